This design comes from an exercise in tuning for a short achievable clock period and few clock cycles per item on the open sky130 flow, not from production work. Where RTL was checked, it was by simulation tests only, not by an equivalence proof against the original. The runs stand in the order in which they began. Some may have run side by side, so a run need not build on the results above it, and the first need not be the original design. The series may have gaps, and a smaller design here may also do less where the tests do not look. The RTL of runs 2 and 3 was laid out without a check of its function.

File: design.v
module ascon_permutation #(
    parameter int unsigned MAX_ROUNDS = 12
) (
    input  logic         clk,
    input  logic         rst_n,
    input  logic         start,
    input  logic [3:0]   num_rounds,
    input  logic [319:0] state_in,
    output logic [319:0] state_out,
    output logic         busy,
    output logic         done
);
    typedef enum logic [0:0] {StIdle, StRun} fsm_e;
    localparam logic [3:0] MaxRounds = 4'(MAX_ROUNDS);
    fsm_e         fsm_q, fsm_d;
    logic [319:0] state_q, state_d;
    logic [3:0]   round_q, round_d;
    logic [3:0]   remaining_q, remaining_d;
    logic         done_q, done_d;
    logic [3:0]   n_eff;
    logic         last;
    function automatic logic [63:0] ror64(input logic [63:0] v, input int unsigned n);
        ror64 = (v >> n) | (v << (64 - n));
    endfunction
    function automatic logic [319:0] ascon_round(input logic [319:0] s, input logic [3:0] r);
        logic [63:0] x0, x1, x2, x3, x4;
        logic [63:0] t0, t1, t2, t3, t4;
        logic [7:0]  c;
        x0 = s[319:256];
        x1 = s[255:192];
        x2 = s[191:128];
        x3 = s[127:64];
        x4 = s[63:0];
        c  = {4'hF - r, r};
        x2[7:0] = x2[7:0] ^ c;
        x0 = x0 ^ x4;
        x4 = x4 ^ x3;
        x2 = x2 ^ x1;
        t0 = ~x0 & x1;
        t1 = ~x1 & x2;
        t2 = ~x2 & x3;
        t3 = ~x3 & x4;
        t4 = ~x4 & x0;
        x0 = x0 ^ t1;
        x1 = x1 ^ t2;
        x2 = x2 ^ t3;
        x3 = x3 ^ t4;
        x4 = x4 ^ t0;
        x1 = x1 ^ x0;
        x0 = x0 ^ x4;
        x3 = x3 ^ x2;
        x2 = ~x2;
        x0 = x0 ^ ror64(x0, 19) ^ ror64(x0, 28);
        x1 = x1 ^ ror64(x1, 61) ^ ror64(x1, 39);
        x2 = x2 ^ ror64(x2, 1)  ^ ror64(x2, 6);
        x3 = x3 ^ ror64(x3, 10) ^ ror64(x3, 17);
        x4 = x4 ^ ror64(x4, 7)  ^ ror64(x4, 41);
        ascon_round = {x0, x1, x2, x3, x4};
    endfunction
    assign n_eff = (num_rounds > MaxRounds) ? MaxRounds : num_rounds;
    assign last  = (remaining_q <= 4'd1);
    always_ff @(posedge clk or negedge rst_n) begin
        if (!rst_n) begin
            fsm_q       <= StIdle;
            state_q     <= '0;
            round_q     <= '0;
            remaining_q <= '0;
            done_q      <= 1'b0;
        end else begin
            fsm_q       <= fsm_d;
            state_q     <= state_d;
            round_q     <= round_d;
            remaining_q <= remaining_d;
            done_q      <= done_d;
        end
    end
    always_comb begin
        fsm_d       = fsm_q;
        state_d     = state_q;
        round_d     = round_q;
        remaining_d = remaining_q;
        done_d      = 1'b0;
        unique case (fsm_q)
            StIdle: begin
                if (start) begin
                    fsm_d       = StRun;
                    state_d     = state_in;
                    round_d     = MaxRounds - n_eff;
                    remaining_d = n_eff;
                end
            end
            StRun: begin
                if (remaining_q != 4'd0) begin
                    state_d     = ascon_round(state_q, round_q);
                    round_d     = round_q + 4'd1;
                    remaining_d = remaining_q - 4'd1;
                end
                if (last) begin
                    fsm_d  = StIdle;
                    done_d = 1'b1;
                end
            end
            default: fsm_d = StIdle;
        endcase
    end
    always_comb begin
        state_out = state_q;
        busy      = (fsm_q == StRun);
        done      = done_q;
    end
endmodule
File: run.sh
#!/bin/bash
# synth_recipe.tcl (not shown) runs the flow's synth.tcl, then flattens the netlist and writes it again
# the make line also repeats each setting of config.mk as NAME=value (left out here)
make -C /OpenROAD-flow-scripts/flow DESIGN_CONFIG=/design/flow/config.mk WORK_HOME=/design/flow/orfs CLKGATE_MAP_FILE= SYNTH_SCRIPT=/design/flow/synth_recipe.tcl finish
File: config.mk
export PLATFORM = sky130hd
export DESIGN_NAME = ascon_permutation
export DESIGN_NICKNAME = ascon_permutation
export VERILOG_FILES = /design/flow/design.v
export SDC_FILE = /design/flow/constraint.sdc
export NUM_CORES = 4
export LEC_CHECK = 0
export CAP_MARGIN = 20
export CORE_MARGIN = 2
export CORE_UTILIZATION = 40
export SLEW_MARGIN = 20
File: constraint.sdc
create_clock -name core_clock -period 5.5 [get_ports {clk}]
set_input_delay 1.1000 -clock core_clock [delete_from_list [all_inputs] [get_ports {clk}]]
set_output_delay 1.1000 -clock core_clock [all_outputs]
set_load 0.01 [all_outputs]
==> impl_metrics.tcl, run 1 <==
set metrics [dict create \
    cts.repair.resized 0 \
    critPathArrivalTime_ns 3.78 \
    fin_crit_ns 3.309 \
    fmax_ghz 0.3022 \
    use_met1_pct 52.84 \
    startpoint "round_q[2]" \
    core_sq_mm 0.07283 \
    crit_path_end_kind "flop" \
    grt_pass1_wl_um 209900 \
    finClkSkew_ns 0.02333 \
    drtIter0Drc 3053 \
    hold_viol_final 0 \
    met2_usage_pct 63.02 \
    ys.warnings.count 1 \
    postRouteAntennaNets 0 \
    initial_utilization_pct 40.37 \
    grt_max_degree 194 \
    criticalPathCategory "flop to flop" \
    cp_num_buf_inv 0 \
    synthFlopType "dfrtp_1" \
    ys_seq_elements 330 \
    r2r_slack_ns 2.19 \
    clk_path_buf_depth 3 \
    rsz0062_at_grt "no" \
    synthCells 3425 \
    grt_use_met3_pct 6.215 \
    r2r_end "state_q[124]" \
    cts_buffers 44 \
    grt_pass1_vias 27260 \
    synthesis.nets 3884 \
    crit_path_max_fanout 6 \
    post-route-period-util_pct 60.16 \
    drive_gt1_share_pct 4.199 \
    synth_area_sq_mm 0.02941 \
    die_w_um 275.1 \
    status "complete, no violations" \
    hp-class "input port to async pin" \
    syn2layout_area_growth_pct 31.31 \
    max_cap_viol_count 0 \
    die_height_um 275.1 \
    final.setup.tns_ns 0 \
    reg2reg_from "round_q[2]" \
    yosysSeqAreaShare_pct 28.08 \
    setup_violations 0 \
    detailed_place_hpwl_um 124900 \
    gp_congestion 1.038 \
    hold_slack_ns 0.4657 \
    synthDistinctLibCells 39 \
    worstMarginPinSlew_ns 1.284 \
    cts_hold_buf 0 \
    avgSynthCellArea_sq_um 8.586 \
    cts_post_setup_buffers_inserted 0 \
    path_delay_family "XOR/XNOR gates" \
    drc 0 \
    num_vias 28590 \
    grt_usage_pct 39.47 \
    clock-sinks 330 \
    rows 99 \
    vias_per_cell 5.681 \
    cts_tree "built" \
    cp_common_cell "xnor2_1" \
    max-slew-margin-rel_pct 13.75 \
    dieArea_sq_mm 0.07570 \
    drt-total-wl_um 152500 \
    async_flop_share_pct 100.0 \
    final-max-slew-violation-count 0 \
    overflow 0 \
    port_buffers 648 \
    cp-endpoint "state_q[124]" \
    fill_cells 6930 \
    wl_per_cell_um 30.30 \
    path_depth 7 \
    path_cells "xnor2_1 -> ha_1 -> xnor2_1 -> xnor2_1 -> xnor3_1 -> nor2b_1 -> o22ai_1" \
    slowest_delay_ns 0.94 \
    clockRootBuffer "clkbuf_16" \
    critPathLaunchType "flop" \
    worst_ep_required_time_ns 5.97 \
    drt_first_pass_iters 5 \
    grt.busiest_layer "met2" \
    antenna_found_initial 6 \
    ioPinCount 649 \
    htreeDepth 2 \
    clkTransAtPathRegs_ns 0.06 \
    fin_nets 4498 \
    cpMaxStageDelayCell "xnor2_1" \
    clk_latency_ns 0.60 \
    reg2reg_depth 7 \
    synth_edf_count 0 \
]
[routing by layer]
metal	routed length, um	part of all wire [%]
met2	69770	46
met1	62130	41
met3	12950	8.5
met5	13	0.0085
met4	7596	5.0
[placed cells by master (no fill, tap or decap), drive strengths merged, types with 44 or more instances in the layout]
master,instances
nand2,222
dfrtp,330
a21oi,289
nor2,138
clkdlybuf4s50,647
clkbuf,61
maj3,44
buf,70
xor2,375
o21ai,371
nor3b,242
nand3,106
or3,52
ha,132
xnor2,739
inv,179
[kinds of logic (layout without fill, tap and decap cells)]
group                      count (synthesis)  count (layout)  share of synthesized area, %
AOI/OAI and AO/OA                        684             684                         11.93
xor gates and xnor gates                1120            1120                         34.07
adders and majority gates                176             176                         7.114
buffers and inverters                    329             976                         4.408
DFF                                      330             330                         28.08
muxes                                      7               7                        0.2425
other                                      0               1                             0
and+or+nand+nor                          779             779                         14.15
[worst min path at each step]
stage	end	slack (ns)	from
after floorplan	remaining_q[3]	0.53	remaining_q[3]
after global routing	state_q[295]	0.53	rst_n
after global placement	state_q[135]	0.51	state_q[135]
final	state_q[295]	0.47	rst_n
after detailed placement	state_q[132]	0.52	state_q[132]
after CTS	state_q[295]	0.51	rst_n
[through the flow]
step	setup slack, ns	instances	instance area [sq um]	util [%]
after floorplan	3.081	3425	29410	-
after global placement	1.756	4949	37100	50.94
after detailed placement	1.684	4949	37110	50.95
after CTS	2.275	5028	38560	52.94
after global routing	2.073	5031	38610	53.01
final	2.191	5032	38610	53.01
[flip-flops by register name (all words and copies together), names as in the netlist]
register	flops
remaining_q	4
state_q	320
done_q	1
round_q	4
fsm_q	1
[cell type report]
cell class / count / area (sq um) / share of cell area [%]
multi-input combinational: 2766 / 19900 / 51.54
sequential: 330 / 8262 / 21.40
timing repair buffer: 718 / 7124 / 18.45
clock buffer: 60 / 1262 / 3.270
tap: 959 / 1200 / 3.108
inverter: 179 / 671.9 / 1.740
clock inverter: 19 / 188.9 / 0.4893
antenna: 1 / 2.502 / 0.006481
[synth_stat cells (2+ instances only)]
cell type	instances	area (sq um)
nor3b_1	241	1809
o221ai_1	9	78.83
buf_4	7	52.55
maj3_1	44	440.4
dfrtp_1	330	8258
a211oi_1	2	15.01
xnor3_1	6	135.1
xor2_2	2	32.53
inv_1	179	671.9
or3_1	52	325.3
nand3b_1	9	67.56
buf_1	3	11.26
buf_2	28	140.1
a21o_1	4	30.03
clkbuf_1	112	420.4
o21a_1	2	15.01
o21ai_0	370	1852
nor2b_1	5	31.28
mux2i_1	6	60.06
a21oi_1	287	1436
ha_1	132	1652
nor2_1	137	514.2
xor2_1	373	3267
xnor2_2	15	244.0
nand3_1	106	530.5
nor3_1	3	15.01
o22ai_1	5	31.28
a221o_1	2	20.02
xnor2_1	724	6341
nand2_1	221	829.6
[worst reg2reg max path, delay by kind of cell (launching register included)]
kind / cells / cell delay [ns]
and+or+nand+nor: 1 / 0.17
AOI/OAI and AO/OA: 1 / 0.10
xor gates and xnor gates: 4 / 2.11
DFF: 1 / 0.47
adders and majority gates: 1 / 0.33
Testbench counts, summed over its fixed seeds: cycles 31,358, items 3,200.
Power of run 1 is not shown: default switching activity piles up to over one toggle a cycle in this logic, so the estimate is an artifact.
==> inputs of run 2 (changes only) <==
==> design.v (replaced) <==
module ascon_permutation #(
    parameter int unsigned MAX_ROUNDS = 12
) (
    input  logic         clk,
    input  logic         rst_n,
    input  logic         start,
    input  logic [3:0]   num_rounds,
    input  logic [319:0] state_in,
    output logic [319:0] state_out,
    output logic         busy,
    output logic         done
);
    localparam int unsigned KI = 3;
    localparam int unsigned KR = 3;
    localparam int unsigned KO = 2;
    localparam logic [3:0] MaxRounds = 4'(MAX_ROUNDS);
    logic [319:0] state_q, state_d;
    logic [3:0]   round_q, round_d;
    logic [3:0]   rem_q, rem_d;
    logic         busy_q, busy_d;
    logic         done_q, done_d;
    logic         omode_q, omode_d;
    logic [3:0]   n_eff;
    logic [3:0]   r_first;
    logic [3:0]   n_first;
    logic [3:0]   n_last;
    logic [3:0]   n_mid;
    logic [3:0]   n_step;
    logic         accept;
    function automatic logic [63:0] ror64(input logic [63:0] v, input int unsigned n);
        ror64 = (v >> n) | (v << (64 - n));
    endfunction
    function automatic logic [319:0] ascon_round(input logic [319:0] s, input logic [3:0] r);
        logic [63:0] x0, x1, x2, x3, x4;
        logic [63:0] t0, t1, t2, t3, t4;
        logic [7:0]  c;
        x0 = s[319:256];
        x1 = s[255:192];
        x2 = s[191:128];
        x3 = s[127:64];
        x4 = s[63:0];
        c  = {4'hF - r, r};
        x2[7:0] = x2[7:0] ^ c;
        x0 = x0 ^ x4;
        x4 = x4 ^ x3;
        x2 = x2 ^ x1;
        t0 = ~x0 & x1;
        t1 = ~x1 & x2;
        t2 = ~x2 & x3;
        t3 = ~x3 & x4;
        t4 = ~x4 & x0;
        x0 = x0 ^ t1;
        x1 = x1 ^ t2;
        x2 = x2 ^ t3;
        x3 = x3 ^ t4;
        x4 = x4 ^ t0;
        x1 = x1 ^ x0;
        x0 = x0 ^ x4;
        x3 = x3 ^ x2;
        x2 = ~x2;
        x0 = x0 ^ ror64(x0, 19) ^ ror64(x0, 28);
        x1 = x1 ^ ror64(x1, 61) ^ ror64(x1, 39);
        x2 = x2 ^ ror64(x2, 1)  ^ ror64(x2, 6);
        x3 = x3 ^ ror64(x3, 10) ^ ror64(x3, 17);
        x4 = x4 ^ ror64(x4, 7)  ^ ror64(x4, 41);
        ascon_round = {x0, x1, x2, x3, x4};
    endfunction
    assign n_eff   = (num_rounds > MaxRounds) ? MaxRounds : num_rounds;
    assign r_first = MaxRounds - n_eff;
    assign n_last  = (n_eff > 4'(KI)) ? 4'(KO) : 4'd0;
    assign n_first = (n_eff - n_last > 4'(KI)) ? 4'(KI) : n_eff - n_last;
    assign n_mid   = n_eff - n_last - n_first;
    assign accept  = start && !busy_q;
    logic [319:0] in_tap [KI+1];
    always_comb begin
        in_tap[0] = state_in;
        for (int k = 1; k <= KI; k++)
            in_tap[k] = ascon_round(in_tap[k-1], r_first + 4'(k - 1));
    end
    logic [319:0] reg_tap [KR+1];
    always_comb begin
        reg_tap[0] = state_q;
        for (int k = 1; k <= KR; k++)
            reg_tap[k] = ascon_round(reg_tap[k-1], round_q + 4'(k - 1));
    end
    assign n_step = (rem_q > 4'(KR)) ? 4'(KR) : rem_q;
    logic [319:0] out_tap [KO+1];
    always_comb begin
        out_tap[0] = state_q;
        for (int k = 1; k <= KO; k++)
            out_tap[k] = ascon_round(out_tap[k-1], MaxRounds - 4'(KO) + 4'(k - 1));
    end
    always_ff @(posedge clk or negedge rst_n) begin
        if (!rst_n) begin
            busy_q <= 1'b0;
            done_q <= 1'b0;
        end else begin
            busy_q <= busy_d;
            done_q <= done_d;
        end
    end
    always_ff @(posedge clk) begin
        state_q <= state_d;
        round_q <= round_d;
        rem_q   <= rem_d;
        omode_q <= omode_d;
    end
    always_comb begin
        state_d = state_q;
        round_d = round_q;
        rem_d   = rem_q;
        omode_d = omode_q;
        busy_d  = 1'b0;
        done_d  = 1'b0;
        if (accept) begin
            state_d = in_tap[n_first];
            round_d = r_first + n_first;
            rem_d   = n_mid;
            omode_d = (n_last != 4'd0);
            busy_d  = (n_mid != 4'd0);
            done_d  = (n_mid == 4'd0);
        end else if (busy_q) begin
            state_d = reg_tap[n_step];
            round_d = round_q + n_step;
            rem_d   = rem_q - n_step;
            busy_d  = (rem_q > 4'(KR));
            done_d  = (rem_q <= 4'(KR));
        end
    end
    assign state_out = omode_q ? out_tap[KO] : state_q;
    assign busy      = busy_q;
    assign done      = done_q;
endmodule
==> impl_metrics.tcl, run 2 <==
set metrics [dict create \
    place_area_sq_mm 0.2283 \
    synthTopCellsByCount "4064 x xnor2_1, 1375 x xor2_1, 1100 x nand2_1, 1022 x xnor3_1, 952 x inv_1" \
    grt_pass1_vias 203400 \
    synthCells 14720 \
    gp_congestion 1.554 \
    initial_utilization_pct 40.09 \
    yosysSeqAreaShare_pct 7.170 \
    synth_top_area_cell "xnor2_1" \
    cts_buffers 36 \
    yosys.cell_count.top_type "xnor2_1" \
    die_height_um 592.4 \
    clk_path_buf_depth 3 \
    async_flop_share_pct 0.6042 \
    synth_top_area_share_pct 25.70 \
    grt_max_degree 155 \
    htreeDepth 2 \
    ys.warnings.count 4 \
    dp.cells 27940 \
    grt_pass1_wl_um 2241000 \
    synthesis.nets 15880 \
    synthDistinctLibCells 82 \
    synthFlopType "edfxtp_1" \
    cts_hold_buf 0 \
    overflow 16370 \
    synth_area_sq_mm 0.1385 \
    ys_seq_elements 331 \
    clockRootBuffer "clkbuf_16" \
    synthTopCellsByArea "xnor2_1 26%, xnor3_1 17%, xor2_1 8.7%" \
    status "did not finish" \
    grt_usage_pct 90.55 \
    port_buffers 648 \
    avgSynthCellArea_sq_um 9.410 \
    detailed_place_hpwl_um 1213000 \
    clock-sinks 331 \
    die_w_um 592.4 \
    error "[ERROR GRT-0116] Global routing finished with congestion. Check the congestion regions in the DRC Viewer." \
    rows 216 \
    synth_edf_count 329 \
    ioPinCount 649 \
    stop_stage "global routing" \
    place_ws_ns -3.218 \
]
run 2: how the worst max path moves through the flow:
stage / cells past startpoint / endpoint / start / slack [ns]
floorplan: 31 / state_q[179] / num_rounds[3] / -1.13
global placement: 27 / state_q[93] / num_rounds[3] / -3.23
detailed placement: 27 / state_q[93] / num_rounds[3] / -3.22
CTS: 13 / state_out[272] / state_q[80] / -0.83
run 2: cell families after synthesis:
logic type | synth area share [%]
xor gates and xnor gates | 59.48
AOI/OAI and AO/OA | 9.933
and+or+nand+nor | 6.050
buffers and inverters | 3.918
adders and majority gates | 10.04
muxes | 3.408
DFF | 7.170
other | 0.002708
run 2: metal layers:
layer,overflow,global-route usage [%]
met1,130,87.97
met2,12800,112.1
met3,201,73.10
met4,3221,91.03
met5,15,38.88
run 2: per-stage QoR:
stage | TNS [ns] | util [%] | hold WS [ns]
4_1_cts | -361.64 | 69.95 | 0.6216
3_5_place_dp | -781.82 | 66.11 | 0.6099
2_1_floorplan | -226.53 | - | 0.5531
3_3_place_gp | -761.21 | 66.11 | 0.5996
run 2: what timing repair did:
action / in CTS
pin swaps: 693
gates cloned: 0
setup buffers: 316
hold endpoints to repair: 0
gates resized for setup: 1580
endpoints found under the setup margin: 640
==> inputs of run 3 (changes only) <==
--- a/config.mk
+++ b/config.mk
@@ -7,5 +7,6 @@
 export LEC_CHECK = 0
 export CAP_MARGIN = 20
 export CORE_MARGIN = 2
-export CORE_UTILIZATION = 40
+export CORE_UTILIZATION = 50
+export SETUP_SLACK_MARGIN = 1.5
 export SLEW_MARGIN = 20
==> impl_metrics.tcl, run 3 <==
set metrics [dict create \
    initial_utilization_pct 50.17 \
    synthTopCellsByArea "xnor2_1 26%, xnor3_1 17%, xor2_1 8.7%" \
    ys.warnings.count 4 \
    yosysSeqAreaShare_pct 7.170 \
    clock-sinks 331 \
    async_flop_share_pct 0.6042 \
    stop_stage "global routing" \
    place_ws_ns -3.017 \
    synthFlopType "edfxtp_1" \
    ys_seq_elements 331 \
    synth_edf_count 329 \
    yosys.cell_count.top_type "xnor2_1" \
    synth_compound_area_share_pct 9.933 \
    synthTopCellsByCount "4064 x xnor2_1, 1375 x xor2_1, 1100 x nand2_1, 1022 x xnor3_1, 952 x inv_1" \
    synth_comb_area_leader "XOR/XNOR gates" \
    status "did not finish" \
    ioPinCount 649 \
    cts_buffers 44 \
    grt_usage_pct 102.4 \
    synth-adder-area-share_pct 10.04 \
    detailed_place_hpwl_um 1118000 \
    rows 193 \
    synth.mux.area_fraction_pct 3.408 \
    htreeDepth 2 \
    clk_path_buf_depth 3 \
    synthDistinctLibCells 82 \
    die_height_um 530.3 \
    cts_hold_buf 0 \
    error "[ERROR GRT-0116] Global routing finished with congestion. Check the congestion regions in the DRC Viewer." \
    grt_max_degree 159 \
    synth_area_sq_mm 0.1385 \
    yosys.area_share.simple_pct 6.050 \
    synth_xor_xnor_area_share_pct 59.48 \
    clockRootBuffer "clkbuf_16" \
    grt_pass1_wl_um 1992000 \
    gp_congestion 1.645 \
    avgSynthCellArea_sq_um 9.410 \
    synth_top_area_cell "xnor2_1" \
    synthCells 14720 \
    die_w_um 530.3 \
    grt_pass1_vias 211800 \
    overflow 35640 \
    port_buffers 648 \
    synth_top_area_share_pct 25.70 \
    synthesis.nets 15880 \
]
## run 3: cell counts after synthesis
Identical to the previous run, type by type.
## run 3: repair_timing
item                                     CTS
pin swaps                                694
endpoints found under the setup margin   640
setup buffers                            478
resized for setup                       2164
## run 3: routing by layer
layer  global-route usage [%]  GRT overflow
met1                    86.69           235
met5                    50.92            14
met4                    107.1          5556
met3                    73.01           161
met2                    146.5         29670
## run 3: cells by family after synthesis
kind of cell    after synthesis
xor+xnor                   7113
compound gates             2200
simple gates               2007
buf+inv                    1428
fa+ha+maj                  1177
mux                         459
flops                       331
other cells                   1
## run 3: metrics by stage
| step | hold slack [ns] | utilization, % | cells | cell area (sq um) |
|---|---|---|---|---|
| floorplan | 0.5531 | - | 14720 | 143300 |
| global placement | 0.5798 | 79.87 | 26650 | 220400 |
| detailed placement | 0.6338 | 79.88 | 26650 | 220500 |
| CTS | 0.5677 | 86.50 | 27210 | 238800 |
## run 3: how the worst max path moves through the flow
stage | slack (ns) | to | depth (start not counted)
2_1_floorplan | -1.13 | state_q[179] | 31
3_3_place_gp | -2.96 | state_q[141] | 29
3_5_place_dp | -3.02 | state_q[141] | 29
4_1_cts | -0.77 | state_out[193] | 18
==> inputs of run 4 (changes only) <==
--- a/design.v
+++ b/design.v
@@ -10,9 +10,10 @@
     output logic         busy,
     output logic         done
 );
-    localparam int unsigned KI = 3;
-    localparam int unsigned KR = 3;
-    localparam int unsigned KO = 2;
+    localparam int unsigned K  = 2;
+    localparam int unsigned KO = 1;
+    localparam int unsigned NB = 20;
+    localparam int unsigned BW = 320 / NB;
     localparam logic [3:0] MaxRounds = 4'(MAX_ROUNDS);
     logic [319:0] state_q, state_d;
     logic [3:0]   round_q, round_d;
@@ -20,6 +21,7 @@
     logic         busy_q, busy_d;
     logic         done_q, done_d;
     logic         omode_q, omode_d;
+    logic [NB-1:0] bsel_q, bsel_d;
     logic [3:0]   n_eff;
     logic [3:0]   r_first;
     logic [3:0]   n_first;
@@ -67,23 +69,27 @@
     endfunction
     assign n_eff   = (num_rounds > MaxRounds) ? MaxRounds : num_rounds;
     assign r_first = MaxRounds - n_eff;
-    assign n_last  = (n_eff > 4'(KI)) ? 4'(KO) : 4'd0;
-    assign n_first = (n_eff - n_last > 4'(KI)) ? 4'(KI) : n_eff - n_last;
+    assign n_last  = (n_eff > 4'(K)) ? 4'(KO) : 4'd0;
+    assign n_first = (n_eff - n_last > 4'(K)) ? 4'(K) : n_eff - n_last;
     assign n_mid   = n_eff - n_last - n_first;
     assign accept  = start && !busy_q;
-    logic [319:0] in_tap [KI+1];
+    assign n_step  = (rem_q > 4'(K)) ? 4'(K) : rem_q;
+    logic [319:0] ch_tap [K+1];
+    logic [3:0]   ch_round;
+    logic [3:0]   ch_n;
+    logic [319:0] ch_out;
+    assign ch_round = busy_q ? round_q : r_first;
+    assign ch_n     = busy_q ? n_step : n_first;
     always_comb begin
-        in_tap[0] = state_in;
-        for (int k = 1; k <= KI; k++)
-            in_tap[k] = ascon_round(in_tap[k-1], r_first + 4'(k - 1));
+        for (int j = 0; j < NB; j++)
+            ch_tap[0][j*BW +: BW] = bsel_q[j] ? state_q[j*BW +: BW] : state_in[j*BW +: BW];
+        for (int k = 1; k <= K; k++)
+            ch_tap[k] = ascon_round(ch_tap[k-1], ch_round + 4'(k - 1));
+        ch_out = ch_tap[0];
+        for (int k = 1; k < K; k++)
+            if (ch_n == 4'(k)) ch_out = ch_tap[k];
+        if (ch_n >= 4'(K)) ch_out = ch_tap[K];
     end
-    logic [319:0] reg_tap [KR+1];
-    always_comb begin
-        reg_tap[0] = state_q;
-        for (int k = 1; k <= KR; k++)
-            reg_tap[k] = ascon_round(reg_tap[k-1], round_q + 4'(k - 1));
-    end
-    assign n_step = (rem_q > 4'(KR)) ? 4'(KR) : rem_q;
     logic [319:0] out_tap [KO+1];
     always_comb begin
         out_tap[0] = state_q;
@@ -94,9 +100,19 @@
         if (!rst_n) begin
             busy_q <= 1'b0;
             done_q <= 1'b0;
+            bsel_q <= '0;
         end else begin
             busy_q <= busy_d;
             done_q <= done_d;
+            bsel_q <= bsel_d;
+        end
+    end
+    always_comb begin
+        for (int j = 0; j < NB; j++) begin
+            if (start && !bsel_q[j])
+                bsel_d[j] = (n_mid != 4'd0);
+            else
+                bsel_d[j] = bsel_q[j] && (rem_q > 4'(K));
         end
     end
     always_ff @(posedge clk) begin
@@ -113,18 +129,18 @@
         busy_d  = 1'b0;
         done_d  = 1'b0;
         if (accept) begin
-            state_d = in_tap[n_first];
+            state_d = ch_out;
             round_d = r_first + n_first;
             rem_d   = n_mid;
             omode_d = (n_last != 4'd0);
             busy_d  = (n_mid != 4'd0);
             done_d  = (n_mid == 4'd0);
         end else if (busy_q) begin
-            state_d = reg_tap[n_step];
+            state_d = ch_out;
             round_d = round_q + n_step;
             rem_d   = rem_q - n_step;
-            busy_d  = (rem_q > 4'(KR));
-            done_d  = (rem_q <= 4'(KR));
+            busy_d  = (rem_q > 4'(K));
+            done_d  = (rem_q <= 4'(K));
         end
     end
     assign state_out = omode_q ? out_tap[KO] : state_q;
==> flow/run.sh (new file) <==
#!/bin/bash
# Layout flow: the standard layout (standard.sh) with two changes:
#  * Yosys's half/full adder extraction is off (ADDER_MAP_FILE empty): the
#    design has no arithmetic, and extracted half adders only slow the
#    XOR/AND logic of the rounds. Registers are as in the standard synthesis.
#  * every input and output port still gets its buffer, but a plain buf_4
#    rather than the slow delay cell the default choice lands on.
set -uo pipefail
export ADDER_MAP_FILE=
export BUFFER_PORTS_ARGS="-buffer_cell sky130_fd_sc_hd__buf_4"
bash standard.sh finish > standard_flow.log 2>&1
status=$?
tail -n 40 standard_flow.log
exit $status
==> standard.sh (new file) <==
#!/bin/bash
# synth_recipe.tcl (not shown) runs the flow's synth.tcl, then flattens the netlist and writes it again
# the make line also repeats each setting of config.mk as NAME=value (left out here)
make -C /OpenROAD-flow-scripts/flow DESIGN_CONFIG=/design/flow/config.mk WORK_HOME=/design/flow/orfs CLKGATE_MAP_FILE= SYNTH_SCRIPT=/design/flow/synth_recipe.tcl "${@:-finish}"
--- a/config.mk
+++ b/config.mk
@@ -7,6 +7,5 @@
 export LEC_CHECK = 0
 export CAP_MARGIN = 20
 export CORE_MARGIN = 2
-export CORE_UTILIZATION = 50
-export SETUP_SLACK_MARGIN = 1.5
+export CORE_UTILIZATION = 30
 export SLEW_MARGIN = 20
removed: run.sh
==> impl_metrics.tcl, run 4 <==
set metrics [dict create \
    status "failed layout checks" \
    failed_checks "setup timing" \
    drtIter0Drc 12450 \
    initial_utilization_pct 30.15 \
    grt_pass1_wl_um 783300 \
    synthDistinctLibCells 70 \
    syn2layout_area_growth_pct 37.29 \
    ys.warnings.count 3 \
    port_buffers 648 \
    synth_top_area_cell "xnor2_1" \
    async_flop_share_pct 6.268 \
    grt_pass1_vias 69290 \
    num_vias 76190 \
    final_common_cell "buf_4" \
    r2r_slack_ns -0.07 \
    reg2reg_from "bsel_q[14]" \
    detailed_place_hpwl_um 549200 \
    postRouteAntennaNets 0 \
    critPathArrivalTime_ns 6.02 \
    gp_congestion 1.119 \
    hp-class "input port to async pin" \
    setup_violations 1 \
    synthCells 7951 \
    cts_buffers 55 \
    fmax_ghz 0.1794 \
    ys_seq_elements 351 \
    synth_top_area_share_pct 27.58 \
    die_w_um 484.7 \
    criticalPathCategory "flop to flop" \
    reg2reg_depth 17 \
    top_regs "state_q: 320 flops, bsel_q: 20 flops" \
    clkTransAtPathRegs_ns 0.07 \
    cts_tree "built" \
    rsz0062_at_grt "no" \
    drive_gt1_share_pct 32.58 \
    synthFlopType "edfxtp_1" \
    vias_per_cell 5.795 \
    max_cap_viol_count 0 \
    worstMarginPinSlew_ns 1.260 \
    antenna_found_initial 57 \
    clk_latency_ns 0.75 \
    final-max-slew-violation-count 0 \
    fin_nets 10370 \
    drt-total-wl_um 635300 \
    hold_viol_final 0 \
    rows 176 \
    final_cell_mix "2388 x buf_4, 2057 x xnor2_1, 876 x xor2_1" \
    finClkSkew_ns 0.04022 \
    cts_hold_buf 0 \
    cts.repair.resized 0 \
    die_height_um 484.7 \
    yosys.cell_count.top_type "xnor2_1" \
    grt_usage_pct 52.21 \
    clock-sinks 351 \
    top_register "state_q" \
    overflow 0 \
    synthTopCellsByCount "2183 x xnor2_1, 905 x xor2_1, 647 x nor2_1, 458 x mux2i_1, 441 x clkbuf_1" \
    wl_per_cell_um 48.32 \
    grt_max_degree 109 \
    clockRootBuffer "clkbuf_16" \
    layout.cells.non_filler 13150 \
    fin_crit_ns 5.574 \
    max-slew-margin-rel_pct 15.57 \
    avgSynthCellArea_sq_um 8.719 \
    dieArea_sq_mm 0.2349 \
    synthTopCellsByArea "xnor2_1 28%, edfxtp_1 14%, xor2_1 11%" \
    crit_path_end_kind "flop" \
    cts_post_setup_buffers_inserted 0 \
    clk_path_buf_depth 3 \
    critPathLaunchType "flop" \
    synth_area_sq_mm 0.06932 \
    htreeDepth 2 \
    largest_reg_flops 320 \
    yosysSeqAreaShare_pct 15.05 \
    crit_path_max_fanout 10 \
    fin_ws_ns -0.07439 \
    core_sq_mm 0.2299 \
    post-route-period-util_pct 101.4 \
    r2r_end "state_q[43]" \
    synthesis.nets 8278 \
    worst_ep_required_time_ns 5.95 \
    drc 0 \
    synth_edf_count 329 \
    dp.cells 13010 \
    ioPinCount 649 \
    drt_first_pass_iters 6 \
]
run 4: cell types whose count changed after synthesis, moves of 232 or more:
cell and change:
xnor2_1 -1881, xnor2_2 -347, nand2_1 -670, o22ai_1 -276, inv_1 -896, xor2_1 -470
maj3_1 -322, a22oi_1 -232, xnor3_1 -903, ha_1 -835
run 4: area by class of cell:
| type | instances | area [sq um] |
|---|---|---|
| Timing Repair Buffer | 2535 | 20860 |
| Multi-Input combinational cell | 7045 | 57860 |
| Clock inverter | 41 | 470.5 |
| Sequential cell | 351 | 10430 |
| Antenna cell | 31 | 77.57 |
| Clock buffer | 62 | 1475 |
| Fill cell | 23490 | 134700 |
| Inverter | 57 | 214.0 |
| Tap cell | 3026 | 3786 |
run 4: cells by family (layout without fill, tap and decap cells):
group                    Yosys count  count (layout)  synth area share [%]
AND/OR/NAND/NOR                 1809            1809                 11.98
flip-flops                       351             351                 15.05
adder cells (fa/ha/maj)            1               1               0.01444
AO/OA/AOI/OAI                   1051            1051                 8.730
multiplexers                     762             762                 12.14
buffers and inverters            555            2695                 3.397
XOR/XNOR                        3422            3422                 48.69
other                              0              31                     0
run 4: stage by stage:
stage | cell area (sq um) | util (%) | hold WS [ns] | TNS (ns) | setup WS (ns)
final | 95180 | 41.40 | 0.4479 | -0.07439 | -0.07439
after global routing | 95110 | 41.37 | 0.4472 | 0 | 0.1227
after CTS | 94990 | 41.32 | 0.4681 | 0 | 0.2072
after detailed placement | 93040 | 40.47 | 0.5979 | -0.2118 | -0.2118
after global placement | 92930 | 40.42 | 0.5407 | -3.817 | -0.5633
after floorplan | 69330 | - | 0.5778 | 0 | 1.143
run 4: how the worst max path moves through the flow:
stage | from | to | slack, ns
after floorplan | num_rounds[0] | state_q[294] | 1.14
after global placement | state_in[229] | state_q[60] | -0.56
after detailed placement | num_rounds[0] | state_q[50] | -0.21
after CTS | busy_q | state_q[50] | 0.21
after global routing | bsel_q[14] | state_q[43] | 0.12
final | bsel_q[14] | state_q[43] | -0.07
run 4: per-layer routing:
metal | track usage [%] | share of wire (%) | vias to the layer above
li1 | - | - | 30830
met1 | 63.78 | 38 | 37910
met2 | 70.47 | 38 | 5951
met3 | 17.40 | 12 | 1482
met4 | 50.75 | 12 | 20
met5 | 0 | 0.023 | -
run 4: critical path, cell delays in order (launching register included):
cell	delay (ns)
dfrtp_1	0.35
buf_4	0.35
buf_4	0.25
mux2i_1	0.20
buf_4	0.19
mux2i_1	0.10
xnor2_1	0.85
buf_4	0.32
xor2_1	0.10
xnor2_1	0.68
buf_4	0.28
mux2i_1	0.09
xor2_1	0.15
buf_4	0.22
xnor2_1	0.62
xnor2_1	0.21
buf_4	0.18
o21ai_0	0.07
Testbench counts for the RTL of run 4, summed over its fixed seeds: cycles 14,083, items 3,200.
Power of run 4 is left out for the same reason.
==> inputs of run 5 (changes only) <==
==> design.v (replaced) <==
module ascon_permutation #(
    parameter int unsigned MAX_ROUNDS = 12
) (
    input  logic         clk,
    input  logic         rst_n,
    input  logic         start,
    input  logic [3:0]   num_rounds,
    input  logic [319:0] state_in,
    output logic [319:0] state_out,
    output logic         busy,
    output logic         done
);
    localparam int unsigned KI = 3;
    localparam int unsigned KR = 3;
    localparam int unsigned KO = 1;
    localparam logic [3:0] MaxRounds = 4'(MAX_ROUNDS);
    logic [319:0] state_q, state_d;
    logic [3:0]   round_q, round_d;
    logic [3:0]   rem_q, rem_d;
    logic         busy_q, busy_d;
    logic         done_q, done_d;
    logic         omode_q, omode_d;
    logic [3:0]   n_eff;
    logic [3:0]   r_first;
    logic [3:0]   n_first;
    logic [3:0]   n_last;
    logic [3:0]   n_mid;
    logic [3:0]   n_step;
    logic         accept;
    function automatic logic [63:0] ror64(input logic [63:0] v, input int unsigned n);
        ror64 = (v >> n) | (v << (64 - n));
    endfunction
    function automatic logic [319:0] ascon_round(input logic [319:0] s, input logic [3:0] r);
        logic [63:0] x0, x1, x2, x3, x4;
        logic [63:0] t0, t1, t2, t3, t4;
        logic [63:0] c;
        logic [63:0] i1, i3;
        c  = {56'd0, 4'hF - r, r};
        x0 = s[319:256];
        x1 = s[255:192];
        x2 = s[191:128];
        x3 = s[127:64];
        x4 = s[63:0];
        i1 = x1;
        i3 = x3;
        x0 = x0 ^ x4;
        x4 = x4 ^ x3;
        x2 = x2 ^ x1;
        t0 = ~x0 & x1;
        t1 = ~x1 & x2;
        t2 = ~x2 & x3;
        t3 = ~x3 & x4;
        t4 = ~x4 & x0;
        x0 = x0 ^ t1;
        x1 = x1 ^ t2;
        x2 = x2 ^ t3;
        x3 = x3 ^ t4;
        x4 = x4 ^ t0;
        x1 = x1 ^ x0;
        x0 = x0 ^ x4;
        x3 = x3 ^ x2;
        x2 = ~x2;
        x0 = x0 ^ (c & ~i1);
        x1 = x1 ^ (c & ~(i1 ^ i3));
        x2 = x2 ^ c;
        x3 = x3 ^ c;
        x0 = x0 ^ ror64(x0, 19) ^ ror64(x0, 28);
        x1 = x1 ^ ror64(x1, 61) ^ ror64(x1, 39);
        x2 = x2 ^ ror64(x2, 1)  ^ ror64(x2, 6);
        x3 = x3 ^ ror64(x3, 10) ^ ror64(x3, 17);
        x4 = x4 ^ ror64(x4, 7)  ^ ror64(x4, 41);
        ascon_round = {x0, x1, x2, x3, x4};
    endfunction
    assign n_eff   = (num_rounds > MaxRounds) ? MaxRounds : num_rounds;
    assign r_first = MaxRounds - n_eff;
    assign n_last  = (n_eff > 4'(KI)) ? 4'(KO) : 4'd0;
    assign n_first = (n_eff - n_last > 4'(KI)) ? 4'(KI) : n_eff - n_last;
    assign n_mid   = n_eff - n_last - n_first;
    assign accept  = start && !busy_q;
    logic [319:0] in_tap [KI+1];
    always_comb begin
        in_tap[0] = state_in;
        for (int k = 1; k <= KI; k++)
            in_tap[k] = ascon_round(in_tap[k-1], r_first + 4'(k - 1));
    end
    logic [319:0] in_out, reg_out;
    always_comb begin
        in_out = in_tap[0];
        for (int k = 1; k < KI; k++)
            if (n_first == 4'(k)) in_out = in_tap[k];
        if (n_first >= 4'(KI)) in_out = in_tap[KI];
        reg_out = reg_tap[0];
        for (int k = 1; k < KR; k++)
            if (n_step == 4'(k)) reg_out = reg_tap[k];
        if (n_step >= 4'(KR)) reg_out = reg_tap[KR];
    end
    logic [319:0] reg_tap [KR+1];
    always_comb begin
        reg_tap[0] = state_q;
        for (int k = 1; k <= KR; k++)
            reg_tap[k] = ascon_round(reg_tap[k-1], round_q + 4'(k - 1));
    end
    assign n_step = (rem_q > 4'(KR)) ? 4'(KR) : rem_q;
    logic [319:0] out_tap [KO+1];
    always_comb begin
        out_tap[0] = state_q;
        for (int k = 1; k <= KO; k++)
            out_tap[k] = ascon_round(out_tap[k-1], MaxRounds - 4'(KO) + 4'(k - 1));
    end
    always_ff @(posedge clk or negedge rst_n) begin
        if (!rst_n) begin
            busy_q <= 1'b0;
            done_q <= 1'b0;
        end else begin
            busy_q <= busy_d;
            done_q <= done_d;
        end
    end
    always_ff @(posedge clk) begin
        state_q <= state_d;
        round_q <= round_d;
        rem_q   <= rem_d;
        omode_q <= omode_d;
    end
    always_comb begin
        state_d = state_q;
        round_d = round_q;
        rem_d   = rem_q;
        omode_d = omode_q;
        busy_d  = 1'b0;
        done_d  = 1'b0;
        if (accept) begin
            state_d = in_out;
            round_d = r_first + n_first;
            rem_d   = n_mid;
            omode_d = (n_last != 4'd0);
            busy_d  = (n_mid != 4'd0);
            done_d  = (n_mid == 4'd0);
        end else if (busy_q) begin
            state_d = reg_out;
            round_d = round_q + n_step;
            rem_d   = rem_q - n_step;
            busy_d  = (rem_q > 4'(KR));
            done_d  = (rem_q <= 4'(KR));
        end
    end
    assign state_out = omode_q ? out_tap[KO] : state_q;
    assign busy      = busy_q;
    assign done      = done_q;
endmodule
--- a/config.mk
+++ b/config.mk
@@ -8,4 +8,5 @@
 export CAP_MARGIN = 20
 export CORE_MARGIN = 2
 export CORE_UTILIZATION = 30
+export SETUP_SLACK_MARGIN = 0.2
 export SLEW_MARGIN = 20
==> impl_metrics.tcl, run 5 <==
set metrics [dict create \
    status "did not finish" \
    stop_stage "global routing" \
    error "[ERROR GRT-0116] Global routing finished with congestion. Check the congestion regions in the DRC Viewer." \
    port_buffers 648 \
    synthFlopType "edfxtp_1" \
    synthDistinctLibCells 90 \
    die_w_um 657.5 \
    synth_top_area_cell "xnor2_1" \
    cts_hold_buf 0 \
    detailed_place_hpwl_um 1153000 \
    yosys.cell_count.top_type "xnor2_1" \
    synth_top_area_share_pct 23.63 \
    clockRootBuffer "clkbuf_16" \
    clk_path_buf_depth 3 \
    synthTopCellsByCount "3457 x xnor2_1, 1295 x xor2_1, 1251 x nor2_1, 1102 x xnor3_1, 879 x nand2_1" \
    grt_usage_pct 71.50 \
    synth_area_sq_mm 0.1281 \
    gp_congestion 1.335 \
    synth_edf_count 329 \
    async_flop_share_pct 0.6042 \
    ioPinCount 649 \
    yosysSeqAreaShare_pct 7.749 \
    synthesis.nets 14510 \
    rows 240 \
    clock-sinks 331 \
    die_height_um 657.5 \
    ys.warnings.count 4 \
    overflow 5699 \
    htreeDepth 2 \
    dp.cells 27130 \
    initial_utilization_pct 30.05 \
    ys_seq_elements 331 \
    synthCells 14180 \
    grt_pass1_wl_um 2188000 \
    avgSynthCellArea_sq_um 9.036 \
    cts_buffers 47 \
    grt_pass1_vias 189200 \
    grt_max_degree 118 \
    synthTopCellsByArea "xnor2_1 24%, xnor3_1 19%, xor2_1 8.9%" \
]
## run 5: changes by cell type after synthesis, moves of 173 or more
cell / change
xnor2_1: +1274
a211oi_1: +173
nand2_1: +449
o21ai_0: +305
xnor3_1: +983
xor3_1: +211
nor2_1: +604
a21oi_1: +407
nor2b_1: +234
nor3_1: +177
xor2_1: +390
## run 5: how the worst min path moves through the flow
stage              from  endpoint  depth (start not counted)  slack, ns
3_5_place_dp   rem_q[3]  rem_q[3]                          2       0.68
3_3_place_gp   rem_q[3]  rem_q[3]                          2       0.65
2_1_floorplan  rem_q[3]  rem_q[3]                          2       0.61
4_1_cts           rst_n    busy_q                          1       0.13
## run 5: cells by family after synthesis
family | count (synthesis) | synth area share [%]
AO/OA/AOI/OAI | 2472 | 11.84
XOR/XNOR | 6291 | 59.12
adder cells (fa/ha/maj) | 17 | 0.1328
buffers and inverters | 850 | 2.697
flip-flops | 331 | 7.749
multiplexers | 745 | 5.965
AND/OR/NAND/NOR | 3474 | 12.49
## run 5: layer usage
metal | track usage (%) | overflow
met2 | 83.94 | 3609
met4 | 67.57 | 1930
met1 | 75.07 | 57
met3 | 58.28 | 86
met5 | 23.18 | 17
## run 5: through the flow
stage	area (sq um)	setup slack [ns]	setup TNS, ns
global placement	203800	-1.877	-291.06
CTS	215200	-0.1026	-0.1026
detailed placement	203900	-1.876	-289.14
floorplan	128200	-1.570	-502.44
## run 5: repair_timing
| action | 4_1_cts |
|---|---|
| resized for setup | 1255 |
| setup buffers | 321 |
| pin swaps | 420 |
| endpoints found under the setup margin | 320 |
Testbench counts for the RTL of run 5, summed over its fixed seeds: cycles 9,721, items 3,200.
==> inputs of run 6 (changes only) <==
--- a/design.v
+++ b/design.v
@@ -10,9 +10,10 @@
     output logic         busy,
     output logic         done
 );
-    localparam int unsigned KI = 3;
-    localparam int unsigned KR = 3;
+    localparam int unsigned K  = 2;
     localparam int unsigned KO = 1;
+    localparam int unsigned NB = 20;
+    localparam int unsigned BW = 320 / NB;
     localparam logic [3:0] MaxRounds = 4'(MAX_ROUNDS);
     logic [319:0] state_q, state_d;
     logic [3:0]   round_q, round_d;
@@ -20,6 +21,7 @@
     logic         busy_q, busy_d;
     logic         done_q, done_d;
     logic         omode_q, omode_d;
+    logic [NB-1:0] bsel_q, bsel_d;
     logic [3:0]   n_eff;
     logic [3:0]   r_first;
     logic [3:0]   n_first;
@@ -73,34 +75,27 @@
     endfunction
     assign n_eff   = (num_rounds > MaxRounds) ? MaxRounds : num_rounds;
     assign r_first = MaxRounds - n_eff;
-    assign n_last  = (n_eff > 4'(KI)) ? 4'(KO) : 4'd0;
-    assign n_first = (n_eff - n_last > 4'(KI)) ? 4'(KI) : n_eff - n_last;
+    assign n_last  = (n_eff > 4'(K)) ? 4'(KO) : 4'd0;
+    assign n_first = (n_eff - n_last > 4'(K)) ? 4'(K) : n_eff - n_last;
     assign n_mid   = n_eff - n_last - n_first;
     assign accept  = start && !busy_q;
-    logic [319:0] in_tap [KI+1];
+    assign n_step  = (rem_q > 4'(K)) ? 4'(K) : rem_q;
+    logic [319:0] ch_tap [K+1];
+    logic [3:0]   ch_round;
+    logic [3:0]   ch_n;
+    logic [319:0] ch_out;
+    assign ch_round = busy_q ? round_q : r_first;
+    assign ch_n     = busy_q ? n_step : n_first;
     always_comb begin
-        in_tap[0] = state_in;
-        for (int k = 1; k <= KI; k++)
-            in_tap[k] = ascon_round(in_tap[k-1], r_first + 4'(k - 1));
+        for (int j = 0; j < NB; j++)
+            ch_tap[0][j*BW +: BW] = bsel_q[j] ? state_q[j*BW +: BW] : state_in[j*BW +: BW];
+        for (int k = 1; k <= K; k++)
+            ch_tap[k] = ascon_round(ch_tap[k-1], ch_round + 4'(k - 1));
+        ch_out = ch_tap[0];
+        for (int k = 1; k < K; k++)
+            if (ch_n == 4'(k)) ch_out = ch_tap[k];
+        if (ch_n >= 4'(K)) ch_out = ch_tap[K];
     end
-    logic [319:0] in_out, reg_out;
-    always_comb begin
-        in_out = in_tap[0];
-        for (int k = 1; k < KI; k++)
-            if (n_first == 4'(k)) in_out = in_tap[k];
-        if (n_first >= 4'(KI)) in_out = in_tap[KI];
-        reg_out = reg_tap[0];
-        for (int k = 1; k < KR; k++)
-            if (n_step == 4'(k)) reg_out = reg_tap[k];
-        if (n_step >= 4'(KR)) reg_out = reg_tap[KR];
-    end
-    logic [319:0] reg_tap [KR+1];
-    always_comb begin
-        reg_tap[0] = state_q;
-        for (int k = 1; k <= KR; k++)
-            reg_tap[k] = ascon_round(reg_tap[k-1], round_q + 4'(k - 1));
-    end
-    assign n_step = (rem_q > 4'(KR)) ? 4'(KR) : rem_q;
     logic [319:0] out_tap [KO+1];
     always_comb begin
         out_tap[0] = state_q;
@@ -111,9 +106,19 @@
         if (!rst_n) begin
             busy_q <= 1'b0;
             done_q <= 1'b0;
+            bsel_q <= '0;
         end else begin
             busy_q <= busy_d;
             done_q <= done_d;
+            bsel_q <= bsel_d;
+        end
+    end
+    always_comb begin
+        for (int j = 0; j < NB; j++) begin
+            if (start && !bsel_q[j])
+                bsel_d[j] = (n_mid != 4'd0);
+            else
+                bsel_d[j] = bsel_q[j] && (rem_q > 4'(K));
         end
     end
     always_ff @(posedge clk) begin
@@ -130,18 +135,18 @@
         busy_d  = 1'b0;
         done_d  = 1'b0;
         if (accept) begin
-            state_d = in_out;
+            state_d = ch_out;
             round_d = r_first + n_first;
             rem_d   = n_mid;
             omode_d = (n_last != 4'd0);
             busy_d  = (n_mid != 4'd0);
             done_d  = (n_mid == 4'd0);
         end else if (busy_q) begin
-            state_d = reg_out;
+            state_d = ch_out;
             round_d = round_q + n_step;
             rem_d   = rem_q - n_step;
-            busy_d  = (rem_q > 4'(KR));
-            done_d  = (rem_q <= 4'(KR));
+            busy_d  = (rem_q > 4'(K));
+            done_d  = (rem_q <= 4'(K));
         end
     end
     assign state_out = omode_q ? out_tap[KO] : state_q;
--- a/config.mk
+++ b/config.mk
@@ -8,5 +8,5 @@
 export CAP_MARGIN = 20
 export CORE_MARGIN = 2
 export CORE_UTILIZATION = 30
-export SETUP_SLACK_MARGIN = 0.2
+export SETUP_SLACK_MARGIN = 0.5
 export SLEW_MARGIN = 20
==> impl_metrics.tcl, run 6 <==
set metrics [dict create \
    port_buffers 648 \
    fill_cells 23270 \
    clk_latency_ns 0.75 \
    grt_pass1_wl_um 787100 \
    top_register "state_q" \
    max_cap_viol_count 0 \
    worst_ep_required_time_ns 4.40 \
    cp_num_buf_inv 2 \
    grt_usage_pct 52.34 \
    crit_path_end_kind "primary output" \
    syn2layout_area_growth_pct 38.66 \
    synth_area_sq_mm 0.06947 \
    fin_nets 10450 \
    synthTopCellsByArea "xnor2_1 28%, edfxtp_1 14%, xor2_1 11%" \
    async_flop_share_pct 6.268 \
    drc 0 \
    largest_reg_flops 320 \
    yosys.cell_count.top_type "xnor2_1" \
    initial_utilization_pct 30.19 \
    gp_congestion 1.139 \
    htreeDepth 2 \
    wl_per_cell_um 48.20 \
    clock-sinks 351 \
    critPathLaunchType "flop" \
    path_delay_family "XOR/XNOR gates" \
    detailed_place_hpwl_um 552500 \
    rows 176 \
    dieArea_sq_mm 0.2354 \
    path_cells "buf_4 -> o21ai_0 -> xnor2_2 -> xnor2_1 -> a21oi_1 -> buf_4" \
    die_w_um 485.2 \
    hold_viol_final 0 \
    ys.warnings.count 3 \
    final_core_util_pct 41.86 \
    hold_slack_ns 0.4889 \
    setup_violations 0 \
    drtIter0Drc 12830 \
    synth_top_area_cell "xnor2_1" \
    cts_tree "built" \
    drt-total-wl_um 637600 \
    status "complete, no violations" \
    clkTransAtPathRegs_ns 0.07 \
    cp_common_cell "buf_4" \
    criticalPathCategory "flop to primary output" \
    fin_crit_ns 5.217 \
    postRouteAntennaNets 0 \
    reg2reg_depth 15 \
    drive_gt1_share_pct 33.34 \
    synthTopCellsByCount "2193 x xnor2_1, 910 x xor2_1, 660 x nor2_1, 441 x mux2i_1, 440 x clkbuf_1" \
    fmax_ghz 0.1917 \
    path_depth 6 \
    synthDistinctLibCells 69 \
    num_vias 76710 \
    synth_edf_count 329 \
    cpMaxStageDelayCell "xnor2_2" \
    worstMarginPinSlew_ns 1.425 \
    critPathArrivalTime_ns 4.12 \
    drt_first_pass_iters 6 \
    clk_path_buf_depth 3 \
    cts_hold_buf 0 \
    vias_per_cell 5.800 \
    synthesis.nets 8283 \
    top_regs "state_q: 320 flops, bsel_q: 20 flops" \
    max-slew-margin-rel_pct 4.326 \
    synth_top_area_share_pct 27.65 \
    final_common_cell "buf_4" \
    ys_seq_elements 351 \
    crit_path_max_fanout 9 \
    avgSynthCellArea_sq_um 8.732 \
    rsz0062_at_grt "yes" \
    cts_buffers 53 \
    overflow 0 \
    slowest_delay_ns 1.00 \
    core_sq_mm 0.2301 \
    hp-class "input port to async pin" \
    antenna_found_initial 57 \
    final_cell_mix "2444 x buf_4, 2066 x xnor2_1, 874 x xor2_1" \
    die_height_um 485.2 \
    post-route-period-util_pct 94.86 \
    grt_pass1_vias 69830 \
    clockRootBuffer "clkbuf_16" \
    ioPinCount 649 \
    final-max-slew-violation-count 0 \
    finClkSkew_ns 0.02990 \
    grt_max_degree 169 \
    synthFlopType "edfxtp_1" \
    yosysSeqAreaShare_pct 15.01 \
    synthCells 7956 \
]
run 6: cell families after synthesis:
logic type                 Yosys count  share of synthesized area [%]
muxes                              769                          12.45
and+or+nand+nor                   1810                          11.93
adders and majority gates            2                        0.02882
buffers and inverters              557                          3.372
DFF                                351                          15.01
xor gates and xnor gates          3430                          48.61
AOI/OAI and AO/OA                 1037                          8.598
run 6: metal layers:
| metal | part of all wire [%] | up-vias | wire (um) | track usage, % |
|---|---|---|---|---|
| met2 | 37 | 6292 | 237400 | 69.02 |
| li1 | - | 30940 | - | - |
| met4 | 13 | 12 | 80550 | 52.79 |
| met1 | 38 | 38010 | 240200 | 64.17 |
| met5 | 0.012 | - | 77 | 0 |
| met3 | 12 | 1461 | 79340 | 18.04 |
run 6: area by class of cell:
| class | count | area [sq um] | area share [%] |
|---|---|---|---|
| clock inverter | 29 | 447.9 | 0.4650 |
| multi-input combinational | 7048 | 58250 | 60.48 |
| clock buffer | 71 | 1466 | 1.522 |
| tap | 3026 | 3786 | 3.931 |
| antenna | 31 | 77.57 | 0.08053 |
| sequential | 351 | 10440 | 10.84 |
| inverter | 61 | 229.0 | 0.2377 |
| timing repair buffer | 2609 | 21620 | 22.45 |
run 6: stage by stage:
step | setup slack (ns) | cell area (sq um) | instances | setup TNS, ns
after floorplan | 1.176 | 69470 | 7956 | 0
after global placement | -0.9078 | 93700 | 13080 | -16.45
after detailed placement | -0.2774 | 93760 | 13080 | -1.170
after CTS | 0.3046 | 95850 | 13180 | 0
after global routing | 0.4948 | 96260 | 13200 | 0
final | 0.2830 | 96320 | 13230 | 0
run 6: worst reg2reg max path: cells and delay by family (launching register included):
family	cells	cell delay, ns
XOR/XNOR	7	2.72
flip-flops	1	0.93
buffers and inverters	4	0.80
multiplexers	2	0.30
AND/OR/NAND/NOR	1	0.08
AO/OA/AOI/OAI	1	0.05
run 6: repair_timing:
item / CTS / global route
gates resized for setup: 19 / 27
setup endpoints to repair: 21 / 34
cloned: 0 / 0
setup buffers: 2 / 10
pin swaps: 0 / 1
run 6: worst paths after layout:
| check | startpoint | endpoint | slack [ns] |
|---|---|---|---|
| max | state_q[251] | state_out[18] | 0.28 |
| min | rst_n | bsel_q[3] | 0.49 |
| max reg2reg | state_q[215] | state_q[127] | 0.35 |
| min reg2reg | bsel_q[13] | bsel_q[13] | 0.62 |
| max in group asynchronous | rst_n | bsel_q[14] | 4.24 |
| min in group core_clock | bsel_q[13] | bsel_q[13] | 0.62 |
Testbench counts for the RTL of run 6, summed over its fixed seeds: cycles 14,083, items 3,200.
Power of run 6 is left out for the same reason.
==> inputs of run 7 (changes only) <==
--- a/design.v
+++ b/design.v
@@ -10,10 +10,9 @@
     output logic         busy,
     output logic         done
 );
-    localparam int unsigned K  = 2;
+    localparam int unsigned KI = 2;
+    localparam int unsigned KR = 3;
     localparam int unsigned KO = 1;
-    localparam int unsigned NB = 20;
-    localparam int unsigned BW = 320 / NB;
     localparam logic [3:0] MaxRounds = 4'(MAX_ROUNDS);
     logic [319:0] state_q, state_d;
     logic [3:0]   round_q, round_d;
@@ -21,7 +20,6 @@
     logic         busy_q, busy_d;
     logic         done_q, done_d;
     logic         omode_q, omode_d;
-    logic [NB-1:0] bsel_q, bsel_d;
     logic [3:0]   n_eff;
     logic [3:0]   r_first;
     logic [3:0]   n_first;
@@ -75,27 +73,31 @@
     endfunction
     assign n_eff   = (num_rounds > MaxRounds) ? MaxRounds : num_rounds;
     assign r_first = MaxRounds - n_eff;
-    assign n_last  = (n_eff > 4'(K)) ? 4'(KO) : 4'd0;
-    assign n_first = (n_eff - n_last > 4'(K)) ? 4'(K) : n_eff - n_last;
+    assign n_last  = (n_eff > 4'(KI)) ? 4'(KO) : 4'd0;
+    assign n_first = (n_eff > 4'(KI)) ? 4'((n_eff - n_last) % KR) : n_eff;
     assign n_mid   = n_eff - n_last - n_first;
     assign accept  = start && !busy_q;
-    assign n_step  = (rem_q > 4'(K)) ? 4'(K) : rem_q;
-    logic [319:0] ch_tap [K+1];
-    logic [3:0]   ch_round;
-    logic [3:0]   ch_n;
-    logic [319:0] ch_out;
-    assign ch_round = busy_q ? round_q : r_first;
-    assign ch_n     = busy_q ? n_step : n_first;
+    logic [319:0] in_tap [KI+1];
     always_comb begin
-        for (int j = 0; j < NB; j++)
-            ch_tap[0][j*BW +: BW] = bsel_q[j] ? state_q[j*BW +: BW] : state_in[j*BW +: BW];
-        for (int k = 1; k <= K; k++)
-            ch_tap[k] = ascon_round(ch_tap[k-1], ch_round + 4'(k - 1));
-        ch_out = ch_tap[0];
-        for (int k = 1; k < K; k++)
-            if (ch_n == 4'(k)) ch_out = ch_tap[k];
-        if (ch_n >= 4'(K)) ch_out = ch_tap[K];
+        in_tap[0] = state_in;
+        for (int k = 1; k <= KI; k++)
+            in_tap[k] = ascon_round(in_tap[k-1], r_first + 4'(k - 1));
     end
+    logic [319:0] in_out, reg_out;
+    always_comb begin
+        in_out = in_tap[0];
+        for (int k = 1; k < KI; k++)
+            if (n_first == 4'(k)) in_out = in_tap[k];
+        if (n_first >= 4'(KI)) in_out = in_tap[KI];
+        reg_out = reg_tap[KR];
+    end
+    logic [319:0] reg_tap [KR+1];
+    always_comb begin
+        reg_tap[0] = state_q;
+        for (int k = 1; k <= KR; k++)
+            reg_tap[k] = ascon_round(reg_tap[k-1], round_q + 4'(k - 1));
+    end
+    assign n_step = 4'(KR);
     logic [319:0] out_tap [KO+1];
     always_comb begin
         out_tap[0] = state_q;
@@ -106,19 +108,9 @@
         if (!rst_n) begin
             busy_q <= 1'b0;
             done_q <= 1'b0;
-            bsel_q <= '0;
         end else begin
             busy_q <= busy_d;
             done_q <= done_d;
-            bsel_q <= bsel_d;
-        end
-    end
-    always_comb begin
-        for (int j = 0; j < NB; j++) begin
-            if (start && !bsel_q[j])
-                bsel_d[j] = (n_mid != 4'd0);
-            else
-                bsel_d[j] = bsel_q[j] && (rem_q > 4'(K));
         end
     end
     always_ff @(posedge clk) begin
@@ -135,18 +127,18 @@
         busy_d  = 1'b0;
         done_d  = 1'b0;
         if (accept) begin
-            state_d = ch_out;
+            state_d = in_out;
             round_d = r_first + n_first;
             rem_d   = n_mid;
             omode_d = (n_last != 4'd0);
             busy_d  = (n_mid != 4'd0);
             done_d  = (n_mid == 4'd0);
         end else if (busy_q) begin
-            state_d = ch_out;
+            state_d = reg_out;
             round_d = round_q + n_step;
             rem_d   = rem_q - n_step;
-            busy_d  = (rem_q > 4'(K));
-            done_d  = (rem_q <= 4'(K));
+            busy_d  = (rem_q > 4'(KR));
+            done_d  = (rem_q <= 4'(KR));
         end
     end
     assign state_out = omode_q ? out_tap[KO] : state_q;
--- a/config.mk
+++ b/config.mk
@@ -7,6 +7,6 @@
 export LEC_CHECK = 0
 export CAP_MARGIN = 20
 export CORE_MARGIN = 2
-export CORE_UTILIZATION = 30
+export CORE_UTILIZATION = 25
 export SETUP_SLACK_MARGIN = 0.5
 export SLEW_MARGIN = 20
==> impl_metrics.tcl, run 7 <==
set metrics [dict create \
    port_buffers 648 \
    synthFlopType "edfxtp_1" \
    max-slew-margin-rel_pct 10.57 \
    clock-sinks 331 \
    largest_reg_flops 320 \
    worst_ep_required_time_ns 5.95 \
    gp_congestion 1.191 \
    drt-total-wl_um 962500 \
    grt_usage_pct 45.86 \
    detailed_place_hpwl_um 832000 \
    clkTransAtPathRegs_ns 0.06 \
    final_cell_mix "4550 x buf_4, 3188 x xnor2_1, 1212 x xor2_1" \
    avgSynthCellArea_sq_um 8.554 \
    grt_pass1_wl_um 1199000 \
    critPathArrivalTime_ns 5.84 \
    async_flop_share_pct 0.6042 \
    top_register "state_q" \
    yosysSeqAreaShare_pct 9.934 \
    overflow 0 \
    synth_edf_count 329 \
    final-max-slew-violation-count 0 \
    final_common_cell "buf_4" \
    post-route-period-util_pct 98.03 \
    hp-class "input port to async pin" \
    drive_gt1_share_pct 40.66 \
    fin_crit_ns 5.392 \
    vias_per_cell 5.517 \
    yosys.cell_count.top_type "xnor2_1" \
    die_w_um 636.3 \
    setup_violations 0 \
    final.setup.tns_ns 0 \
    cts_tree "built" \
    synthTopCellsByCount "3560 x xnor2_1, 1321 x xor2_1, 972 x nor2_1, 850 x nand2_1, 560 x o21ai_0" \
    clockRootBuffer "clkbuf_16" \
    drtIter0Drc 21150 \
    synth_top_area_cell "xnor2_1" \
    fill_cells 40610 \
    hold_viol_final 0 \
    fin_nets 16770 \
    dieArea_sq_mm 0.4049 \
    synthCells 11690 \
    synthDistinctLibCells 75 \
    core_sq_mm 0.3986 \
    worstMarginPinSlew_ns 1.332 \
    ioPinCount 649 \
    criticalPathCategory "flop to flop" \
    crit_path_end_kind "flop" \
    fmax_ghz 0.1855 \
    synthesis.nets 12010 \
    clk_latency_ns 0.80 \
    critPathLaunchType "flop" \
    initial_utilization_pct 25.08 \
    clk_path_buf_depth 3 \
    syn2layout_area_growth_pct 59.15 \
    synthTopCellsByArea "xnor2_1 31%, xor2_1 12%, edfxtp_1 9.9%" \
    rsz0062_at_grt "yes" \
    grt_pass1_vias 106800 \
    top_regs "state_q: 320 flops, rem_q: 4 flops, round_q: 4 flops" \
    max_cap_viol_count 0 \
    final_core_util_pct 39.91 \
    ys.warnings.count 4 \
    drc 0 \
    antenna_found_initial 86 \
    finClkSkew_ns 0.07301 \
    ys_seq_elements 331 \
    wl_per_cell_um 44.13 \
    status "complete, no violations" \
    rows 232 \
    htreeDepth 2 \
    die_height_um 636.3 \
    grt_max_degree 129 \
    drt_first_pass_iters 8 \
    synth_area_sq_mm 0.09996 \
    cts_buffers 50 \
    num_vias 120300 \
    synth_top_area_share_pct 31.19 \
    crit_path_max_fanout 7 \
    postRouteAntennaNets 0 \
]
==> run 7: worst paths after layout <==
path | startpoint | endpoint | slack, ns | cells after the start
max reg2reg | state_q[115] | state_q[194] | 0.11 | 20
min in group core_clock | rem_q[3] | busy_q | 0.58 | 2
max | state_q[115] | state_q[194] | 0.11 | 20
min reg2reg | rem_q[3] | busy_q | 0.58 | 2
min | rst_n | busy_q | 0.15 | 1
max in group asynchronous | rst_n | done_q | 5.25 | 1
==> run 7: cell families after synthesis <==
kind of cell / share of synthesized area (%)
AO/OA/AOI/OAI: 9.357
XOR/XNOR: 59.65
adder cells (fa/ha/maj): 0.2203
buffers and inverters: 2.487
flip-flops: 9.934
multiplexers: 5.200
AND/OR/NAND/NOR: 13.15
==> run 7: through the flow <==
| step | hold WS, ns | std cells | setup slack [ns] | instance area, sq um |
|---|---|---|---|---|
| after detailed placement | 0.5746 | 21250 | -0.6337 | 147600 |
| after CTS | 0.1404 | 21600 | 0.3386 | 155100 |
| after global placement | 0.5595 | 21240 | -1.561 | 147500 |
| after floorplan | 0.5156 | 11690 | 0.9450 | 99960 |
| final | 0.1501 | 21810 | 0.1084 | 159100 |
| after global routing | 0.1623 | 21770 | 0.1231 | 159000 |
==> run 7: timing repair <==
item,4_1_cts,5_1_grt
hold buffers,0,0
endpoints found under the setup margin,322,317
setup buffers,259,153
pin swaps,250,224
resized for setup,628,432
==> run 7: final cells by class <==
| cell class | count | area, sq um | share of cell area, % |
|---|---|---|---|
| multi-input combinational | 10750 | 93560 | 58.82 |
| clock inverter | 33 | 345.3 | 0.2171 |
| inverter | 61 | 236.5 | 0.1487 |
| timing repair buffer | 5253 | 46970 | 29.52 |
| antenna | 56 | 140.1 | 0.08809 |
| sequential | 331 | 9930 | 6.242 |
| clock buffer | 60 | 1310 | 0.8235 |
| tap | 5265 | 6588 | 4.141 |
==> run 7: worst max-delay path: stages, from the launching register on <==
cell      delay, ns
edfxtp_1       0.58
nor2b_1        0.13
nor3_1         0.25
xor2_1         0.24
buf_6          0.21
xnor3_1        0.46
buf_4          0.18
nor2b_1        0.12
a22oi_1        0.28
xnor2_1        0.22
buf_4          0.25
buf_4          0.17
xnor3_2        0.34
buf_4          0.18
o31a_1         0.28
xnor2_1        0.13
buf_4          0.18
xor2_1         0.17
xnor2_2        0.41
buf_4          0.19
o21ai_1        0.07
==> run 7: routing by layer <==
| metal | global-route usage (%) | share of wire (%) |
|---|---|---|
| met5 | 0.1891 | 0.035 |
| met4 | 49.31 | 14 |
| met3 | 16.43 | 12 |
| met2 | 63.18 | 39 |
| met1 | 52.48 | 35 |
Testbench counts for the RTL of run 7, summed over its fixed seeds: cycles 9,721, items 3,200.
Power of run 7 is left out for the same reason.
==> inputs of run 8 (changes only) <==
--- a/config.mk
+++ b/config.mk
@@ -8,5 +8,6 @@
 export CAP_MARGIN = 20
 export CORE_MARGIN = 2
 export CORE_UTILIZATION = 25
-export SETUP_SLACK_MARGIN = 0.5
+export PLACE_DENSITY = 0.7
+export SETUP_SLACK_MARGIN = 0.9
 export SLEW_MARGIN = 20
==> impl_metrics.tcl, run 8 <==
set metrics [dict create \
    status "failed layout checks" \
    worst_ep_required_time_ns 5.97 \
    synthCells 11690 \
    dieArea_sq_mm 0.4049 \
    fin_ws_ns -0.1357 \
    ys.warnings.count 4 \
    gp_congestion 1.193 \
    synth_area_sq_mm 0.09996 \
    finClkSkew_ns 0.05460 \
    fin_nets 17360 \
    synthesis.nets 12010 \
    critPathArrivalTime_ns 6.11 \
    synth_compound_area_share_pct 9.357 \
    drt-total-wl_um 1094000 \
    cts_tree "built" \
    antenna_found_initial 90 \
    top_register "state_q" \
    async_flop_share_pct 0.6042 \
    initial_utilization_pct 25.08 \
    ioPinCount 649 \
    crit_path_end_kind "flop" \
    failed_checks "setup timing" \
    max-slew-margin-rel_pct 9.684 \
    final_cell_mix "4943 x buf_4, 3112 x xnor2_1, 1181 x xor2_1" \
    synth_edf_count 329 \
    finalInstanceArea_sq_mm 0.1669 \
    synthDistinctLibCells 75 \
    worstMarginPinSlew_ns 1.355 \
    layout.cells.non_filler 22400 \
    synth_top_area_cell "xnor2_1" \
    overflow 0 \
    die_height_um 636.3 \
    clk_path_buf_depth 3 \
    die_w_um 636.3 \
    clock-sinks 331 \
    yosys.area_share.simple_pct 13.15 \
    synth-adder-area-share_pct 0.2203 \
    rows 232 \
    yosys.cell_count.top_type "xnor2_1" \
    drt_first_pass_iters 8 \
    num_vias 120200 \
    crit_path_max_fanout 4 \
    htreeDepth 2 \
    dp.cells 21970 \
    grt_usage_pct 52.41 \
    port_buffers 648 \
    synthFlopType "edfxtp_1" \
    synth_comb_area_leader "XOR/XNOR gates" \
    fin_crit_ns 5.636 \
    critPathLaunchType "flop" \
    final_common_cell "buf_4" \
    post-route-period-util_pct 102.5 \
    clockRootBuffer "clkbuf_16" \
    grt_max_degree 117 \
    syn2layout_area_growth_pct 66.92 \
    max_cap_viol_count 0 \
    drive_gt1_share_pct 43.18 \
    hp-class "input port to async pin" \
    criticalPathCategory "flop to flop" \
    cts_buffers 51 \
    place_area_sq_mm 0.1573 \
    fmax_ghz 0.1774 \
    postRouteAntennaNets 0 \
    drc 0 \
    synth_xor_xnor_area_share_pct 59.65 \
    final_core_util_pct 41.86 \
    synthTopCellsByCount "3560 x xnor2_1, 1321 x xor2_1, 972 x nor2_1, 850 x nand2_1, 560 x o21ai_0" \
    clk_latency_ns 0.78 \
    synth_top_area_share_pct 31.19 \
    hold_viol_final 0 \
    vias_per_cell 5.368 \
    cts_hold_buf 0 \
    synth.mux.area_fraction_pct 5.200 \
    detailed_place_hpwl_um 963700 \
    ys_seq_elements 331 \
    avgSynthCellArea_sq_um 8.554 \
    grt_pass1_vias 110800 \
    largest_reg_flops 320 \
    yosysSeqAreaShare_pct 9.934 \
    synthTopCellsByArea "xnor2_1 31%, xor2_1 12%, edfxtp_1 9.9%" \
    final.setup.tns_ns -0.2053 \
    core_sq_mm 0.3986 \
    drtIter0Drc 18010 \
    grt_pass1_wl_um 1346000 \
    rsz0062_at_grt "yes" \
    final-max-slew-violation-count 0 \
    wl_per_cell_um 48.87 \
    setup_violations 3 \
    clkTransAtPathRegs_ns 0.07 \
    top_regs "state_q: 320 flops, rem_q: 4 flops, round_q: 4 flops" \
]
==> run 8: cell types whose count changed in the layout (fill, tap and decap cells not counted), moves of 16 or more <==
cell,before,now
xor2_1,1212,1181
buf_4,4550,4943
xnor3_2,151,125
buf_12,531,745
xor2_2,124,149
xnor3_1,244,269
buf_6,154,138
xnor2_2,552,637
xnor2_1,3188,3112
==> run 8: layer usage <==
metal  global-route usage [%]  wire, um
met5                  0.03545        73
met4                    63.50    167500
met3                    12.05     91900
met2                    77.46    454500
met1                    57.29    380500
==> run 8: path summary, 6_finish.rpt <==
kind / cells after the start / slack [ns] / startpoint / end
max: 24 / -0.14 / state_q[305] / state_q[6]
min: 1 / 0.11 / rst_n / done_q
max reg2reg: 24 / -0.14 / state_q[305] / state_q[6]
min reg2reg: 1 / 0.58 / busy_q / done_q
max in group asynchronous: 1 / 5.30 / rst_n / busy_q
min in group core_clock: 1 / 0.58 / busy_q / done_q
==> run 8: critical path, cell delays in order (launching register included) <==
cell and delay, ns:
edfxtp_1 0.75, buf_12 0.31, buf_8 0.13, xor2_1 0.15
o21ai_1 0.17, xor2_1 0.24, clkbuf_16 0.23, buf_12 0.13
buf_4 0.10, xnor2_1 0.12, xnor2_1 0.19, nand2_1 0.10
xnor2_1 0.14, buf_4 0.18, buf_4 0.17, xnor2_2 0.16
xnor2_2 0.22, buf_4 0.16, xor2_1 0.15, buf_4 0.44
xor2_1 0.15, buf_4 0.18, xnor2_1 0.38, buf_4 0.19
a21oi_1 0.06
==> run 8: metrics by stage <==
step	worst slack, ns	hold WS [ns]
after floorplan	0.9450	0.5156
after global placement	-1.063	0.5459
after detailed placement	-0.7266	0.5676
after CTS	0.2116	0.1042
after global routing	-0.2229	0.1097
final	-0.1357	0.1142
==> run 8: area by class of cell <==
| type | instances | area (sq um) |
|---|---|---|
| fill | 40360 | 231700 |
| multi-input combinational | 10750 | 94230 |
| timing repair buffer | 5840 | 53860 |
| sequential | 331 | 9930 |
| tap | 5265 | 6588 |
| clock buffer | 52 | 1301 |
| clock inverter | 43 | 561.8 |
| inverter | 61 | 236.5 |
| antenna | 56 | 140.1 |
==> run 8: kinds of logic after synthesis <==
group           count (synthesis)
xor+xnor                     5701
simple gates                 2877
compound gates               1649
buf+inv                       605
mux                           501
flops                         331
fa+ha+maj                      22
==> run 8: repair_timing <==
action | CTS | global route
setup endpoints to repair | 409 | 389
gates resized for setup | 483 | 460
setup buffers | 120 | 152
pin swaps | 152 | 205
Power of run 8 is left out for the same reason.
==> inputs of run 9 (changes only) <==
--- a/config.mk
+++ b/config.mk
@@ -7,7 +7,7 @@
 export LEC_CHECK = 0
 export CAP_MARGIN = 20
 export CORE_MARGIN = 2
-export CORE_UTILIZATION = 25
-export PLACE_DENSITY = 0.7
-export SETUP_SLACK_MARGIN = 0.9
+export CORE_UTILIZATION = 30
+export PLACE_DENSITY = 0.6
+export SETUP_SLACK_MARGIN = 0.7
 export SLEW_MARGIN = 20
==> impl_metrics.tcl, run 9 <==
set metrics [dict create \
    cts_buffers 47 \
    synthFlopType "edfxtp_1" \
    grt_max_degree 121 \
    grt_pass1_wl_um 1619000 \
    avgSynthCellArea_sq_um 8.554 \
    clock-sinks 331 \
    ys_seq_elements 331 \
    synthTopCellsByCount "3560 x xnor2_1, 1321 x xor2_1, 972 x nor2_1, 850 x nand2_1, 560 x o21ai_0" \
    yosysSeqAreaShare_pct 9.934 \
    ys.warnings.count 4 \
    synth_top_area_share_pct 31.19 \
    detailed_place_hpwl_um 897000 \
    async_flop_share_pct 0.6042 \
    synth_area_sq_mm 0.09996 \
    synth_top_area_cell "xnor2_1" \
    synthTopCellsByArea "xnor2_1 31%, xor2_1 12%, edfxtp_1 9.9%" \
    ioPinCount 649 \
    overflow 1077 \
    initial_utilization_pct 30.19 \
    synth_edf_count 329 \
    stop_stage "global routing" \
    yosys.cell_count.top_type "xnor2_1" \
    error "[ERROR GRT-0116] Global routing finished with congestion. Check the congestion regions in the DRC Viewer." \
    place_ws_ns -0.8336 \
    clk_path_buf_depth 3 \
    clockRootBuffer "clkbuf_16" \
    die_height_um 581.2 \
    die_w_um 581.2 \
    rows 211 \
    grt_pass1_vias 130900 \
    port_buffers 648 \
    synthDistinctLibCells 75 \
    htreeDepth 2 \
    status "did not finish" \
    synthCells 11690 \
    grt_usage_pct 70.64 \
    gp_congestion 1.225 \
    synthesis.nets 12010 \
]
run 9: cell counts after synthesis:
Identical to the previous run, type by type.
run 9: repair_timing:
action,in CTS
pin swaps,165
endpoints found under the setup margin,339
setup buffers,224
hold buffers,0
resized for setup,509
run 9: cell families after synthesis:
| group | Yosys count | share of synthesized area, % |
|---|---|---|
| compound gates | 1649 | 9.357 |
| fa+ha+maj | 22 | 0.2203 |
| flops | 331 | 9.934 |
| mux | 501 | 5.200 |
| xor+xnor | 5701 | 59.65 |
| buf+inv | 605 | 2.487 |
| simple gates | 2877 | 13.15 |
run 9: worst max path at each step:
stage / endpoint / slack, ns / start
floorplan: state_q[116] / 0.95 / num_rounds[1]
global placement: state_q[247] / -0.88 / state_q[190]
detailed placement: state_q[187] / -0.83 / state_q[190]
CTS: state_q[127] / 0.33 / state_q[154]
run 9: metrics by stage:
stage	utilization [%]	cell area, sq um	std cells	setup TNS [ns]
after floorplan	-	99960	11690	0
after global placement	44.72	148000	20370	-46.60
after detailed placement	44.73	148100	20370	-37.72
after CTS	46.67	154500	20680	0
run 9: metal layers:
metal / global-route usage, % / GRT overflow
met1: 76.99 / 0
met4: 70.57 / 446
met2: 86.99 / 614
met5: 10.15 / 3
met3: 47.06 / 14
==> inputs of run 10 (changes only) <==
--- a/design.v
+++ b/design.v
@@ -14,7 +14,8 @@
     localparam int unsigned KR = 3;
     localparam int unsigned KO = 1;
     localparam logic [3:0] MaxRounds = 4'(MAX_ROUNDS);
-    logic [319:0] state_q, state_d;
+    logic [319:0] state_q, state_d;    
+    logic [319:0] res_q;               
     logic [3:0]   round_q, round_d;
     logic [3:0]   rem_q, rem_d;
     logic         busy_q, busy_d;
@@ -100,7 +101,7 @@
     assign n_step = 4'(KR);
     logic [319:0] out_tap [KO+1];
     always_comb begin
-        out_tap[0] = state_q;
+        out_tap[0] = res_q;
         for (int k = 1; k <= KO; k++)
             out_tap[k] = ascon_round(out_tap[k-1], MaxRounds - 4'(KO) + 4'(k - 1));
     end
@@ -115,12 +116,13 @@
     end
     always_ff @(posedge clk) begin
         state_q <= state_d;
+        if (done_d) res_q <= state_d;
         round_q <= round_d;
         rem_q   <= rem_d;
         omode_q <= omode_d;
     end
     always_comb begin
-        state_d = state_q;
+        state_d = reg_out;
         round_d = round_q;
         rem_d   = rem_q;
         omode_d = omode_q;
@@ -134,14 +136,13 @@
             busy_d  = (n_mid != 4'd0);
             done_d  = (n_mid == 4'd0);
         end else if (busy_q) begin
-            state_d = reg_out;
             round_d = round_q + n_step;
             rem_d   = rem_q - n_step;
             busy_d  = (rem_q > 4'(KR));
             done_d  = (rem_q <= 4'(KR));
         end
     end
-    assign state_out = omode_q ? out_tap[KO] : state_q;
+    assign state_out = omode_q ? out_tap[KO] : res_q;
     assign busy      = busy_q;
     assign done      = done_q;
 endmodule
--- a/config.mk
+++ b/config.mk
@@ -7,7 +7,6 @@
 export LEC_CHECK = 0
 export CAP_MARGIN = 20
 export CORE_MARGIN = 2
-export CORE_UTILIZATION = 30
-export PLACE_DENSITY = 0.6
+export CORE_UTILIZATION = 24
 export SETUP_SLACK_MARGIN = 0.7
 export SLEW_MARGIN = 20
==> impl_metrics.tcl, run 10 <==
set metrics [dict create \
    synth-adder-area-share_pct 0.2161 \
    critPathArrivalTime_ns 6.12 \
    cts_hold_buf 0 \
    setup_violations 23 \
    fmax_ghz 0.1782 \
    drt-total-wl_um 1179000 \
    fin_ws_ns -0.1106 \
    synth_top_area_cell "xnor2_1" \
    drc 0 \
    final_cell_mix "4542 x buf_4, 3990 x xnor2_1, 1502 x xor2_1" \
    grt_max_degree 135 \
    final-max-slew-violation-count 0 \
    gp_congestion 1.150 \
    synth_xor_xnor_area_share_pct 57.24 \
    cpMaxStageDelayCell "xor2_4" \
    path_cells "buf_12 -> xnor3_1 -> mux2i_4 -> xor2_4 -> buf_12 -> buf_12 -> xor3_2 -> buf_6 -> xnor2_1 -> xnor2_1 -> buf_4 -> xnor3_1 -> buf_6 -> nor3b_2 -> a21oi_2 -> xnor2_2 -> buf_4 -> xnor2_1 -> xnor2_2 -> buf_4 -> o21ai_4 -> buf_6" \
    syn2layout_area_growth_pct 55.24 \
    synth_compound_area_share_pct 8.627 \
    port_buffers 648 \
    place_ws_ns -1.384 \
    synth_edf_count 329 \
    hold_viol_final 0 \
    crit_path_end_kind "flop" \
    slowest_delay_ns 0.56 \
    critPathLaunchType "flop" \
    finClkSkew_ns 0.08534 \
    drive_gt1_share_pct 35.84 \
    async_flop_share_pct 0.3072 \
    clockRootBuffer "clkbuf_16" \
    final_common_cell "buf_4" \
    synth_area_sq_mm 0.1158 \
    synthTopCellsByArea "xnor2_1 34%, xor2_1 12%, edfxtp_1 8.5%" \
    vias_per_cell 5.280 \
    detailed_place_hpwl_um 1059000 \
    synthFlopType "edfxtp_1" \
    max-slew-margin-rel_pct 5.800 \
    yosys.cell_count.top_type "xnor2_1" \
    worst_ep_required_time_ns 6.01 \
    crit_path_max_fanout 4 \
    clkTransAtPathRegs_ns 0.07 \
    fin_crit_ns 5.611 \
    top_regs "res_q: 320 flops, state_q: 320 flops" \
    drt_first_pass_iters 8 \
    grt_pass1_wl_um 1437000 \
    synth_comb_area_leader "XOR/XNOR gates" \
    cts_tree "built" \
    ys.warnings.count 4 \
    clk_path_buf_depth 3 \
    post-route-period-util_pct 102.0 \
    num_vias 132300 \
    die_height_um 698.6 \
    yosysSeqAreaShare_pct 14.11 \
    worstMarginPinSlew_ns 1.406 \
    postRouteAntennaNets 0 \
    die_w_um 698.6 \
    avgSynthCellArea_sq_um 8.463 \
    drtIter0Drc 19260 \
    cp_num_buf_inv 9 \
    synthDistinctLibCells 64 \
    fin_nets 18810 \
    rsz0062_at_grt "yes" \
    r2r_slack_ns -0.11 \
    ys_seq_elements 651 \
    met2_usage_pct 66.87 \
    reg2reg_depth 22 \
    clk_latency_ns 0.75 \
    grt_use_met3_pct 10.94 \
    rows 255 \
    grt.busiest_layer "met2" \
    ioPinCount 649 \
    criticalPathCategory "flop to flop" \
    antenna_found_initial 96 \
    yosys.area_share.simple_pct 13.51 \
    synthCells 13680 \
    hp-class "input port to async pin" \
    status "failed layout checks" \
    initial_utilization_pct 24.05 \
    overflow 0 \
    reg2reg_from "state_q[128]" \
    clock-sinks 651 \
    core_sq_mm 0.4815 \
    dieArea_sq_mm 0.4881 \
    r2r_end "res_q[242]" \
    htreeDepth 3 \
    synthTopCellsByCount "4446 x xnor2_1, 1638 x xor2_1, 1073 x nor2_1, 1012 x nand2_1, 785 x o21ai_0" \
    use_met1_pct 53.29 \
    synthesis.nets 14010 \
    wl_per_cell_um 47.06 \
    grt_pass1_vias 120700 \
    startpoint "state_q[128]" \
    cts_buffers 75 \
    path_delay_family "XOR/XNOR gates" \
    failed_checks "setup timing" \
    grt_usage_pct 46.48 \
    synth_top_area_share_pct 33.62 \
    max_cap_viol_count 0 \
    synth.mux.area_fraction_pct 4.209 \
]
run 10: changes by cell type after synthesis, sizes merged, moves of 51 or more:
cell    delta
clkbuf   +113
nor2     +102
nand2    +161
o21ai    +115
and3      +51
nor2b    +157
dfxtp    +320
a21oi     +72
nor3     +112
xnor2    +702
xor2     +290
buf       -96
run 10: repair_timing:
item / 4_1_cts / 5_1_grt
pin swaps: 139 / 165
endpoints found under the setup margin: 655 / 663
resized for setup: 541 / 511
setup buffers: 69 / 83
cloned: 0 / 0
run 10: per-layer routing:
layer  wire (um)  vias up
li1            -    54550
met1      427300    65030
met2      473100     9579
met3      108300     3139
met4      170200       26
met5         290        -
run 10: cell families after synthesis:
kind of cell               Yosys count
xor gates and xnor gates          6682
and+or+nand+nor                   3412
AOI/OAI and AO/OA                 1804
DFF                                651
buffers and inverters              636
muxes                              474
adders and majority gates           25
run 10: how the worst max path moves through the flow:
stage / to / slack, ns / depth (start not counted)
6_report: res_q[242] / -0.11 / 22
5_1_grt: res_q[45] / -0.02 / 22
4_1_cts: res_q[242] / 0.09 / 22
3_5_place_dp: res_q[210] / -1.38 / 21
3_3_place_gp: res_q[242] / -1.92 / 22
2_1_floorplan: res_q[0] / 0.77 / 6
run 10: final cells by class:
type | instances | area [sq um]
Antenna cell | 89 | 222.7
Clock inverter | 47 | 653.1
Sequential cell | 651 | 16410
Tap cell | 6425 | 8039
Fill cell | 49870 | 301700
Clock buffer | 92 | 2041
Timing Repair Buffer | 5284 | 47900
Multi-Input combinational cell | 12400 | 104200
Inverter | 75 | 289.0
run 10: stage by stage:
step                util, %  instance area, sq um  setup TNS [ns]  hold slack, ns  std cells
detailed placement    35.31                170000         -181.82          0.5813      24680
finish                37.34                179800         -0.7713          0.1320      25060
floorplan                 -                115800               0          0.5156      13680
global placement      35.29                169900         -278.86          0.5818      24680
global route          37.30                179600        -0.03026          0.1221      24980
CTS                   36.56                176000               0          0.1244      24890
Testbench counts for the RTL of run 10, summed over its fixed seeds: cycles 9,721, items 3,200.
Power of run 10 is left out for the same reason.

[static timing again, ports no longer ideal]
How much do the figures lean on ideal ports? The routed layouts below were timed once more, with nothing changed but the port constraints. Step 1 (the two cells are an assumption about what drives the block):
set clk [get_ports {clk}]
set_driving_cell -lib_cell sky130_fd_sc_hd__clkbuf_16 $clk
set_driving_cell -lib_cell sky130_fd_sc_hd__buf_2 [delete_from_list [all_inputs] $clk]
Step 2, shift: input delay + t, output delay - t, t = (earliest + latest rising clock arrival at the registers) / 2. This alone moves slack from input paths to output paths. a / b / c = ideal / step 1 / step 2; a / b = the first two.
run | t (ns) | setup WS [ns] | worst hold slack (ns)
run 1 | 0.654 | 2.191 / 2.191 / 1.722 | 0.466 / 0.453 / 0.527
run 4 | 0.810 | -0.074 / -0.074 / -0.310 | 0.448 / 0.393 / 0.592
run 6 | 0.822 | 0.283 / 0.197 / -0.063 | 0.489 / 0.427 / 0.625
run 7 | 0.839 | 0.108 / 0.108 / -0.618 | 0.150 / 0.095 / 0.585
run 8 | 0.856 | -0.136 / -0.136 / -0.617 | 0.114 / 0.039 / 0.578
run 10 | 0.803 | -0.111 / -0.111 / -0.745 | 0.132 / 0.062 / 0.609
With both steps, setup timing fails in run 6 and run 7, where it was met with ideal ports. The setup slack of run 7, which loses most, moves by 0.000 ns with the drivers and by -0.726 ns with both steps.
